This is an optimization exercise on Yosys and OpenROAD, whose aim is small area, a short achievable clock period and few clock cycles per item, not a production implementation.
RTL that was checked went through simulation tests only; none was proved equivalent to the original.
Order is by start time. A run may have started before the one above it ended, and the first run may already hold edits.
Some runs may be left out. An edit can pass the tests and still lose a function that they never use.
Only the layout flow was run in runs 1 and 2; the RTL was not checked for function there.
Power and IR drop assume default switching activity.

File: flow/config.mk
export PLATFORM = sky130hd
export DESIGN_NAME = muldiv_sequencer
export DESIGN_NICKNAME = muldiv_sequencer
export VERILOG_FILES = /design/flow/design.v
export SDC_FILE = /design/flow/constraint.sdc
export NUM_CORES = 4
export LEC_CHECK = 0
export CAP_MARGIN = 20
export CORE_MARGIN = 2
export CORE_UTILIZATION = 40
export SLEW_MARGIN = 20
File: flow/constraint.sdc
create_clock -name core_clock -period 8.0 [get_ports {CLK}]
set_input_delay 1.6000 -clock core_clock [delete_from_list [all_inputs] [get_ports {CLK}]]
set_output_delay 1.6000 -clock core_clock [all_outputs]
set_load 0.01 [all_outputs]
File: flow/design.v
module muldiv_sequencer (
  input  logic        CLK,
  input  logic        RESET_N,
  input  logic        START,
  input  logic        ABORT,
  input  logic [2:0]  OP,
  input  logic [63:0] X,
  input  logic [63:0] Y,
  output logic        BUSY,
  output logic        DONE,
  output logic [63:0] RESULT
);
  localparam int K  = 8;           
  localparam int NM = 64 / K;      
  localparam int W  = 65 + K;      
  typedef enum logic [2:0] {
    IDLE   = 3'd0,
    MUL    = 3'd1,
    MFIN   = 3'd2,
    DPRE   = 3'd3,
    DSHIFT = 3'd4,
    DIV    = 3'd5,
    FIX    = 3'd6
  } state_e;
  state_e      state_q, state_d;
  logic [5:0]  cnt_q, cnt_d;
  logic [2:0]  op_q, op_d;
  logic [63:0] m_q, m_d;           
  logic [64:0] s_q, s_d;           
  logic [64:0] c_q, c_d;           
  logic [63:0] lo_q, lo_d;         
  logic [K-1:0] ls_q, ls_d;        
  logic [K-1:0] lc_q, lc_d;        
  logic        cy_q, cy_d;         
  logic        xneg_q, xneg_d;
  logic        yneg_q, yneg_d;
  logic        yz_q, yz_d;
  logic        busy_q, busy_d;
  logic        done_q, done_d;
  logic is_div, q_res, mulh, mulhsu, mul_lo;
  assign is_div = op_q[2];
  assign q_res  = ~op_q[1];                  
  assign mulh   = (op_q == 3'd1);
  assign mulhsu = (op_q == 3'd2);
  assign mul_lo = (op_q == 3'd0);
  logic div_signed;
  assign div_signed = ~op_q[0];              
  function automatic logic [6:0] bitlen(input logic [63:0] v);
    bitlen = 7'd0;
    for (int i = 0; i < 64; i++) begin
      if (v[i]) bitlen = 7'(i + 1);
    end
  endfunction
  logic          last_mul;
  logic [W-1:0]  rows [K];
  logic [W-1:0]  ts, tc;
  logic [K:0]    lres;
  logic [64+K:0] mfin;
  assign last_mul = (cnt_q[2:0] == 3'(NM - 1));
  always_comb begin
    logic xs, ys;
    logic [63:0] pp;
    xs = mulh | mulhsu;
    ys = mulh;
    for (int r = 0; r < K; r++) begin
      pp = m_q & {64{lo_q[r]}};
      if (r == K - 1) begin
        pp = pp ^ {xs ^ (ys & last_mul), {63{ys & last_mul}}};
      end else begin
        pp = pp ^ {xs, 63'd0};
      end
      rows[r] = W'(pp) << r;
    end
  end
  function automatic logic [2*W-1:0] csa(input logic [W-1:0] a, input logic [W-1:0] b,
                                         input logic [W-1:0] c);
    logic [W-1:0] sm, cr;
    sm  = a ^ b ^ c;
    cr  = ((a & b) | (a & c) | (b & c)) << 1;
    csa = {cr, sm};
  endfunction
  logic [W-1:0] a0, a1, a2, a3, a4, a5, b0, b1, b2, b3, c0, c1, d0, d1;
  assign {a1, a0} = csa(rows[0], rows[1], rows[2]);
  assign {a3, a2} = csa(rows[3], rows[4], rows[5]);
  assign {a5, a4} = csa(rows[6], rows[7], W'(s_q));
  assign {b1, b0} = csa(a0, a1, a2);
  assign {b3, b2} = csa(a3, a4, a5);
  assign {c1, c0} = csa(b0, b1, b2);
  assign {d1, d0} = csa(c0, c1, b3);
  assign {tc, ts} = csa(d0, d1, W'(c_q));
  assign lres = {1'b0, ls_q} + {1'b0, lc_q} + {{K{1'b0}}, cy_q};
  assign mfin = {1'b0, s_q[63:0], ls_q} + {1'b0, c_q[63:0], lc_q} + {{(64+K){1'b0}}, cy_q};
  logic [65:0] dsum;
  logic        dge;
  logic [63:0] drem;
  assign dsum = {1'b0, s_q[63:0], lo_q[63]} + {2'b11, m_q} + {65'd0, ~yneg_q};
  assign dge  = ~dsum[65];
  assign drem = dge ? dsum[63:0] : {s_q[62:0], lo_q[63]};
  logic        xneg_c, yneg_c, yz_c;
  logic [6:0]  lx, ly, ly1;
  logic [6:0]  i0;
  always_comb begin
    xneg_c = div_signed & m_q[63];
    yneg_c = div_signed & lo_q[63];
    yz_c   = (lo_q == 64'd0);
    lx     = bitlen(xneg_c ? ~m_q : m_q) + {6'd0, xneg_c};
    ly     = bitlen(yneg_c ? ~lo_q : lo_q);
    ly1    = (ly == 7'd0) ? 7'd1 : ly;
    i0     = (lx > ly1) ? (lx - ly1) : 7'd0;
  end
  logic [127:0] dshift;
  assign dshift = {64'd0, m_q} << (6'd63 - cnt_q);
  logic [63:0] neg_in, neg_out;
  assign neg_in  = (state_q == DPRE) ? m_q : (q_res ? lo_q : s_q[63:0]);
  assign neg_out = ~neg_in + 64'd1;
  logic need_fix;
  assign need_fix = q_res ? (xneg_q ^ yneg_q) : xneg_q;
  always_comb begin
    state_d = state_q;
    cnt_d   = cnt_q;
    op_d    = op_q;
    m_d     = m_q;
    s_d     = s_q;
    c_d     = c_q;
    lo_d    = lo_q;
    ls_d    = ls_q;
    lc_d    = lc_q;
    cy_d    = cy_q;
    xneg_d  = xneg_q;
    yneg_d  = yneg_q;
    yz_d    = yz_q;
    done_d  = 1'b0;
    case (state_q)
      IDLE: begin
        if (START && !ABORT) begin
          op_d    = OP;
          m_d     = X;
          lo_d    = Y;
          s_d     = (OP == 3'd1) ? {1'b1, 64'd0} :
                    (OP == 3'd2) ? {2'b01, 63'd0} : 65'd0;
          c_d     = 65'd0;
          ls_d    = '0;
          lc_d    = '0;
          cy_d    = 1'b0;
          cnt_d   = 6'd0;
          state_d = OP[2] ? DPRE : MUL;
        end
      end
      MUL: begin
        s_d     = ts[W-1:K];
        c_d     = tc[W-1:K];
        ls_d    = ts[K-1:0];
        lc_d    = tc[K-1:0];
        cy_d    = lres[K];
        lo_d    = {lres[K-1:0], lo_q[63:K]};
        cnt_d   = cnt_q + 6'd1;
        if (last_mul) state_d = MFIN;
      end
      MFIN: begin
        lo_d    = {mfin[K-1:0], lo_q[63:K]};
        s_d     = mul_lo ? {1'b0, mfin[K-1:0], lo_q[63:K]}
                         : {1'b0, mfin[63+K] ^ (mulh | mulhsu), mfin[62+K:K]};
        done_d  = 1'b1;
        state_d = IDLE;
      end
      DPRE: begin
        xneg_d  = xneg_c & ~yz_c;
        yneg_d  = yneg_c;
        yz_d    = yz_c;
        if (xneg_c && !yz_c) m_d = neg_out;
        cnt_d   = i0[5:0];
        state_d = DSHIFT;
      end
      DSHIFT: begin
        m_d = yneg_q ? lo_q : ~lo_q;
        if (yz_q) begin
          s_d     = q_res ? {1'b0, 64'hFFFF_FFFF_FFFF_FFFF} : {1'b0, m_q};
          done_d  = 1'b1;
          state_d = IDLE;
        end else begin
          s_d     = {1'b0, dshift[127:64]};
          lo_d    = dshift[63:0];
          state_d = DIV;
        end
      end
      DIV: begin
        s_d   = {1'b0, drem};
        lo_d  = {lo_q[62:0], dge};
        cnt_d = cnt_q - 6'd1;
        if (cnt_q == 6'd0) begin
          if (need_fix) begin
            state_d = FIX;
          end else begin
            if (q_res) s_d = {1'b0, lo_q[62:0], dge};
            done_d  = 1'b1;
            state_d = IDLE;
          end
        end
      end
      FIX: begin
        s_d     = {1'b0, neg_out};
        done_d  = 1'b1;
        state_d = IDLE;
      end
      default: begin
        state_d = IDLE;
      end
    endcase
    if (ABORT) begin
      state_d = IDLE;
      done_d  = 1'b0;
    end
    busy_d = (state_d != IDLE);
  end
  always_ff @(posedge CLK or negedge RESET_N) begin
    if (!RESET_N) begin
      state_q <= IDLE;
      busy_q  <= 1'b0;
      done_q  <= 1'b0;
    end else begin
      state_q <= state_d;
      busy_q  <= busy_d;
      done_q  <= done_d;
    end
  end
  always_ff @(posedge CLK) begin
    cnt_q  <= cnt_d;
    op_q   <= op_d;
    m_q    <= m_d;
    s_q    <= s_d;
    c_q    <= c_d;
    lo_q   <= lo_d;
    ls_q   <= ls_d;
    lc_q   <= lc_d;
    cy_q   <= cy_d;
    xneg_q <= xneg_d;
    yneg_q <= yneg_d;
    yz_q   <= yz_d;
  end
  assign BUSY   = busy_q;
  assign DONE   = done_q;
  assign RESULT = s_q[63:0];
endmodule
File: flow/run.sh
#!/bin/bash
# synth_recipe.tcl (not shown) runs the flow's synth.tcl, then flattens the netlist and writes it again
# the make line also repeats each setting of config.mk as NAME=value (left out here)
make -C /OpenROAD-flow-scripts/flow DESIGN_CONFIG=/design/flow/config.mk WORK_HOME=/design/flow/orfs CLKGATE_MAP_FILE= SYNTH_SCRIPT=/design/flow/synth_recipe.tcl finish
==> flow_summary.json, run 1 <==
{
  "hold_path_class": "reg2reg",
  "final_common_cell": "inv_1",
  "nFillCells": 13200,
  "hold-worst-slack_ns": 0.792,
  "yosysWarningCount": 2,
  "ir_drop_v": 0.000174,
  "hpwl_mm": 192,
  "cts_setup_buffers": 0,
  "drt-total-wl_mm": 254,
  "ys_async_sr_fraction_pct": 1.72,
  "portBuffers": 200,
  "cts_tree": "done",
  "layout.cells.most_common_list": "787 x inv_1, 735 x nand2_1, 504 x fa_1, 460 x o21ai_0, 435 x nor2_1",
  "slowest_delay_ns": 0.55,
  "synth.area.top_cells": "fa_1 19%, edfxtp_1 16%, inv_1 5.7%",
  "fp.coreArea_sq_mm": 0.130,
  "skew_ns": 0.0287,
  "grt_setup_unrepaired": "no",
  "synthesis.nets": 7373,
  "placed_cell_area_sq_mm": 0.0557,
  "cts_resized": 0,
  "startpoint_type": "flop",
  "fmax_mhz": 136,
  "syn_inst": 6550,
  "grt_usage_pct": 37.0,
  "rr_worst_depth": 30,
  "fin_crit_ns": 7.35,
  "status": "finished clean",
  "dr.first_iter.drc_count": 6757,
  "overflow": 0,
  "drtPass1Iterations": 9,
  "numCtsBuffers": 43,
  "chipHeight_microns": 366,
  "hold_viol": 0,
  "die_area_sq_mm": 0.134,
  "ctsHoldBuffers": 0,
  "critPathKind": "reg2reg",
  "dpl.cell_count": 8098,
  "grt_pass1_vias": 49800,
  "grt_pass1_wl_mm": 363,
  "clk_pin_slew_ns": 0.06,
  "tightest_slew_ns": 1.34,
  "synth-edff-count": 286,
  "ant_nets": 0,
  "clk_latency_ns": 0.64,
  "power_density_mw_per_mm2": 309,
  "seq_area_frac_synth_pct": 16.6,
  "setup_ws_ns": 0.650,
  "initial_core_util_pct": 40.4,
  "setup_viol": 0,
  "cp_max_fo": 43,
  "grt_antenna_before_repair": 15,
  "fin_area_sq_mm": 0.0572,
  "fin_cells": 8182,
  "viasPerCell": 6.29,
  "grt_max_degree": 102,
  "cts-root-buf": "clkbuf_16",
  "synth_flop_cell": "edfxtp_1",
  "rows": 132,
  "cts.sinks": 291,
  "final_core_util_pct": 44.0,
  "worstPathRequired_ns": 8.37,
  "cap_viol_max_count": 0,
  "fin_nets": 7224,
  "post-place-ws_ns": 0.908,
  "synth_cell_type_count": 88,
  "total_power_mw": 17.7,
  "areaGrowthSynthToFinish_pct": 9.08,
  "avgSynthCellArea_sq_um": 8.00,
  "vias": 51500,
  "setup_tns_ns": 0,
  "drv_slew": 0,
  "critPathCaptureType": "flop",
  "cp.arrival_ns": 7.72,
  "worst_path_max_delay_cell": "a2111oi_0",
  "fin_crit_sh_pct": 91.9,
  "pin_count": 201,
  "cpMostUsedCell": "o21ai_0",
  "p_leak_nw": 24.0,
  "netlist_area_sq_mm": 0.0524,
  "synth_top_area_cell": "fa_1",
  "synth-seq-cells": 291,
  "clockBufferDepth": 3,
  "htreeDepth": 2,
  "min_path_cells": 2,
  "max-slew-margin-rel_pct": 10.1,
  "globalplace.congestion": 1.04,
  "post_drt_wl_per_cell_microns": 31.1,
  "die_x_microns": 366,
  "drive_gt1_share_pct": 6.14,
  "synth_top_area_share_pct": 19.3,
  "drc": 0
}
routing by layer:
| metal | up-vias | GRT usage (%) | routed length [microns] |
|---|---|---|---|
| met3 | 831 | 8.87 | 26800 |
| met2 | 3183 | 56.3 | 110000 |
| met4 | 10 | 21.3 | 17800 |
| met5 | - | 0 | 71 |
| met1 | 25600 | 48.0 | 99500 |
| li1 | 21900 | - | - |
Yosys cell counts, drive strengths merged (50+ instances only):
cell / n
inv: 797
nand2: 738
o21ai: 510
fa: 504
nor2: 448
clkbuf: 435
a21oi: 352
and2: 299
edfxtp: 286
xnor2: 248
ha: 184
buf: 148
mux2i: 148
xor2: 114
a22oi: 99
nor3: 97
nand3: 96
o221ai: 92
a21o: 88
o211ai: 73
mux4: 55
and3: 52
nand2b: 51
o22ai: 51
a221oi: 50
worst paths after layout:
path / startpoint / end / slack (ns)
min in group asynchronous: RESET_N / state_q[1] / 1.20
min: c_q[0] / ls_q[0] / 0.79
max: op_q[0] / cnt_q[3] / 0.65
max in group asynchronous: RESET_N / state_q[0] / 6.56
min reg2reg: c_q[0] / ls_q[0] / 0.79
max reg2reg: op_q[0] / cnt_q[3] / 0.65
flip-flops by register name, indices dropped and copies added (netlist names):
| name | count |
|---|---|
| cy_q | 1 |
| busy_q | 1 |
| lc_q | 7 |
| done_q | 1 |
| cnt_q | 6 |
| ls_q | 8 |
| lo_q | 64 |
| yz_q | 1 |
| m_q | 64 |
| c_q | 65 |
| xneg_q | 1 |
| op_q | 3 |
| s_q | 65 |
| yneg_q | 1 |
| state_q | 3 |
cell families (layout without fill, tap and decap cells):
family,after synthesis,in the layout,synth area share [%]
and+or+nand+nor,1955,1955,17.4
other,0,7,0
xor gates and xnor gates,362,362,6.05
muxes,220,220,5.56
AOI/OAI and AO/OA,1654,1654,20.3
buffers and inverters,1380,1263,10.5
DFF,291,291,16.6
adders and majority gates,688,688,23.6
area by class of cell:
cell class	count	area [sq um]	share of cell area [%]
multi-input combinational	4879	38400	67.1
clock buffer	52	1180	2.07
sequential	291	8720	15.3
inverter	797	2990	5.24
antenna	7	17.5	0.0306
tap	1742	2180	3.81
clock inverter	25	244	0.427
timing repair buffer	389	3470	6.07
worst max-delay path: cells and delay by family, from the launching register on:
family | cells | cell delay, ns
compound gates | 18 | 3.71
simple gates | 7 | 1.30
fa+ha+maj | 3 | 0.91
buf+inv | 2 | 0.74
flops | 1 | 0.39
where the power goes:
group,total (mW),switching (mW),internal (mW)
clock network,2.06,0.877,1.18
logic,12.9,7.88,5.01
registers,2.72,0.649,2.07
==> run 2: changes to the inputs <==
==> flow/design.v (replaced) <==
module muldiv_sequencer (
  input  logic        CLK,
  input  logic        RESET_N,
  input  logic        START,
  input  logic        ABORT,
  input  logic [2:0]  OP,
  input  logic [63:0] X,
  input  logic [63:0] Y,
  output logic        BUSY,
  output logic        DONE,
  output logic [63:0] RESULT
);
  localparam int K  = 8;           
  localparam int NM = 64 / K;      
  localparam int W  = 74;          
  typedef enum logic [2:0] {
    IDLE   = 3'd0,
    MUL    = 3'd1,
    MFIN   = 3'd2,
    DNEG   = 3'd3,
    DSHIFT = 3'd4,
    DIV    = 3'd5,
    FIX    = 3'd6
  } state_e;
  state_e      state_q, state_d;
  logic [5:0]  cnt_q, cnt_d;
  logic [2:0]  op_q, op_d;
  logic [63:0] m_q, m_d;           
  logic [65:0] s_q, s_d;           
  logic [65:0] c_q, c_d;           
  logic [63:0] lo_q, lo_d;         
  logic [K-1:0] ls_q, ls_d;        
  logic [K-1:0] lc_q, lc_d;        
  logic        cy_q, cy_d;         
  logic [11:0] bo_q, bo_d;         
  logic        xs_q, xs_d;         
  logic        cor_q, cor_d;       
  logic        xneg_q, xneg_d;
  logic        yneg_q, yneg_d;
  logic        yz_q, yz_d;
  logic [5:0]  px_q, px_d;         
  logic [5:0]  py_q, py_d;         
  logic        busy_q, busy_d;
  logic        done_q, done_d;
  logic is_div, q_res, mulh, mulhsu, mul_lo;
  assign is_div = op_q[2];
  assign q_res  = ~op_q[1];                  
  assign mulh   = (op_q == 3'd1);
  assign mulhsu = (op_q == 3'd2);
  assign mul_lo = (op_q == 3'd0);
  logic div_signed;
  assign div_signed = ~op_q[0];              
  function automatic logic [6:0] topbit(input logic [63:0] v);
    logic [5:0] pos [64];
    logic       nz  [64];
    for (int i = 0; i < 64; i++) begin
      pos[i] = 6'd0;
      nz[i]  = v[i];
    end
    for (int l = 0; l < 6; l++) begin
      for (int i = 0; i < (32 >> l); i++) begin
        pos[i] = nz[2*i+1] ? (pos[2*i+1] | 6'(1 << l)) : pos[2*i];
        nz[i]  = nz[2*i+1] | nz[2*i];
      end
    end
    topbit = {nz[0], pos[0]};
  endfunction
  function automatic logic [2*W-1:0] csa(input logic [W-1:0] a, input logic [W-1:0] b,
                                         input logic [W-1:0] c);
    logic [W-1:0] sm, cr;
    sm  = a ^ b ^ c;
    cr  = ((a & b) | (a & c) | (b & c)) << 1;
    csa = {cr, sm};
  endfunction
  logic [W-1:0]  rows [4];
  logic [W-1:0]  nrow;
  logic [W-1:0]  ts, tc;
  logic [K:0]    lres;
  logic [71:0]   mf_s, mf_c;
  logic [72:0]   mfin;
  function automatic logic [11:0] booth(input logic [8:0] v);
    logic y0, y1, y2;
    for (int i = 0; i < 4; i++) begin
      y0 = v[2*i];
      y1 = v[2*i+1];
      y2 = v[2*i+2];
      booth[3*i]   = y1 ^ y0;
      booth[3*i+1] = (y2 & ~y1 & ~y0) | (~y2 & y1 & y0);
      booth[3*i+2] = y2;
    end
  endfunction
  always_comb begin
    logic [66:0] xe;
    logic [66:0] pp;
    logic        one, two, neg;
    xe   = {{3{xs_q & m_q[63]}}, m_q};
    nrow = W'(1) << 65 | W'(1) << 67 | W'(1) << 69 | W'(1) << 71;
    for (int i = 0; i < 4; i++) begin
      one = bo_q[3*i];
      two = bo_q[3*i+1];
      neg = bo_q[3*i+2];
      pp  = (({67{one}} & xe) | ({67{two}} & {xe[65:0], 1'b0})) ^ {67{neg}};
      pp[66] = ~pp[66];
      rows[i] = W'(pp) << (2 * i);
      nrow[2*i] = neg;
    end
  end
  logic [W-1:0] p0, p1, a0, a1, a2, a3, b0, b1;
  assign {p1, p0} = csa(W'(s_q), W'(c_q), nrow);
  assign {a1, a0} = csa(rows[0], rows[1], rows[2]);
  assign {a3, a2} = csa(rows[3], p0, p1);
  assign {b1, b0} = csa(a0, a1, a2);
  assign {tc, ts} = csa(b0, b1, a3);
  assign lres = {1'b0, ls_q} + {1'b0, lc_q} + {{K{1'b0}}, cy_q};
  always_comb begin
    logic [71:0] a, b, c;
    a = {s_q[63:0], ls_q};
    b = {c_q[63:0], lc_q};
    c = {cor_q ? m_q : 64'd0, 8'd0};
    mf_s = a ^ b ^ c;
    mf_c = ((a & b) | (a & c) | (b & c)) << 1;
  end
  assign mfin = {1'b0, mf_s} + {1'b0, mf_c} + {72'd0, cy_q};
  logic [65:0] dsum;
  logic        dge;
  logic [63:0] drem;
  assign dsum = {1'b0, s_q[63:0], lo_q[63]} + {2'b11, m_q} + {65'd0, ~yneg_q};
  assign dge  = ~dsum[65];
  assign drem = dge ? dsum[63:0] : {s_q[62:0], lo_q[63]};
  logic        xneg_in, yneg_in, yz_in;
  logic [6:0]  tx_in, ty_in;
  always_comb begin
    xneg_in = OP[2] & ~OP[0] & X[63];
    yneg_in = OP[2] & ~OP[0] & Y[63];
    yz_in   = (Y == 64'd0);
    tx_in   = topbit(X ^ {64{xneg_in}});
    ty_in   = topbit(Y ^ {64{yneg_in}});
  end
  logic [6:0]  dl;
  logic [5:0]  i0;
  always_comb begin
    dl = {1'b0, px_q} - {1'b0, py_q} + {6'd0, xneg_q};
    i0 = dl[6] ? 6'd0 : dl[5:0];
  end
  logic [127:0] dshift;
  assign dshift = {64'd0, lo_q} << ~i0;
  logic [63:0] neg_in, neg_out;
  assign neg_in  = (state_q == FIX && !q_res) ? s_q[63:0] : lo_q;
  assign neg_out = ~neg_in + 64'd1;
  logic need_fix;
  assign need_fix = q_res ? (xneg_q ^ yneg_q) : xneg_q;
  always_comb begin
    state_d = state_q;
    cnt_d   = cnt_q - 6'd1;
    op_d    = op_q;
    m_d     = m_q;
    s_d     = {2'b0, drem};
    c_d     = tc[W-1:K];
    lo_d    = {lo_q[62:0], dge};
    ls_d    = ts[K-1:0];
    lc_d    = tc[K-1:0];
    cy_d    = lres[K];
    bo_d    = booth(lo_q[15:7]);
    xs_d    = xs_q;
    cor_d   = cor_q;
    xneg_d  = xneg_q;
    yneg_d  = yneg_q;
    yz_d    = yz_q;
    px_d    = px_q;
    py_d    = py_q;
    done_d  = 1'b0;
    case (state_q)
      IDLE: begin
        op_d    = OP;
        m_d     = OP[2] ? Y : X;
        lo_d    = OP[2] ? X : Y;
        s_d     = {1'b1, 65'd0};
        c_d     = 66'd0;
        bo_d    = booth({Y[7:0], 1'b0});
        xs_d    = (OP == 3'd1) | (OP == 3'd2);
        cor_d   = (OP != 3'd1) & Y[63];
        ls_d    = '0;
        lc_d    = '0;
        cy_d    = 1'b0;
        cnt_d   = 6'd0;
        xneg_d  = xneg_in & ~yz_in;
        yneg_d  = yneg_in;
        yz_d    = yz_in;
        px_d    = tx_in[5:0];
        py_d    = ty_in[5:0];
        if (START && !ABORT) begin
          state_d = !OP[2] ? MUL : (xneg_in && !yz_in) ? DNEG : DSHIFT;
        end
      end
      MUL: begin
        s_d     = ts[W-1:K];
        c_d     = tc[W-1:K];
        ls_d    = ts[K-1:0];
        lc_d    = tc[K-1:0];
        cy_d    = lres[K];
        lo_d    = {lres[K-1:0], lo_q[63:K]};
        cnt_d   = cnt_q + 6'd1;
        if (cnt_q[2:0] == 3'(NM - 1)) state_d = MFIN;
      end
      MFIN: begin
        lo_d    = {mfin[K-1:0], lo_q[63:K]};
        s_d     = mul_lo ? {2'b0, mfin[K-1:0], lo_q[63:K]} : {2'b0, mfin[63+K:K]};
        done_d  = 1'b1;
        state_d = IDLE;
      end
      DNEG: begin
        lo_d    = neg_out;
        state_d = DSHIFT;
      end
      DSHIFT: begin
        m_d = m_q ^ {64{~yneg_q}};
        if (yz_q) begin
          s_d     = q_res ? {2'b0, 64'hFFFF_FFFF_FFFF_FFFF} : {2'b0, lo_q};
          done_d  = 1'b1;
          state_d = IDLE;
        end else begin
          s_d     = {2'b0, dshift[127:64]};
          lo_d    = dshift[63:0];
          cnt_d   = i0;
          state_d = DIV;
        end
      end
      DIV: begin
        s_d   = {2'b0, drem};
        lo_d  = {lo_q[62:0], dge};
        cnt_d = cnt_q - 6'd1;
        if (cnt_q == 6'd0) begin
          if (need_fix) begin
            state_d = FIX;
          end else begin
            if (q_res) s_d = {2'b0, lo_q[62:0], dge};
            done_d  = 1'b1;
            state_d = IDLE;
          end
        end
      end
      FIX: begin
        s_d     = {2'b0, neg_out};
        done_d  = 1'b1;
        state_d = IDLE;
      end
      default: begin
        state_d = IDLE;
      end
    endcase
    if (ABORT) begin
      state_d = IDLE;
      done_d  = 1'b0;
    end
    busy_d = (state_d != IDLE);
  end
  always_ff @(posedge CLK or negedge RESET_N) begin
    if (!RESET_N) begin
      state_q <= IDLE;
      busy_q  <= 1'b0;
      done_q  <= 1'b0;
    end else begin
      state_q <= state_d;
      busy_q  <= busy_d;
      done_q  <= done_d;
    end
  end
  always_ff @(posedge CLK) begin
    cnt_q  <= cnt_d;
    op_q   <= op_d;
    m_q    <= m_d;
    s_q    <= s_d;
    c_q    <= c_d;
    lo_q   <= lo_d;
    ls_q   <= ls_d;
    lc_q   <= lc_d;
    cy_q   <= cy_d;
    bo_q   <= bo_d;
    xs_q   <= xs_d;
    cor_q  <= cor_d;
    xneg_q <= xneg_d;
    yneg_q <= yneg_d;
    yz_q   <= yz_d;
    px_q   <= px_d;
    py_q   <= py_d;
  end
  assign BUSY   = busy_q;
  assign DONE   = done_q;
  assign RESULT = s_q[63:0];
endmodule
--- a/flow/config.mk
+++ b/flow/config.mk
@@ -8,4 +8,6 @@
 export CAP_MARGIN = 20
 export CORE_MARGIN = 2
 export CORE_UTILIZATION = 40
+export SETUP_SLACK_MARGIN = 4.0
 export SLEW_MARGIN = 20
+export TNS_END_PERCENT = 5
==> flow_summary.json, run 2 <==
{
  "status": "finished clean",
  "layout.cells.most_common_list": "616 x nand2_1, 468 x inv_1, 468 x o21ai_0, 459 x nor2_1, 459 x a21oi_1",
  "fin_nets": 7938,
  "pwr-share-comb_pct": 83.0,
  "clk_pin_slew_ns": 0.06,
  "startpoint_type": "flop",
  "yosys.area_share.xor_xnor_pct": 8.71,
  "globalplace.congestion": 1.14,
  "setup_ws_ns": 3.12,
  "cp.arrival_ns": 5.50,
  "critPathCaptureType": "flop",
  "portBuffers": 200,
  "drtPass1Iterations": 9,
  "synth_flop_cell": "dfxtp_1",
  "drive_gt1_share_pct": 15.4,
  "synth_cell_type_count": 97,
  "synth_comb_area_leader": "compound AO/OA/AOI/OAI gates",
  "die_area_sq_mm": 0.136,
  "synth.most_common_cell": "nand2_1",
  "grt_setup_unrepaired": "yes",
  "avgSynthCellArea_sq_um": 7.50,
  "p_seq_share_pct": 9.0,
  "ant_nets": 0,
  "cap_viol_max_count": 0,
  "synthMuxAreaShare_pct": 6.04,
  "synth_top_area_cell": "fa_1",
  "synth.area.top_cells": "fa_1 12%, dfxtp_1 8.6%, xnor2_1 7.2%",
  "setup_viol": 0,
  "syn_inst": 7120,
  "synthesis.nets": 7821,
  "grt_pass1_wl_mm": 519,
  "hold_path_class": "reg2reg",
  "power_switching_mw": 18.4,
  "fin_cells": 9070,
  "synth_compound_area_share_pct": 27.6,
  "synth_top_area_share_pct": 12.5,
  "yosysWarningCount": 6,
  "synth-seq-cells": 317,
  "clk_latency_ns": 0.74,
  "viasPerCell": 7.23,
  "ys_async_sr_fraction_pct": 1.58,
  "overflow": 0,
  "placed_cell_area_sq_mm": 0.0573,
  "netlist_area_sq_mm": 0.0534,
  "cts-root-buf": "clkbuf_16",
  "clockPowerShare_pct": 8.0,
  "cp_max_fo": 31,
  "drt-total-wl_mm": 392,
  "post-place-ws_ns": 1.74,
  "path_buf_inv": 5,
  "fin_crit_ns": 4.88,
  "post_drt_wl_per_cell_microns": 43.2,
  "initial_core_util_pct": 40.1,
  "grt_usage_pct": 55.2,
  "slowest_delay_ns": 0.75,
  "cpMostUsedCell": "buf_4",
  "fin_area_sq_mm": 0.0648,
  "cpLargestDelayFamily": "simple AND/OR/NAND/NOR gates",
  "dr.first_iter.drc_count": 12000,
  "rows": 134,
  "grt_antenna_before_repair": 56,
  "fin_crit_sh_pct": 61.0,
  "synth-edff-count": 84,
  "tightest_slew_ns": 1.40,
  "critPathKind": "reg2reg",
  "netSwitchingFraction_pct": 59.6,
  "vias": 65600,
  "largest_reg_flops": 66,
  "p_int_mw": 12.4,
  "ir_drop_v": 0.000440,
  "nFillCells": 13200,
  "cts_tree": "done",
  "setup_tns_ns": 0,
  "htreeDepth": 2,
  "synth_simple_gate_area_share_pct": 17.4,
  "seq_area_frac_synth_pct": 13.5,
  "numCtsBuffers": 49,
  "regMostFlops": "s_q",
  "path_cells": "buf_4, nor2_1, nand2_1, buf_4, nor2_4, buf_4, buf_4, nand2_1, and3_1, o211ai_1, a221oi_2, buf_4, and2_0, a311oi_1",
  "hpwl_mm": 279,
  "pin_count": 201,
  "ctsHoldBuffers": 0,
  "power_density_mw_per_mm2": 475,
  "worstPathRequired_ns": 8.62,
  "dpl.cell_count": 8679,
  "grt_pass1_vias": 60200,
  "skew_ns": 0.0744,
  "clockBufferDepth": 3,
  "p_leak_nw": 26.0,
  "final_common_cell": "nand2_1",
  "grt_max_degree": 94,
  "fp.coreArea_sq_mm": 0.133,
  "largest_registers": "s_q (66), c_q (65)",
  "yosys.area_share.adder_pct": 18.0,
  "drv_slew": 0,
  "max-slew-margin-rel_pct": 6.30,
  "cts.sinks": 317,
  "worst_path_max_delay_cell": "nor2_1",
  "synth_common_cells": "631 x nand2_1, 507 x o21ai_0, 496 x a21oi_1, 484 x nor2_1, 479 x clkbuf_1",
  "areaGrowthSynthToFinish_pct": 21.3,
  "hold_viol": 0,
  "fmax_mhz": 205,
  "drc": 0,
  "die_x_microns": 369,
  "chipHeight_microns": 369
}
==> run 2: cell types whose count changed in the layout (fill, tap and decap cells not counted), sizes merged, moves of 105 or more <==
cell	delta
a21oi	+146
a22oi	+194
and2	-263
buf	+345
dfxtp	+228
edfxtp	-202
fa	-171
inv	-320
mux2i	+119
nand2	-105
nand3	+141
xnor2	+190
==> run 2: power by group through the flow <==
| stage | Combinational, mW | Clock, mW | Sequential [mW] |
|---|---|---|---|
| after global routing | 25.9 | 2.47 | 2.74 |
| after floorplan | 11.7 | 0 | 2.32 |
| after detailed placement | 21.2 | 0 | 2.92 |
| after CTS | 23.5 | 2.42 | 2.69 |
| after global placement | 21.3 | 0 | 2.93 |
| final | 25.6 | 2.46 | 2.76 |
==> run 2: logic make-up after synthesis <==
group / count (synthesis)
buffers and inverters: 1174
adder cells (fa/ha/maj): 566
AND/OR/NAND/NOR: 1982
XOR/XNOR: 531
flip-flops: 317
multiplexers: 314
AO/OA/AOI/OAI: 2236
==> run 2: worst paths after layout <==
kind | from | end | slack (ns) | cells past startpoint
setup / recovery | state_q[2] | s_q[41] | 3.12 | 14
hold / removal | cnt_q[5] | cnt_q[5] | 0.54 | 3
setup reg to reg | state_q[2] | s_q[41] | 3.12 | 14
hold reg to reg | cnt_q[5] | cnt_q[5] | 0.54 | 3
max in group asynchronous | RESET_N | state_q[2] | 6.63 | 1
min in group asynchronous | RESET_N | done_q | 1.14 | 1
==> run 2: per-stage QoR <==
step                hold WS [ns]  utilization [%]  power, mW
floorplan                  0.481                -       14.1
global placement           0.512             43.1       24.2
detailed placement         0.518             43.1       24.1
CTS                        0.531             47.7       28.7
global route               0.552             48.7       31.1
finish                     0.536             48.7       30.8
==> run 2: final cells by class <==
type                            count  area, sq um  area share [%]
Antenna cell                       25         62.6          0.0966
Inverter                          476         1800            2.78
Clock buffer                       69         1390            2.15
Tap cell                         1768         2210            3.42
Timing Repair Buffer              756         7830            12.1
Clock inverter                     22          303           0.468
Sequential cell                   317         7290            11.3
Multi-Input combinational cell   5637        43900            67.7
==> run 2: per-layer routing <==
layer / vias to the layer above / track usage [%] / routed length (microns)
met5: - / 4.02 / 1140
met4: 62 / 45.6 / 41800
met3: 1742 / 26.5 / 61900
met2: 5941 / 73.3 / 148000
met1: 32100 / 66.2 / 139000
li1: 25800 / - / -
==> run 2: timing repair <==
| action | CTS | global route |
|---|---|---|
| pin swaps | 54 | 46 |
| setup buffers | 201 | 40 |
| cloned | 24 | 8 |
| resized for setup | 387 | 183 |
| endpoints found under the setup margin | 147 | 145 |
==> run 2: tightest hold or removal path: stages (launching register included) <==
cell and delay (ns):
dfxtp_1 0.32, nand2_1 0.05, o21ai_0 0.07, nand2_1 0.06
==> run 3: changes to the inputs <==
--- a/flow/design.v
+++ b/flow/design.v
@@ -27,6 +27,7 @@
   logic [2:0]  op_q, op_d;
   logic [63:0] m_q, m_d;           
   logic [65:0] s_q, s_d;           
+  logic [63:0] r_q, r_d;           
   logic [65:0] c_q, c_d;           
   logic [63:0] lo_q, lo_d;         
   logic [K-1:0] ls_q, ls_d;        
@@ -38,6 +39,8 @@
   logic        xneg_q, xneg_d;
   logic        yneg_q, yneg_d;
   logic        yz_q, yz_d;
+  logic        nsel_q, nsel_d;     
+  logic        msel_q, msel_d;     
   logic [5:0]  px_q, px_d;         
   logic [5:0]  py_q, py_d;         
   logic        busy_q, busy_d;
@@ -116,7 +119,7 @@
     logic [71:0] a, b, c;
     a = {s_q[63:0], ls_q};
     b = {c_q[63:0], lc_q};
-    c = {cor_q ? m_q : 64'd0, 8'd0};
+    c = {m_q, 8'd0};               
     mf_s = a ^ b ^ c;
     mf_c = ((a & b) | (a & c) | (b & c)) << 1;
   end
@@ -133,19 +136,27 @@
     xneg_in = OP[2] & ~OP[0] & X[63];
     yneg_in = OP[2] & ~OP[0] & Y[63];
     yz_in   = (Y == 64'd0);
-    tx_in   = topbit(X ^ {64{xneg_in}});
-    ty_in   = topbit(Y ^ {64{yneg_in}});
+    tx_in   = xneg_in ? topbit(~X) : topbit(X);
+    ty_in   = yneg_in ? topbit(~Y) : topbit(Y);
   end
   logic [6:0]  dl;
-  logic [5:0]  i0;
   always_comb begin
     dl = {1'b0, px_q} - {1'b0, py_q} + {6'd0, xneg_q};
-    i0 = dl[6] ? 6'd0 : dl[5:0];
   end
-  logic [127:0] dshift;
-  assign dshift = {64'd0, lo_q} << ~i0;
+  logic [5:0]  sh;
+  logic [63:0] rot, wrap, dsh_hi, dsh_lo;
+  always_comb begin
+    sh   = ~dl[5:0];
+    rot  = m_q;
+    for (int k = 0; k < 6; k++) begin
+      if (sh[k]) rot = (rot << (1 << k)) | (rot >> (64 - (1 << k)));
+    end
+    wrap = ~({64{1'b1}} << sh);
+    dsh_hi = rot & wrap;
+    dsh_lo = rot & ~wrap;
+  end
   logic [63:0] neg_in, neg_out;
-  assign neg_in  = (state_q == FIX && !q_res) ? s_q[63:0] : lo_q;
+  assign neg_in  = nsel_q ? s_q[63:0] : msel_q ? m_q : lo_q;
   assign neg_out = ~neg_in + 64'd1;
   logic need_fix;
   assign need_fix = q_res ? (xneg_q ^ yneg_q) : xneg_q;
@@ -155,6 +166,7 @@
     op_d    = op_q;
     m_d     = m_q;
     s_d     = {2'b0, drem};
+    r_d     = neg_out;
     c_d     = tc[W-1:K];
     lo_d    = {lo_q[62:0], dge};
     ls_d    = ts[K-1:0];
@@ -172,8 +184,8 @@
     case (state_q)
       IDLE: begin
         op_d    = OP;
-        m_d     = OP[2] ? Y : X;
-        lo_d    = OP[2] ? X : Y;
+        m_d     = X;
+        lo_d    = Y;
         s_d     = {1'b1, 65'd0};
         c_d     = 66'd0;
         bo_d    = booth({Y[7:0], 1'b0});
@@ -189,7 +201,7 @@
         px_d    = tx_in[5:0];
         py_d    = ty_in[5:0];
         if (START && !ABORT) begin
-          state_d = !OP[2] ? MUL : (xneg_in && !yz_in) ? DNEG : DSHIFT;
+          state_d = !OP[2] ? MUL : xneg_in ? DNEG : DSHIFT;
         end
       end
       MUL: begin
@@ -199,29 +211,40 @@
         lc_d    = tc[K-1:0];
         cy_d    = lres[K];
         lo_d    = {lres[K-1:0], lo_q[63:K]};
+        m_d     = m_q & {64{(cnt_q[2:0] != 3'(NM - 1)) | cor_q}};
         cnt_d   = cnt_q + 6'd1;
         if (cnt_q[2:0] == 3'(NM - 1)) state_d = MFIN;
       end
       MFIN: begin
         lo_d    = {mfin[K-1:0], lo_q[63:K]};
-        s_d     = mul_lo ? {2'b0, mfin[K-1:0], lo_q[63:K]} : {2'b0, mfin[63+K:K]};
+        r_d     = mul_lo ? {mfin[K-1:0], lo_q[63:K]} : mfin[63+K:K];
         done_d  = 1'b1;
         state_d = IDLE;
       end
       DNEG: begin
-        lo_d    = neg_out;
+        m_d     = yz_q ? m_q : neg_out;
+        lo_d    = lo_q;
         state_d = DSHIFT;
       end
       DSHIFT: begin
-        m_d = m_q ^ {64{~yneg_q}};
+        m_d = lo_q ^ {64{~yneg_q}};
         if (yz_q) begin
-          s_d     = q_res ? {2'b0, 64'hFFFF_FFFF_FFFF_FFFF} : {2'b0, lo_q};
+          r_d     = q_res ? 64'hFFFF_FFFF_FFFF_FFFF : m_q;
           done_d  = 1'b1;
           state_d = IDLE;
+        end else if (dl[6]) begin
+          s_d = {2'b0, m_q};
+          if (!q_res && xneg_q) begin
+            state_d = FIX;
+          end else begin
+            r_d     = q_res ? 64'd0 : m_q;
+            done_d  = 1'b1;
+            state_d = IDLE;
+          end
         end else begin
-          s_d     = {2'b0, dshift[127:64]};
-          lo_d    = dshift[63:0];
-          cnt_d   = i0;
+          s_d     = {2'b0, dsh_hi};
+          lo_d    = dsh_lo;
+          cnt_d   = dl[5:0];
           state_d = DIV;
         end
       end
@@ -233,14 +256,13 @@
           if (need_fix) begin
             state_d = FIX;
           end else begin
-            if (q_res) s_d = {2'b0, lo_q[62:0], dge};
+            r_d     = q_res ? {lo_q[62:0], dge} : drem;
             done_d  = 1'b1;
             state_d = IDLE;
           end
         end
       end
       FIX: begin
-        s_d     = {2'b0, neg_out};
         done_d  = 1'b1;
         state_d = IDLE;
       end
@@ -248,11 +270,13 @@
         state_d = IDLE;
       end
     endcase
+    busy_d = ~ABORT & ((state_q == IDLE) ? START : ~done_d & (state_q != 3'd7));
     if (ABORT) begin
       state_d = IDLE;
       done_d  = 1'b0;
     end
-    busy_d = (state_d != IDLE);
+    nsel_d = (state_d == FIX) & ~q_res;
+    msel_d = (state_d == DNEG);
   end
   always_ff @(posedge CLK or negedge RESET_N) begin
     if (!RESET_N) begin
@@ -270,6 +294,7 @@
     op_q   <= op_d;
     m_q    <= m_d;
     s_q    <= s_d;
+    r_q    <= r_d;
     c_q    <= c_d;
     lo_q   <= lo_d;
     ls_q   <= ls_d;
@@ -281,10 +306,12 @@
     xneg_q <= xneg_d;
     yneg_q <= yneg_d;
     yz_q   <= yz_d;
+    nsel_q <= nsel_d;
+    msel_q <= msel_d;
     px_q   <= px_d;
     py_q   <= py_d;
   end
   assign BUSY   = busy_q;
   assign DONE   = done_q;
-  assign RESULT = s_q[63:0];
+  assign RESULT = r_q;
 endmodule
--- a/flow/config.mk
+++ b/flow/config.mk
@@ -6,8 +6,11 @@
 export NUM_CORES = 4
 export LEC_CHECK = 0
 export CAP_MARGIN = 20
+export CELL_PAD_IN_SITES_DETAIL_PLACEMENT = 1
+export CELL_PAD_IN_SITES_GLOBAL_PLACEMENT = 2
 export CORE_MARGIN = 2
-export CORE_UTILIZATION = 40
-export SETUP_SLACK_MARGIN = 4.0
+export CORE_UTILIZATION = 30
+export PLACE_DENSITY = 0.45
+export SETUP_SLACK_MARGIN = 4.5
 export SLEW_MARGIN = 20
 export TNS_END_PERCENT = 5
==> flow_summary.json, run 3 <==
{
  "chipHeight_microns": 424,
  "fp.coreArea_sq_mm": 0.176,
  "critPathCaptureType": "flop",
  "synth_comb_area_leader": "compound AO/OA/AOI/OAI gates",
  "numCtsBuffers": 60,
  "final_core_util_pct": 37.8,
  "power_density_mw_per_mm2": 470,
  "worstPathRequired_ns": 8.59,
  "cpLargestDelayFamily": "adder cells",
  "ctsHoldBuffers": 0,
  "status": "finished clean",
  "dr.first_iter.drc_count": 6156,
  "cts_tree": "done",
  "synth_simple_gate_area_share_pct": 16.5,
  "critPathKind": "reg2reg",
  "drt-total-wl_mm": 380,
  "fin_crit_sh_pct": 54.6,
  "setup_tns_ns": 0,
  "vias": 58900,
  "cts-root-buf": "clkbuf_16",
  "cap_viol_max_count": 0,
  "globalplace.congestion": 1.01,
  "skew_ns": 0.0256,
  "drc": 0,
  "cp_num_cells": 17,
  "ys_async_sr_fraction_pct": 1.31,
  "hold_path_class": "reg2reg",
  "areaGrowthSynthToFinish_pct": 25.4,
  "yosys.area_share.adder_pct": 18.1,
  "grt_setup_unrepaired": "yes",
  "worst_path_max_delay_cell": "fa_4",
  "fin_area_sq_mm": 0.0663,
  "grt_pass1_vias": 59500,
  "die_area_sq_mm": 0.180,
  "post-place-ws_ns": 2.27,
  "post_drt_wl_per_cell_microns": 40.9,
  "synth.most_common_cell": "a21oi_1",
  "cp_max_fo": 6,
  "synth_common_cells": "648 x a21oi_1, 642 x nand2_1, 608 x nor2_1, 526 x o21ai_0, 425 x clkbuf_1",
  "rr_worst_depth": 17,
  "htreeDepth": 2,
  "initial_core_util_pct": 30.1,
  "cp.arrival_ns": 4.96,
  "synthMuxAreaShare_pct": 7.71,
  "ff2ff_setup_slack_ns": 3.63,
  "die_x_microns": 424,
  "seq_area_frac_synth_pct": 17.3,
  "synth_compound_area_share_pct": 25.3,
  "regMostFlops": "s_q",
  "ant_nets": 0,
  "synth-seq-cells": 383,
  "ir_drop_v": 0.000365,
  "tightest_slew_ns": 1.22,
  "fin_cells": 9293,
  "final_common_cell": "nand2_1",
  "setup_ws_ns": 3.63,
  "yosysWarningCount": 10,
  "drtPass1Iterations": 8,
  "yosys.area_share.xor_xnor_pct": 8.84,
  "largest_reg_flops": 66,
  "grt_max_degree": 77,
  "startpoint": "py_q[0]",
  "synth_cell_type_count": 95,
  "placed_cell_area_sq_mm": 0.0580,
  "total_power_mw": 31.2,
  "avgSynthCellArea_sq_um": 7.90,
  "dpl.cell_count": 8941,
  "netlist_area_sq_mm": 0.0529,
  "startpoint_type": "flop",
  "hold-worst-slack_ns": 0.635,
  "clockBufferDepth": 3,
  "cts.sinks": 383,
  "drv_slew": 0,
  "grt_antenna_before_repair": 24,
  "hold_viol": 0,
  "layout.cells.most_common_list": "605 x nand2_1, 576 x nor2_1, 556 x a21oi_1, 436 x o21ai_0, 350 x buf_4",
  "pin_count": 201,
  "hpwl_mm": 280,
  "slowest_delay_ns": 0.82,
  "fin_nets": 7600,
  "synth_top_area_share_pct": 12.6,
  "viasPerCell": 6.34,
  "r2r-start": "py_q[0]",
  "grt_usage_pct": 40.9,
  "critPathCapture": "s_q[12]",
  "cpMostUsedCell": "nand2_1",
  "setup_viol": 0,
  "synth_flop_cell": "dfxtp_1",
  "clk_latency_ns": 0.74,
  "syn_inst": 6698,
  "grt_pass1_wl_mm": 512,
  "synth.area.top_cells": "fa_1 13%, dfxtp_1 8.7%, edfxtp_1 8.4%",
  "rows": 154,
  "largest_registers": "s_q (66), c_q (65)",
  "synthesis.nets": 7399,
  "overflow": 0,
  "path_cells": "ha_1, inv_2, ha_4, fa_4, buf_12, buf_12, mux4_2, nand2_1, nand2_1, nor2_2, a21oi_2, nand2_1, nand2_2, o211ai_1, a31oi_1, o21ai_1, o21ai_1",
  "clk_pin_slew_ns": 0.07,
  "synth-edff-count": 148,
  "synth_top_area_cell": "fa_1",
  "portBuffers": 200,
  "max-slew-margin-rel_pct": 18.4,
  "path_buf_inv": 3,
  "fin_crit_ns": 4.37,
  "r2r_end": "s_q[12]",
  "p_leak_nw": 25.8,
  "fmax_mhz": 229,
  "drive_gt1_share_pct": 18.7
}
-- run 3: changes by cell type in the layout (fill, tap and decap cells not counted), sizes merged, moves of 80 or more --
cell	before	now
xnor2	438	326
inv	476	316
a21oi	498	650
xor2	93	208
nor2	486	609
nand3	237	96
mux2i	267	187
-- run 3: power by group --
| part | total (mW) | internal (mW) | switching (mW) | leakage [nW] |
|---|---|---|---|---|
| registers | 3.49 | 2.60 | 0.898 | 3.55 |
| logic | 24.6 | 9.13 | 15.4 | 21.3 |
| clock network | 3.09 | 1.81 | 1.28 | 1.05 |
| total | 31.2 | 13.5 | 17.6 | 25.8 |
-- run 3: cell type report --
| cell class | count | area [sq um] |
|---|---|---|
| fill | 20500 | 109000 |
| multi-input combinational | 5466 | 44000 |
| sequential | 383 | 9260 |
| timing repair buffer | 670 | 6830 |
| tap | 2340 | 2930 |
| clock buffer | 81 | 1750 |
| inverter | 318 | 1200 |
| clock inverter | 31 | 402 |
| antenna | 4 | 10.0 |
-- run 3: per-layer routing --
metal  GRT usage [%]  share of wire (%)  vias to the layer above
li1                -                  -                    24500
met1            51.7                 40                    30400
met2            64.0                 44                     3063
met3            7.42                7.9                      898
met4            26.5                8.0                       10
met5               0              0.018                        -
-- run 3: how the worst min path moves through the flow --
stage,start,end,slack (ns),cells past startpoint
after floorplan,lo_q[4],r_q[5],0.53,2
after global placement,cnt_q[0],cnt_q[0],0.60,3
after detailed placement,cnt_q[0],cnt_q[0],0.61,3
after CTS,cnt_q[0],cnt_q[0],0.62,3
after global routing,lo_q[15],bo_q[11],0.66,2
final,lo_q[15],bo_q[11],0.64,2
-- run 3: timing repair --
item	CTS	global route
gates cloned	17	4
pin swaps	133	52
setup buffers	192	23
resized for setup	707	192
setup endpoints to repair	366	356
-- run 3: worst register-to-register path, cell delays in order (launching register included) --
cell	delay (ns)
edfxtp_1	0.37
ha_1	0.30
inv_2	0.05
ha_4	0.16
fa_4	0.82
buf_12	0.16
buf_12	0.17
mux4_2	0.57
nand2_1	0.10
nand2_1	0.09
nor2_2	0.16
a21oi_2	0.08
nand2_1	0.10
nand2_2	0.08
o211ai_1	0.62
a31oi_1	0.18
o21ai_1	0.14
o21ai_1	0.09
-- run 3: kinds of logic after synthesis --
logic type,count (synthesis)
flip-flops,383
buffers and inverters,855
XOR/XNOR,533
AND/OR/NAND/NOR,1909
multiplexers,317
adder cells (fa/ha/maj),566
AO/OA/AOI/OAI,2135
Testbench counts for the RTL of run 3, summed over its fixed seeds: cycles 36,078, ops 3,200.
==> run 4: changes to the inputs <==
--- a/flow/design.v
+++ b/flow/design.v
@@ -136,12 +136,12 @@
     xneg_in = OP[2] & ~OP[0] & X[63];
     yneg_in = OP[2] & ~OP[0] & Y[63];
     yz_in   = (Y == 64'd0);
-    tx_in   = xneg_in ? topbit(~X) : topbit(X);
+    tx_in   = xneg_in ? topbit({~X[62:0], 1'b1}) : topbit(X);
     ty_in   = yneg_in ? topbit(~Y) : topbit(Y);
   end
   logic [6:0]  dl;
   always_comb begin
-    dl = {1'b0, px_q} - {1'b0, py_q} + {6'd0, xneg_q};
+    dl = {1'b0, px_q} - {1'b0, py_q};
   end
   logic [5:0]  sh;
   logic [63:0] rot, wrap, dsh_hi, dsh_lo;
==> flow_summary.json, run 4 <==
{
  "setup_viol": 0,
  "fin_crit_ns": 4.26,
  "areaGrowthSynthToFinish_pct": 23.3,
  "synth_top_area_cell": "fa_1",
  "initial_core_util_pct": 30.1,
  "synth-seq-cells": 383,
  "drc": 0,
  "cts_tree": "done",
  "status": "finished clean",
  "power_density_mw_per_mm2": 458,
  "fin_crit_sh_pct": 53.3,
  "setup_ws_ns": 3.74,
  "final_common_cell": "nor2_1",
  "drtPass1Iterations": 10,
  "synth_compound_area_share_pct": 26.1,
  "grt_max_degree": 86,
  "portBuffers": 200,
  "ir_drop_v": 0.000283,
  "htreeDepth": 2,
  "clockPowerShare_pct": 10.0,
  "min_path_cells": 1,
  "r2r-start": "py_q[0]",
  "yosys.area_share.xor_xnor_pct": 8.86,
  "placed_cell_area_sq_mm": 0.0573,
  "pwr-share-comb_pct": 78.2,
  "fmax_mhz": 235,
  "die_x_microns": 421,
  "largest_reg_flops": 66,
  "seq_area_sq_mm": 0.00925,
  "p_int_mw": 12.7,
  "pin_count": 201,
  "r2r_end": "lo_q[30]",
  "layout.cells.most_common_list": "592 x nor2_1, 569 x nand2_1, 525 x a21oi_1, 493 x o21ai_0, 380 x xnor2_1",
  "hold_viol": 0,
  "tightest_slew_ns": 1.10,
  "vias": 58200,
  "min_to": "cnt_q[0]",
  "grt_usage_pct": 40.0,
  "fin_nets": 7473,
  "dpl.cell_count": 8844,
  "yosys.area_share.adder_pct": 18.2,
  "worstHoldStart": "cnt_q[0]",
  "clockBufferDepth": 3,
  "synthMuxAreaShare_pct": 7.44,
  "critPathCaptureType": "flop",
  "multi_input_area_sq_mm": 0.0424,
  "globalplace.congestion": 1.05,
  "max-slew-margin-rel_pct": 26.2,
  "critPathKind": "reg2reg",
  "hold-worst-slack_ns": 0.579,
  "post_drt_wl_per_cell_microns": 40.0,
  "yosysWarningCount": 10,
  "numCtsBuffers": 59,
  "synth.area.top_cells": "fa_1 13%, dfxtp_1 8.8%, edfxtp_1 8.5%",
  "chipHeight_microns": 421,
  "cp_max_fo": 15,
  "drv_slew": 0,
  "viasPerCell": 6.35,
  "synth_simple_gate_area_share_pct": 15.2,
  "cp.arrival_ns": 4.76,
  "synth_common_cells": "616 x nor2_1, 580 x nand2_1, 571 x a21oi_1, 552 x o21ai_0, 422 x clkbuf_1",
  "ys_async_sr_fraction_pct": 1.31,
  "synth_cell_type_count": 95,
  "netSwitchingFraction_pct": 56.8,
  "startpoint_type": "flop",
  "largest_registers": "s_q (66), c_q (65)",
  "grt_setup_unrepaired": "yes",
  "synth.most_common_cell": "nor2_1",
  "worstPathRequired_ns": 8.49,
  "p_leak_nw": 25.4,
  "synth_flop_cell": "dfxtp_1",
  "syn_inst": 6606,
  "die_area_sq_mm": 0.177,
  "ant_nets": 0,
  "rr_worst_depth": 13,
  "drt-total-wl_mm": 366,
  "power_switching_mw": 16.8,
  "drive_gt1_share_pct": 16.2,
  "seq_area_frac_synth_pct": 17.6,
  "avgSynthCellArea_sq_um": 7.90,
  "setup_tns_ns": 0,
  "synth_comb_area_leader": "compound AO/OA/AOI/OAI gates",
  "final_core_util_pct": 37.1,
  "p_seq_share_pct": 11.8,
  "dr.first_iter.drc_count": 6861,
  "synthesis.nets": 7302,
  "clk_latency_ns": 0.74,
  "cts.sinks": 383,
  "cts-root-buf": "clkbuf_16",
  "grt_pass1_wl_mm": 498,
  "synth_top_area_share_pct": 12.8,
  "regMostFlops": "s_q",
  "post-place-ws_ns": 2.16,
  "skew_ns": 0.0434,
  "fp.coreArea_sq_mm": 0.173,
  "cap_viol_max_count": 0,
  "grt_antenna_before_repair": 37,
  "nFillCells": 20400,
  "ctsHoldBuffers": 0,
  "hold_path_class": "reg2reg",
  "ff2ff_setup_slack_ns": 3.74,
  "netlist_area_sq_mm": 0.0522,
  "hpwl_mm": 273,
  "total_power_mw": 29.5,
  "clk_pin_slew_ns": 0.06,
  "fin_cells": 9158,
  "overflow": 0,
  "grt_pass1_vias": 57600,
  "synth-edff-count": 148,
  "fin_area_sq_mm": 0.0644,
  "rows": 153
}
-- run 4: cell count changes after synthesis, moves of 34 or more --
cell	previous run	this run
xor2_1	207	143
mux2i_1	175	209
a21oi_1	648	571
inv_1	314	358
nand2_1	642	580
and2_1	101	22
xnor2_1	325	385
-- run 4: layer usage --
layer	track usage [%]	vias up	wire length, microns
li1	-	24100	-
met1	55.4	30300	157000
met3	10.1	670	37300
met2	57.9	3077	152000
met5	0	-	215
met4	18.2	32	19900
-- run 4: worst max-delay path by stage --
stage | startpoint | depth (start not counted) | endpoint
after floorplan | m_q[0] | 16 | r_q[58]
after global routing | yneg_q | 18 | r_q[16]
after detailed placement | nsel_q | 13 | r_q[37]
final | py_q[0] | 13 | lo_q[30]
after CTS | yneg_q | 18 | r_q[49]
after global placement | nsel_q | 13 | r_q[37]
-- run 4: kinds of logic (layout without fill, tap and decap cells) --
| group | Yosys count | in the layout |
|---|---|---|
| buf+inv | 894 | 1111 |
| flops | 383 | 383 |
| compound gates | 2142 | 2144 |
| mux | 325 | 325 |
| xor+xnor | 528 | 530 |
| fa+ha+maj | 561 | 561 |
| other cells | 0 | 6 |
| simple gates | 1773 | 1773 |
-- run 4: power groups by stage --
stage | registers, mW | clock network (mW) | logic [mW]
after global routing | 3.50 | 3.03 | 24.6
after CTS | 3.45 | 2.96 | 22.5
after detailed placement | 3.53 | 0 | 20.4
after floorplan | 3.08 | 0 | 11.5
final | 3.48 | 2.94 | 23.1
after global placement | 3.53 | 0 | 20.3
-- run 4: layout make-up --
type	instances	share of cell area, %
multi-input cells	5333	65.8
diodes	6	0.0233
clock buffers	86	2.69
repair buffers	638	9.95
flip-flops and latches	383	14.4
inverters	362	2.14
well taps	2325	4.52
clock inverters	25	0.490
-- run 4: critical path, cell delays in order (launching register included) --
cell and delay, ns:
edfxtp_1 0.43, ha_4 0.19, fa_4 0.76, buf_4 0.23, bufbuf_16 0.29, o21ai_0 0.42, nor2_1 0.12, a21oi_2 0.33
mux2_2 0.41, nor2_1 0.09, a31oi_2 0.32, o22ai_1 0.17, a21oi_1 0.18, nor2_1 0.06
-- run 4: repair_timing --
action / 4_1_cts / 5_1_grt
gates resized for setup: 573 / 124
setup buffers: 159 / 19
setup endpoints to repair: 409 / 329
pin swaps: 100 / 14
cloned: 16 / 2
Testbench counts for the RTL of run 4, summed over its fixed seeds: cycles 36,078, ops 3,200.
==> run 5: changes to the inputs <==
--- a/flow/design.v
+++ b/flow/design.v
@@ -13,16 +13,12 @@
   localparam int K  = 8;           
   localparam int NM = 64 / K;      
   localparam int W  = 74;          
-  typedef enum logic [2:0] {
-    IDLE   = 3'd0,
-    MUL    = 3'd1,
-    MFIN   = 3'd2,
-    DNEG   = 3'd3,
-    DSHIFT = 3'd4,
-    DIV    = 3'd5,
-    FIX    = 3'd6
-  } state_e;
-  state_e      state_q, state_d;
+  logic        s_mul_q, s_mul_d;     
+  logic        s_mfin_q, s_mfin_d;   
+  logic        s_dneg_q, s_dneg_d;   
+  logic        s_dsh_q, s_dsh_d;     
+  logic        s_div_q, s_div_d;     
+  logic        s_fix_q, s_fix_d;     
   logic [5:0]  cnt_q, cnt_d;
   logic [2:0]  op_q, op_d;
   logic [63:0] m_q, m_d;           
@@ -160,133 +156,83 @@
   assign neg_out = ~neg_in + 64'd1;
   logic need_fix;
   assign need_fix = q_res ? (xneg_q ^ yneg_q) : xneg_q;
-  always_comb begin
-    state_d = state_q;
-    cnt_d   = cnt_q - 6'd1;
-    op_d    = op_q;
-    m_d     = m_q;
-    s_d     = {2'b0, drem};
-    r_d     = neg_out;
-    c_d     = tc[W-1:K];
-    lo_d    = {lo_q[62:0], dge};
-    ls_d    = ts[K-1:0];
-    lc_d    = tc[K-1:0];
-    cy_d    = lres[K];
-    bo_d    = booth(lo_q[15:7]);
-    xs_d    = xs_q;
-    cor_d   = cor_q;
-    xneg_d  = xneg_q;
-    yneg_d  = yneg_q;
-    yz_d    = yz_q;
-    px_d    = px_q;
-    py_d    = py_q;
-    done_d  = 1'b0;
-    case (state_q)
-      IDLE: begin
-        op_d    = OP;
-        m_d     = X;
-        lo_d    = Y;
-        s_d     = {1'b1, 65'd0};
-        c_d     = 66'd0;
-        bo_d    = booth({Y[7:0], 1'b0});
-        xs_d    = (OP == 3'd1) | (OP == 3'd2);
-        cor_d   = (OP != 3'd1) & Y[63];
-        ls_d    = '0;
-        lc_d    = '0;
-        cy_d    = 1'b0;
-        cnt_d   = 6'd0;
-        xneg_d  = xneg_in & ~yz_in;
-        yneg_d  = yneg_in;
-        yz_d    = yz_in;
-        px_d    = tx_in[5:0];
-        py_d    = ty_in[5:0];
-        if (START && !ABORT) begin
-          state_d = !OP[2] ? MUL : xneg_in ? DNEG : DSHIFT;
-        end
-      end
-      MUL: begin
-        s_d     = ts[W-1:K];
-        c_d     = tc[W-1:K];
-        ls_d    = ts[K-1:0];
-        lc_d    = tc[K-1:0];
-        cy_d    = lres[K];
-        lo_d    = {lres[K-1:0], lo_q[63:K]};
-        m_d     = m_q & {64{(cnt_q[2:0] != 3'(NM - 1)) | cor_q}};
-        cnt_d   = cnt_q + 6'd1;
-        if (cnt_q[2:0] == 3'(NM - 1)) state_d = MFIN;
-      end
-      MFIN: begin
-        lo_d    = {mfin[K-1:0], lo_q[63:K]};
-        r_d     = mul_lo ? {mfin[K-1:0], lo_q[63:K]} : mfin[63+K:K];
-        done_d  = 1'b1;
-        state_d = IDLE;
-      end
-      DNEG: begin
-        m_d     = yz_q ? m_q : neg_out;
-        lo_d    = lo_q;
-        state_d = DSHIFT;
-      end
-      DSHIFT: begin
-        m_d = lo_q ^ {64{~yneg_q}};
-        if (yz_q) begin
-          r_d     = q_res ? 64'hFFFF_FFFF_FFFF_FFFF : m_q;
-          done_d  = 1'b1;
-          state_d = IDLE;
-        end else if (dl[6]) begin
-          s_d = {2'b0, m_q};
-          if (!q_res && xneg_q) begin
-            state_d = FIX;
-          end else begin
-            r_d     = q_res ? 64'd0 : m_q;
-            done_d  = 1'b1;
-            state_d = IDLE;
-          end
-        end else begin
-          s_d     = {2'b0, dsh_hi};
-          lo_d    = dsh_lo;
-          cnt_d   = dl[5:0];
-          state_d = DIV;
-        end
-      end
-      DIV: begin
-        s_d   = {2'b0, drem};
-        lo_d  = {lo_q[62:0], dge};
-        cnt_d = cnt_q - 6'd1;
-        if (cnt_q == 6'd0) begin
-          if (need_fix) begin
-            state_d = FIX;
-          end else begin
-            r_d     = q_res ? {lo_q[62:0], dge} : drem;
-            done_d  = 1'b1;
-            state_d = IDLE;
-          end
-        end
-      end
-      FIX: begin
-        done_d  = 1'b1;
-        state_d = IDLE;
-      end
-      default: begin
-        state_d = IDLE;
-      end
-    endcase
-    busy_d = ~ABORT & ((state_q == IDLE) ? START : ~done_d & (state_q != 3'd7));
-    if (ABORT) begin
-      state_d = IDLE;
-      done_d  = 1'b0;
-    end
-    nsel_d = (state_d == FIX) & ~q_res;
-    msel_d = (state_d == DNEG);
+  logic idle, go, mlast, dlast, dl_neg, dtriv_fix;
+  always_comb begin
+    idle      = ~busy_q;
+    go        = idle & START & ~ABORT;
+    mlast     = (cnt_q[2:0] == 3'(NM - 1));
+    dlast     = (cnt_q == 6'd0);
+    dl_neg    = dl[6];
+    dtriv_fix = ~q_res & xneg_q;     
+    s_mul_d  = ~ABORT & ((go & ~OP[2]) | (s_mul_q & ~mlast));
+    s_mfin_d = ~ABORT & s_mul_q & mlast;
+    s_dneg_d = ~ABORT & go & OP[2] & xneg_in;
+    s_dsh_d  = ~ABORT & ((go & OP[2] & ~xneg_in) | s_dneg_q);
+    s_div_d  = ~ABORT & ((s_dsh_q & ~yz_q & ~dl_neg) | (s_div_q & ~dlast));
+    s_fix_d  = ~ABORT & ((s_dsh_q & ~yz_q & dl_neg & dtriv_fix) | (s_div_q & dlast & need_fix));
+    done_d   = ~ABORT & (s_mfin_q | s_fix_q |
+                         (s_dsh_q & (yz_q | (dl_neg & ~dtriv_fix))) |
+                         (s_div_q & dlast & ~need_fix));
+    busy_d   = s_mul_d | s_mfin_d | s_dneg_d | s_dsh_d | s_div_d | s_fix_d;
+    nsel_d   = s_fix_d & ~q_res;
+    msel_d   = s_dneg_d;
+    op_d   = idle ? OP : op_q;
+    xs_d   = idle ? ((OP == 3'd1) | (OP == 3'd2)) : xs_q;
+    cor_d  = idle ? ((OP != 3'd1) & Y[63]) : cor_q;
+    xneg_d = idle ? (xneg_in & ~yz_in) : xneg_q;
+    yneg_d = idle ? yneg_in : yneg_q;
+    yz_d   = idle ? yz_in : yz_q;
+    px_d   = idle ? tx_in[5:0] : px_q;
+    py_d   = idle ? ty_in[5:0] : py_q;
+    cnt_d  = idle ? 6'd0 : s_mul_q ? cnt_q + 6'd1 : s_dsh_q ? dl[5:0] : cnt_q - 6'd1;
+    bo_d   = idle ? booth({Y[7:0], 1'b0}) : booth(lo_q[15:7]);
+    ls_d   = {K{~idle}} & ts[K-1:0];
+    lc_d   = {K{~idle}} & tc[K-1:0];
+    cy_d   = ~idle & lres[K];
+    c_d    = {66{s_mul_q}} & tc[W-1:K];
+    m_d    = ({64{idle}} & X) |
+             ({64{s_dneg_q & ~yz_q}} & neg_out) |
+             ({64{s_dsh_q}} & (lo_q ^ {64{~yneg_q}})) |
+             ({64{(s_dneg_q & yz_q) | (s_mul_q & (~mlast | cor_q)) |
+                  s_mfin_q | s_div_q | s_fix_q}} & m_q);
+    s_d    = ({66{idle}} & {1'b1, 65'd0}) |
+             ({66{s_mul_q}} & ts[W-1:K]) |
+             ({66{s_dsh_q & dl_neg}} & {2'b0, m_q}) |
+             ({66{s_dsh_q & ~dl_neg}} & {2'b0, dsh_hi}) |
+             ({66{s_div_q}} & {2'b0, drem});
+    lo_d   = ({64{idle}} & Y) |
+             ({64{s_mul_q}} & {lres[K-1:0], lo_q[63:K]}) |
+             ({64{s_mfin_q}} & {mfin[K-1:0], lo_q[63:K]}) |
+             ({64{s_dneg_q}} & lo_q) |
+             ({64{s_dsh_q}} & dsh_lo) |
+             ({64{s_div_q}} & {lo_q[62:0], dge});
+    r_d    = ({64{s_mfin_q & mul_lo}} & {mfin[K-1:0], lo_q[63:K]}) |
+             ({64{s_mfin_q & ~mul_lo}} & mfin[63+K:K]) |
+             ({64{s_dsh_q & yz_q & q_res}}) |
+             ({64{s_dsh_q & ((yz_q & ~q_res) | (~yz_q & dl_neg & ~q_res))}} & m_q) |
+             ({64{s_div_q & q_res}} & {lo_q[62:0], dge}) |
+             ({64{s_div_q & ~q_res}} & drem) |
+             ({64{s_fix_q}} & neg_out);
   end
   always_ff @(posedge CLK or negedge RESET_N) begin
     if (!RESET_N) begin
-      state_q <= IDLE;
-      busy_q  <= 1'b0;
-      done_q  <= 1'b0;
+      s_mul_q  <= 1'b0;
+      s_mfin_q <= 1'b0;
+      s_dneg_q <= 1'b0;
+      s_dsh_q  <= 1'b0;
+      s_div_q  <= 1'b0;
+      s_fix_q  <= 1'b0;
+      busy_q   <= 1'b0;
+      done_q   <= 1'b0;
     end else begin
-      state_q <= state_d;
-      busy_q  <= busy_d;
-      done_q  <= done_d;
+      s_mul_q  <= s_mul_d;
+      s_mfin_q <= s_mfin_d;
+      s_dneg_q <= s_dneg_d;
+      s_dsh_q  <= s_dsh_d;
+      s_div_q  <= s_div_d;
+      s_fix_q  <= s_fix_d;
+      busy_q   <= busy_d;
+      done_q   <= done_d;
     end
   end
   always_ff @(posedge CLK) begin
==> flow_summary.json, run 5 <==
{
  "fin_crit_ns": 4.64,
  "netSwitchingFraction_pct": 55.2,
  "synth_comb_area_leader": "compound AO/OA/AOI/OAI gates",
  "slowest_delay_ns": 0.59,
  "drc": 0,
  "p_int_mw": 10.4,
  "dpl.cell_count": 7846,
  "grt_antenna_before_repair": 14,
  "min_path_cells": 2,
  "synth.area.top_cells": "dfxtp_1 15%, fa_1 14%, xnor2_1 8.0%",
  "tightest_slew_ns": 1.26,
  "pwr-share-comb_pct": 74.1,
  "vias": 50800,
  "synth_flop_cell": "dfxtp_1",
  "synth-seq-cells": 386,
  "cts.sinks": 386,
  "pin_count": 201,
  "overflow": 0,
  "synthesis.nets": 6603,
  "clk_latency_ns": 0.69,
  "p_leak_nw": 22.9,
  "initial_core_util_pct": 30.1,
  "placed_cell_area_sq_mm": 0.0526,
  "drv_slew": 0,
  "fin_area_sq_mm": 0.0585,
  "areaGrowthSynthToFinish_pct": 21.2,
  "cp_max_fo": 3,
  "chipHeight_microns": 405,
  "critPathKind": "reg2reg",
  "drt-total-wl_mm": 306,
  "p_seq_share_pct": 13.4,
  "drtPass1Iterations": 13,
  "cpMostUsedCell": "fa_2",
  "die_x_microns": 405,
  "rr_worst_depth": 15,
  "hold_path_class": "reg2reg",
  "yosys.area_share.adder_pct": 19.7,
  "clockBufferDepth": 3,
  "ys_async_sr_fraction_pct": 2.07,
  "synth.most_common_cell": "nand2_1",
  "clockPowerShare_pct": 12.5,
  "synth_simple_gate_area_share_pct": 14.5,
  "largest_registers": "s_q (66), c_q (65)",
  "worst_path_max_delay_cell": "o211ai_1",
  "worstPathRequired_ns": 8.53,
  "fin_cells": 8117,
  "die_area_sq_mm": 0.164,
  "skew_ns": 0.0211,
  "post_drt_wl_per_cell_microns": 37.7,
  "avgSynthCellArea_sq_um": 8.16,
  "grt_max_degree": 79,
  "viasPerCell": 6.26,
  "critPathCaptureType": "flop",
  "synth_top_area_cell": "dfxtp_1",
  "rows": 147,
  "hpwl_mm": 233,
  "dr.first_iter.drc_count": 5760,
  "yosysWarningCount": 10,
  "nFillCells": 18500,
  "hold-worst-slack_ns": 0.574,
  "seq_area_frac_synth_pct": 16.5,
  "multi_input_area_sq_mm": 0.0390,
  "status": "finished clean",
  "fin_nets": 6677,
  "fmax_mhz": 216,
  "cap_viol_max_count": 0,
  "setup_tns_ns": 0,
  "drive_gt1_share_pct": 15.8,
  "path_cells": "inv_2, fa_2, fa_2, a211oi_4, nor2_4, o31ai_4, buf_6, a21oi_4, o31a_1, o211ai_1, nor3b_4, o41a_1, xor2_1, a21oi_2, a221o_1",
  "numCtsBuffers": 56,
  "synth_compound_area_share_pct": 25.0,
  "clk_pin_slew_ns": 0.06,
  "grt_pass1_vias": 50700,
  "cts_tree": "done",
  "globalplace.congestion": 0.973,
  "synth_top_area_share_pct": 14.9,
  "yosys.area_share.xor_xnor_pct": 9.72,
  "max-slew-margin-rel_pct": 16.3,
  "grt_setup_unrepaired": "yes",
  "grt_usage_pct": 36.0,
  "final_common_cell": "nand2_1",
  "seq_area_sq_mm": 0.00816,
  "ant_nets": 0,
  "synth_cell_type_count": 104,
  "cts-root-buf": "clkbuf_16",
  "ir_drop_v": 0.000299,
  "setup_viol": 0,
  "largest_reg_flops": 66,
  "fin_crit_sh_pct": 58.0,
  "regMostFlops": "s_q",
  "synth-edff-count": 20,
  "cp.arrival_ns": 5.17,
  "netlist_area_sq_mm": 0.0482,
  "portBuffers": 200,
  "fp.coreArea_sq_mm": 0.160,
  "power_density_mw_per_mm2": 396,
  "htreeDepth": 2,
  "power_switching_mw": 12.8,
  "layout.cells.most_common_list": "548 x nand2_1, 435 x xnor2_1, 391 x nor2_1, 339 x o21ai_0, 326 x fa_1",
  "startpoint_type": "flop",
  "hold_viol": 0,
  "syn_inst": 5908,
  "grt_pass1_wl_mm": 417,
  "synth_common_cells": "566 x nand2_1, 446 x clkbuf_1, 442 x xnor2_1, 406 x nor2_1, 383 x o21ai_0",
  "synthMuxAreaShare_pct": 7.75
}
==> run 5: changes by cell type after synthesis, moves of 116 or more <==
cell      change
a21oi_1     -217
a222oi_1    +116
dfxtp_1     +128
edfxtp_1    -128
nor2_1      -210
o21ai_0     -169
==> run 5: path summary, 6_finish.rpt <==
path	start	endpoint	slack (ns)
worst max-delay path	yneg_q	s_q[52]	3.36
worst min-delay path	m_q[15]	r_q[15]	0.57
worst max register to register	yneg_q	s_q[52]	3.36
worst min register to register	m_q[15]	r_q[15]	0.57
max in group asynchronous	RESET_N	s_dsh_q	6.37
min in group asynchronous	RESET_N	done_q	1.25
==> run 5: stage by stage <==
stage,utilization [%],total power [mW],setup WS (ns)
CTS,35.4,22.7,3.54
floorplan,-,12.3,4.18
global route,36.5,24.7,3.36
finish,36.5,23.1,3.36
global placement,32.9,18.9,2.10
detailed placement,32.9,18.9,2.04
==> run 5: power groups by stage <==
stage / clock network, mW / registers [mW] / logic (mW)
after CTS: 2.92 / 3.11 / 16.7
after global placement: 0 / 3.15 / 15.7
after floorplan: 0 / 2.68 / 9.59
final: 2.89 / 3.10 / 17.1
after global routing: 2.99 / 3.13 / 18.6
after detailed placement: 0 / 3.15 / 15.8
==> run 5: routing by layer <==
metal / vias to the layer above / routed length (microns) / part of all wire, % / global-route usage (%)
met3: 506 / 19600 / 6.4 / 5.06
met4: 10 / 15800 / 5.2 / 15.0
li1: 21600 / - / - / -
met2: 2158 / 140000 / 46 / 58.5
met1: 26600 / 130000 / 43 / 47.6
met5: - / 60 / 0.020 / 0
==> run 5: final cells by class <==
type,count,share of cell area (%)
Clock buffer,75,2.80
Antenna cell,4,0.0171
Clock inverter,28,0.655
Sequential cell,386,14.0
Tap cell,2086,4.46
Multi-Input combinational cell,4663,66.8
Timing Repair Buffer,545,9.20
Inverter,330,2.13
==> run 5: worst max-delay path, delay by kind of cell, from the launching register on <==
family | cells | cell delay, ns
buffers and inverters | 2 | 0.24
AOI/OAI and AO/OA | 8 | 2.38
and+or+nand+nor | 2 | 0.46
DFF | 1 | 0.37
adders and majority gates | 2 | 0.78
xor gates and xnor gates | 1 | 0.22
==> run 5: logic make-up (layout without fill, tap and decap cells) <==
family,after synthesis,after routing
DFF,386,386
buffers and inverters,861,978
AOI/OAI and AO/OA,1743,1744
and+or+nand+nor,1529,1529
muxes,294,294
xor gates and xnor gates,535,536
other,0,4
adders and majority gates,560,560
==> run 5: timing repair <==
action                     CTS  global route
gates cloned                10             4
resized for setup          275           318
hold buffers                 0             0
pin swaps                   36            69
setup buffers               73            77
setup endpoints to repair  272           247
Testbench counts for the RTL of run 5, summed over its fixed seeds: cycles 36,078, ops 3,200.
==> run 6: changes to the inputs <==
--- a/flow/config.mk
+++ b/flow/config.mk
@@ -11,6 +11,6 @@
 export CORE_MARGIN = 2
 export CORE_UTILIZATION = 30
 export PLACE_DENSITY = 0.45
-export SETUP_SLACK_MARGIN = 4.5
+export SETUP_SLACK_MARGIN = 4.3
 export SLEW_MARGIN = 20
-export TNS_END_PERCENT = 5
+export TNS_END_PERCENT = 25
==> flow_summary.json, run 6 <==
{
  "status": "finished clean",
  "synth-edff-count": 20,
  "cts-root-buf": "clkbuf_16",
  "placed_cell_area_sq_mm": 0.0527,
  "drtPass1Iterations": 11,
  "synth_flop_cell": "dfxtp_1",
  "clk_latency_ns": 0.70,
  "initial_core_util_pct": 30.1,
  "die_x_microns": 405,
  "cp.arrival_ns": 5.35,
  "fin_cells": 8104,
  "cts_tree": "done",
  "hold-worst-slack_ns": 0.541,
  "tightest_slew_ns": 1.21,
  "clockBufferDepth": 3,
  "fp.coreArea_sq_mm": 0.160,
  "viasPerCell": 6.22,
  "drt-total-wl_mm": 303,
  "synth_top_area_cell": "dfxtp_1",
  "largest_registers": "s_q (66), c_q (65)",
  "clk_pin_slew_ns": 0.06,
  "overflow": 0,
  "grt_antenna_before_repair": 11,
  "ant_nets": 0,
  "layout.cells.most_common_list": "544 x nand2_1, 434 x xnor2_1, 383 x nor2_1, 328 x fa_1",
  "synthesis.nets": 6603,
  "htreeDepth": 2,
  "dpl.cell_count": 7863,
  "dr.first_iter.drc_count": 5432,
  "worst_path_max_delay_cell": "o211ai_1",
  "grt_max_degree": 76,
  "cap_viol_max_count": 0,
  "grt_pass1_vias": 51200,
  "critPathCaptureType": "flop",
  "slowest_delay_ns": 0.57,
  "post_drt_wl_per_cell_microns": 37.4,
  "fin_nets": 6662,
  "hold_viol": 0,
  "path_buf_inv": 4,
  "chipHeight_microns": 405,
  "syn_inst": 5908,
  "setup_ws_ns": 3.24,
  "fin_crit_sh_pct": 59.6,
  "fin_area_sq_mm": 0.0581,
  "startpoint_type": "flop",
  "cp_max_fo": 5,
  "fin_crit_ns": 4.76,
  "setup_tns_ns": 0,
  "synth.area.top_cells": "dfxtp_1 15%, fa_1 14%, xnor2_1 8.0%",
  "synth.most_common_cell": "nand2_1",
  "wl_met2_mm": 139,
  "drive_gt1_share_pct": 15.0,
  "critPathKind": "reg2reg",
  "seq_area_frac_synth_pct": 16.5,
  "netlist_area_sq_mm": 0.0482,
  "routed.top_layer": "met4",
  "pin_count": 201,
  "globalplace.congestion": 0.993,
  "rows": 147,
  "post-place-ws_ns": 1.82,
  "final_common_cell": "nand2_1",
  "die_area_sq_mm": 0.164,
  "grt_pass1_wl_mm": 418,
  "skew_ns": 0.0235,
  "grt_usage_pct": 36.1,
  "vias": 50400,
  "drv_slew": 0,
  "power_density_mw_per_mm2": 400,
  "hold_path_class": "reg2reg",
  "regMostFlops": "s_q",
  "setup_viol": 0,
  "p_leak_nw": 22.5,
  "cts.sinks": 386,
  "ys_async_sr_fraction_pct": 2.07,
  "max-slew-margin-rel_pct": 19.0,
  "ir_drop_v": 0.000276,
  "avgSynthCellArea_sq_um": 8.16,
  "path_cells": "buf_12, clkinvlp_4, fa_2, fa_2, a211oi_2, nor2_2, o31ai_4, buf_6, a21oi_4, o31a_1, o211ai_1, nor3b_4, o41a_1, buf_6, o31ai_4, a41o_1, a221o_1",
  "wl_met1_mm": 131,
  "portBuffers": 200,
  "grt_setup_unrepaired": "yes",
  "largest_reg_flops": 66,
  "synth-seq-cells": 386,
  "synth_cell_type_count": 104,
  "synth_common_cells": "566 x nand2_1, 446 x clkbuf_1, 442 x xnor2_1, 406 x nor2_1, 383 x o21ai_0",
  "total_power_mw": 23.2,
  "final_core_util_pct": 36.3,
  "wl_met3_mm": 17.4,
  "cpLargestDelayFamily": "compound AO/OA/AOI/OAI gates",
  "drc": 0,
  "ctsHoldBuffers": 0,
  "worstPathRequired_ns": 8.58,
  "hpwl_mm": 235,
  "synth_top_area_share_pct": 14.9,
  "areaGrowthSynthToFinish_pct": 20.4,
  "numCtsBuffers": 58,
  "fmax_mhz": 210,
  "yosysWarningCount": 10
}
run 6: cell counts after synthesis:
Identical to the previous run, type by type.
run 6: repair_timing:
item                                    in CTS  in global routing
endpoints found under the setup margin     242                213
pin swaps                                   59                 32
gates cloned                                12                  3
setup buffers                               89                 26
gates resized for setup                    362                147
run 6: cells by family (layout without fill, tap and decap cells):
kind of cell / count (synthesis) / in the layout / share of synthesized area (%)
compound gates: 1743 / 1744 / 25.0
simple gates: 1529 / 1529 / 14.5
buf+inv: 861 / 963 / 6.88
fa+ha+maj: 560 / 560 / 19.7
xor+xnor: 535 / 536 / 9.72
flops: 386 / 386 / 16.5
mux: 294 / 294 / 7.75
other cells: 0 / 6 / 0
run 6: per-layer routing:
layer / global-route usage [%] / vias to the layer above
li1: - / 21600
met1: 47.7 / 26400
met2: 58.4 / 1908
met3: 4.18 / 472
met4: 17.0 / 0
met5: 0 / -
run 6: path summary, 6_finish.rpt:
check / depth (start not counted) / from / end / slack (ns)
min reg2reg: 1 / m_q[1] / m_q[1] / 0.54
max reg2reg: 17 / yneg_q / r_q[60] / 3.24
max in group asynchronous: 1 / RESET_N / s_dsh_q / 6.41
min: 1 / m_q[1] / m_q[1] / 0.54
max: 17 / yneg_q / r_q[60] / 3.24
min in group asynchronous: 1 / RESET_N / done_q / 1.22
run 6: layout make-up:
| cell class | count | area (sq um) |
|---|---|---|
| Multi-Input combinational cell | 4663 | 38900 |
| Clock inverter | 17 | 218 |
| Clock buffer | 88 | 1760 |
| Tap cell | 2086 | 2610 |
| Sequential cell | 386 | 8130 |
| Antenna cell | 6 | 15.0 |
| Fill cell | 18500 | 102000 |
| Inverter | 330 | 1250 |
| Timing Repair Buffer | 528 | 5180 |
run 6: report_power, final:
part	internal (mW)	switching, mW	leakage, nW
Clock	1.66	1.15	0.981
Sequential	2.34	0.758	3.26
Combinational	6.42	10.9	18.3
run 6: worst reg2reg max path: cells and delay by family, from the launching register on:
family,cells,cell delay (ns)
AOI/OAI and AO/OA,9,2.35
adders and majority gates,2,0.84
buffers and inverters,4,0.59
DFF,1,0.40
and+or+nand+nor,2,0.49
==> run 7: changes to the inputs <==
--- a/flow/design.v
+++ b/flow/design.v
@@ -19,6 +19,7 @@
   logic        s_dsh_q, s_dsh_d;     
   logic        s_div_q, s_div_d;     
   logic        s_fix_q, s_fix_d;     
+  logic        s_mcor_q, s_mcor_d;   
   logic [5:0]  cnt_q, cnt_d;
   logic [2:0]  op_q, op_d;
   logic [63:0] m_q, m_d;           
@@ -75,7 +76,6 @@
   logic [W-1:0]  nrow;
   logic [W-1:0]  ts, tc;
   logic [K:0]    lres;
-  logic [71:0]   mf_s, mf_c;
   logic [72:0]   mfin;
   function automatic logic [11:0] booth(input logic [8:0] v);
     logic y0, y1, y2;
@@ -111,19 +111,11 @@
   assign {b1, b0} = csa(a0, a1, a2);
   assign {tc, ts} = csa(b0, b1, a3);
   assign lres = {1'b0, ls_q} + {1'b0, lc_q} + {{K{1'b0}}, cy_q};
-  always_comb begin
-    logic [71:0] a, b, c;
-    a = {s_q[63:0], ls_q};
-    b = {c_q[63:0], lc_q};
-    c = {m_q, 8'd0};               
-    mf_s = a ^ b ^ c;
-    mf_c = ((a & b) | (a & c) | (b & c)) << 1;
-  end
-  assign mfin = {1'b0, mf_s} + {1'b0, mf_c} + {72'd0, cy_q};
+  assign mfin = {1'b0, s_q[63:0], ls_q} + {1'b0, c_q[63:0], lc_q} + {72'd0, cy_q};
   logic [65:0] dsum;
   logic        dge;
   logic [63:0] drem;
-  assign dsum = {1'b0, s_q[63:0], lo_q[63]} + {2'b11, m_q} + {65'd0, ~yneg_q};
+  assign dsum = {1'b0, s_q[63:0], lo_q[63]} + {2'b11, m_q};
   assign dge  = ~dsum[65];
   assign drem = dge ? dsum[63:0] : {s_q[62:0], lo_q[63]};
   logic        xneg_in, yneg_in, yz_in;
@@ -156,7 +148,7 @@
   assign neg_out = ~neg_in + 64'd1;
   logic need_fix;
   assign need_fix = q_res ? (xneg_q ^ yneg_q) : xneg_q;
-  logic idle, go, mlast, dlast, dl_neg, dtriv_fix;
+  logic idle, go, mlast, dlast, dl_neg, dtriv_fix, mcor;
   always_comb begin
     idle      = ~busy_q;
     go        = idle & START & ~ABORT;
@@ -164,16 +156,18 @@
     dlast     = (cnt_q == 6'd0);
     dl_neg    = dl[6];
     dtriv_fix = ~q_res & xneg_q;     
+    mcor      = cor_q & ~mul_lo;
     s_mul_d  = ~ABORT & ((go & ~OP[2]) | (s_mul_q & ~mlast));
     s_mfin_d = ~ABORT & s_mul_q & mlast;
+    s_mcor_d = ~ABORT & s_mfin_q & mcor;
     s_dneg_d = ~ABORT & go & OP[2] & xneg_in;
     s_dsh_d  = ~ABORT & ((go & OP[2] & ~xneg_in) | s_dneg_q);
     s_div_d  = ~ABORT & ((s_dsh_q & ~yz_q & ~dl_neg) | (s_div_q & ~dlast));
     s_fix_d  = ~ABORT & ((s_dsh_q & ~yz_q & dl_neg & dtriv_fix) | (s_div_q & dlast & need_fix));
-    done_d   = ~ABORT & (s_mfin_q | s_fix_q |
+    done_d   = ~ABORT & ((s_mfin_q & ~mcor) | s_mcor_q | s_fix_q |
                          (s_dsh_q & (yz_q | (dl_neg & ~dtriv_fix))) |
                          (s_div_q & dlast & ~need_fix));
-    busy_d   = s_mul_d | s_mfin_d | s_dneg_d | s_dsh_d | s_div_d | s_fix_d;
+    busy_d   = s_mul_d | s_mfin_d | s_mcor_d | s_dneg_d | s_dsh_d | s_div_d | s_fix_d;
     nsel_d   = s_fix_d & ~q_res;
     msel_d   = s_dneg_d;
     op_d   = idle ? OP : op_q;
@@ -186,17 +180,18 @@
     py_d   = idle ? ty_in[5:0] : py_q;
     cnt_d  = idle ? 6'd0 : s_mul_q ? cnt_q + 6'd1 : s_dsh_q ? dl[5:0] : cnt_q - 6'd1;
     bo_d   = idle ? booth({Y[7:0], 1'b0}) : booth(lo_q[15:7]);
-    ls_d   = {K{~idle}} & ts[K-1:0];
-    lc_d   = {K{~idle}} & tc[K-1:0];
-    cy_d   = ~idle & lres[K];
-    c_d    = {66{s_mul_q}} & tc[W-1:K];
+    ls_d   = {K{s_mul_q}} & ts[K-1:0];
+    lc_d   = {K{s_mul_q}} & tc[K-1:0];
+    cy_d   = s_mul_q & lres[K];
+    c_d    = ({66{s_mul_q}} & tc[W-1:K]) | ({66{s_mfin_q}} & {2'b0, m_q});
     m_d    = ({64{idle}} & X) |
              ({64{s_dneg_q & ~yz_q}} & neg_out) |
-             ({64{s_dsh_q}} & (lo_q ^ {64{~yneg_q}})) |
-             ({64{(s_dneg_q & yz_q) | (s_mul_q & (~mlast | cor_q)) |
-                  s_mfin_q | s_div_q | s_fix_q}} & m_q);
+             ({64{s_dsh_q & yneg_q}} & lo_q) |
+             ({64{s_dsh_q & ~yneg_q}} & neg_out) |
+             ({64{(s_dneg_q & yz_q) | s_mul_q | s_mfin_q | s_div_q | s_fix_q}} & m_q);
     s_d    = ({66{idle}} & {1'b1, 65'd0}) |
              ({66{s_mul_q}} & ts[W-1:K]) |
+             ({66{s_mfin_q}} & {2'b0, mfin[63+K:K]}) |
              ({66{s_dsh_q & dl_neg}} & {2'b0, m_q}) |
              ({66{s_dsh_q & ~dl_neg}} & {2'b0, dsh_hi}) |
              ({66{s_div_q}} & {2'b0, drem});
@@ -207,7 +202,7 @@
              ({64{s_dsh_q}} & dsh_lo) |
              ({64{s_div_q}} & {lo_q[62:0], dge});
     r_d    = ({64{s_mfin_q & mul_lo}} & {mfin[K-1:0], lo_q[63:K]}) |
-             ({64{s_mfin_q & ~mul_lo}} & mfin[63+K:K]) |
+             ({64{(s_mfin_q | s_mcor_q) & ~mul_lo}} & mfin[63+K:K]) |
              ({64{s_dsh_q & yz_q & q_res}}) |
              ({64{s_dsh_q & ((yz_q & ~q_res) | (~yz_q & dl_neg & ~q_res))}} & m_q) |
              ({64{s_div_q & q_res}} & {lo_q[62:0], dge}) |
@@ -222,6 +217,7 @@
       s_dsh_q  <= 1'b0;
       s_div_q  <= 1'b0;
       s_fix_q  <= 1'b0;
+      s_mcor_q <= 1'b0;
       busy_q   <= 1'b0;
       done_q   <= 1'b0;
     end else begin
@@ -231,6 +227,7 @@
       s_dsh_q  <= s_dsh_d;
       s_div_q  <= s_div_d;
       s_fix_q  <= s_fix_d;
+      s_mcor_q <= s_mcor_d;
       busy_q   <= busy_d;
       done_q   <= done_d;
     end
--- a/flow/config.mk
+++ b/flow/config.mk
@@ -11,6 +11,6 @@
 export CORE_MARGIN = 2
 export CORE_UTILIZATION = 30
 export PLACE_DENSITY = 0.45
-export SETUP_SLACK_MARGIN = 4.3
+export SETUP_SLACK_MARGIN = 4.5
 export SLEW_MARGIN = 20
-export TNS_END_PERCENT = 25
+export TNS_END_PERCENT = 5
==> flow_summary.json, run 7 <==
{
  "status": "finished clean",
  "cap_viol_max_count": 0,
  "cpMostUsedCell": "nand2_1",
  "drc": 0,
  "rr_worst_depth": 8,
  "slowest_delay_ns": 0.94,
  "die_x_microns": 397,
  "drive_gt1_share_pct": 18.8,
  "fin_nets": 6710,
  "synth-edff-count": 20,
  "portBuffers": 200,
  "rows": 144,
  "vias": 53100,
  "drv_slew": 0,
  "viasPerCell": 6.45,
  "layout.cells.most_common_list": "751 x nand2_1, 346 x xnor2_1, 336 x inv_1, 319 x nor2_1, 317 x buf_4",
  "hold-worst-slack_ns": 0.523,
  "regMostFlops": "s_q",
  "synthesis.nets": 6489,
  "setup_viol": 0,
  "grt_pass1_wl_mm": 451,
  "worstPathRequired_ns": 8.50,
  "worstHoldStart": "lo_q[35]",
  "r2r_end": "s_q[0]",
  "synth_top_area_share_pct": 15.5,
  "pin_count": 201,
  "drtPass1Iterations": 11,
  "syn_inst": 5925,
  "cp_max_fo": 7,
  "p_leak_nw": 22.4,
  "clk_pin_slew_ns": 0.07,
  "die_area_sq_mm": 0.157,
  "grt_max_degree": 74,
  "synth.most_common_cell": "nand2_1",
  "synth-seq-cells": 387,
  "globalplace.congestion": 1.01,
  "fin_crit_sh_pct": 51.7,
  "critPathKind": "in2reg",
  "synth_common_cells": "770 x nand2_1, 393 x clkbuf_1, 376 x o21ai_0, 359 x a21oi_1, 358 x dfxtp_1",
  "htreeDepth": 2,
  "cpLargestDelayFamily": "simple AND/OR/NAND/NOR gates",
  "power_density_mw_per_mm2": 392,
  "tightest_slew_ns": 1.21,
  "chipHeight_microns": 397,
  "largest_reg_flops": 66,
  "cts_tree": "done",
  "fin_crit_ns": 4.14,
  "clk_latency_ns": 0.70,
  "grt_pass1_vias": 53000,
  "worst_path_max_delay_cell": "clkdlybuf4s50_1",
  "cts-root-buf": "clkbuf_16",
  "grt_antenna_before_repair": 20,
  "numCtsBuffers": 55,
  "drt-total-wl_mm": 335,
  "cts.sinks": 387,
  "hold_viol": 0,
  "synth_cell_type_count": 97,
  "setup_tns_ns": 0,
  "ys_async_sr_fraction_pct": 2.33,
  "critPathCapture": "px_q[3]",
  "dr.first_iter.drc_count": 6503,
  "overflow": 0,
  "ir_drop_v": 0.000264,
  "skew_ns": 0.0227,
  "grt_setup_unrepaired": "yes",
  "ctsHoldBuffers": 0,
  "critPathCaptureType": "flop",
  "r2r-start": "bo_q[6]",
  "post_drt_wl_per_cell_microns": 40.6,
  "fmax_mhz": 242,
  "hold_path_class": "reg2reg",
  "synth_top_area_cell": "dfxtp_1",
  "hpwl_mm": 252,
  "netlist_area_sq_mm": 0.0463,
  "path_cells": "clkdlybuf4s50_1, nand2_1, nor2_1, nand2_1, nor3_4, and2_1, o21ai_0, a41oi_1",
  "cp.arrival_ns": 4.64,
  "avgSynthCellArea_sq_um": 7.81,
  "yosysWarningCount": 10,
  "startpoint_type": "primary input",
  "startpoint": "X[46]",
  "synth_flop_cell": "dfxtp_1",
  "clockBufferDepth": 3,
  "fp.coreArea_sq_mm": 0.154,
  "grt_usage_pct": 40.8,
  "max-slew-margin-rel_pct": 18.6,
  "path_buf_inv": 1,
  "final_common_cell": "nand2_1",
  "total_power_mw": 23.1,
  "areaGrowthSynthToFinish_pct": 27.5,
  "largest_registers": "s_q (66), c_q (65)",
  "synth.area.top_cells": "dfxtp_1 15%, fa_1 11%, xnor2_1 6.7%",
  "cp_num_cells": 8,
  "seq_area_frac_synth_pct": 17.3,
  "ff2ff_setup_slack_ns": 3.91,
  "initial_core_util_pct": 30.1,
  "ant_nets": 0
}
[run 7: tightest hold or removal path, cell delays in order, from the launching register on]
cell and delay [ns]:
dfxtp_1 0.33, nand2_1 0.07, o211ai_1 0.08
[run 7: cells by family after synthesis]
family                     synth area share (%)
muxes                                      7.42
and+or+nand+nor                            16.0
adders and majority gates                  15.9
xor gates and xnor gates                   8.61
buffers and inverters                      6.79
AOI/OAI and AO/OA                          28.0
DFF                                        17.3
[run 7: metal layers]
layer / wire [microns] / GRT usage [%]
met5: 90 / 0
met2: 145000 / 62.9
met1: 137000 / 52.7
met3: 26800 / 7.71
met4: 25500 / 24.6
[run 7: worst min path at each step]
stage | cells past startpoint | slack, ns | to
floorplan | 0 | 0.42 | s_q[64]
global placement | 2 | 0.50 | lo_q[27]
detailed placement | 2 | 0.52 | lo_q[27]
CTS | 2 | 0.52 | lo_q[27]
global route | 2 | 0.55 | lo_q[28]
finish | 2 | 0.52 | lo_q[27]
[run 7: per-stage QoR]
stage          area (sq um)  cells  setup WS, ns  util, %
2_1_floorplan         46300   5925          4.43        -
3_3_place_gp          50800   7898          2.46     33.1
3_5_place_dp          50900   7906          2.54     33.1
4_1_cts               57800   8200          4.05     37.6
5_1_grt               59000   8234          3.85     38.4
6_report              59000   8238          3.86     38.4
[run 7: power breakdown]
group	internal [mW]	total [mW]	leakage, nW	switching [mW]
Sequential	2.37	3.06	3.27	0.686
Clock	1.57	2.72	0.934	1.16
Combinational	6.50	17.3	18.1	10.8
Total	10.4	23.1	22.4	12.7
[run 7: final cells by class]
class | instances | area (sq um)
diodes | 4 | 10.0
clock buffers | 80 | 1630
clock inverters | 21 | 244
fillers | 17900 | 94700
inverters | 345 | 1310
multi-input cells | 4720 | 38600
flip-flops and latches | 387 | 8140
well taps | 2044 | 2560
repair buffers | 637 | 6540
[run 7: what timing repair did]
action | 4_1_cts | 5_1_grt
gates cloned | 11 | 7
setup buffers | 182 | 27
pin swaps | 92 | 41
endpoints found under the setup margin | 310 | 246
resized for setup | 729 | 214
Testbench counts for the RTL of run 7, summed over its fixed seeds: cycles 36,360, ops 3,200.
==> run 8: changes to the inputs <==
--- a/flow/config.mk
+++ b/flow/config.mk
@@ -11,6 +11,6 @@
 export CORE_MARGIN = 2
 export CORE_UTILIZATION = 30
 export PLACE_DENSITY = 0.45
-export SETUP_SLACK_MARGIN = 4.5
+export SETUP_SLACK_MARGIN = 5.0
 export SLEW_MARGIN = 20
-export TNS_END_PERCENT = 5
+export TNS_END_PERCENT = 10
==> flow_summary.json, run 8 <==
{
  "status": "finished clean",
  "slowest_delay_ns": 0.78,
  "startpoint_type": "flop",
  "grt_pass1_vias": 53400,
  "viasPerCell": 6.48,
  "path_cells": "inv_1, ha_2, inv_2, fa_4, buf_12, buf_12, buf_12, mux2i_4, a21oi_1, mux2i_1, mux2i_1, nand2_1, o21ai_0, buf_4, o211ai_1, o211ai_1",
  "synth_flop_cell": "dfxtp_1",
  "p_int_mw": 10.8,
  "path_buf_inv": 6,
  "synth_top_area_cell": "dfxtp_1",
  "grt_setup_unrepaired": "yes",
  "setup_viol": 0,
  "hpwl_mm": 254,
  "cap_viol_max_count": 0,
  "clockPowerShare_pct": 11.5,
  "rows": 144,
  "p_seq_share_pct": 12.5,
  "cts_tree": "done",
  "overflow": 0,
  "largest_registers": "s_q (66), c_q (65)",
  "post_drt_wl_per_cell_microns": 41.1,
  "grt_antenna_before_repair": 22,
  "die_area_sq_mm": 0.157,
  "netlist_area_sq_mm": 0.0463,
  "cpMostUsedCell": "buf_12",
  "clk_latency_ns": 0.72,
  "fp.coreArea_sq_mm": 0.154,
  "synth_common_cells": "770 x nand2_1, 393 x clkbuf_1, 376 x o21ai_0, 359 x a21oi_1, 358 x dfxtp_1",
  "seq_area_frac_synth_pct": 17.3,
  "tightest_slew_ns": 1.32,
  "hold_viol": 0,
  "dpl.cell_count": 7915,
  "chipHeight_microns": 397,
  "fin_area_sq_mm": 0.0622,
  "grt_usage_pct": 42.0,
  "portBuffers": 200,
  "avgSynthCellArea_sq_um": 7.81,
  "ant_nets": 0,
  "synth-edff-count": 20,
  "layout.cells.most_common_list": "734 x nand2_1, 418 x buf_4, 335 x inv_1, 335 x xnor2_1, 299 x nor2_1",
  "r2r-start": "px_q[0]",
  "power_density_mw_per_mm2": 388,
  "numCtsBuffers": 57,
  "fmax_mhz": 247,
  "fin_cells": 8379,
  "synth.most_common_cell": "nand2_1",
  "cp.arrival_ns": 4.60,
  "cp_max_fo": 7,
  "max-slew-margin-rel_pct": 11.4,
  "power_switching_mw": 13.3,
  "pin_count": 201,
  "setup_ws_ns": 3.96,
  "synth_cell_type_count": 97,
  "clockBufferDepth": 3,
  "worstPathRequired_ns": 8.55,
  "skew_ns": 0.0552,
  "netSwitchingFraction_pct": 55.2,
  "die_x_microns": 397,
  "synthesis.nets": 6489,
  "synth-seq-cells": 387,
  "ys_async_sr_fraction_pct": 2.33,
  "pwr-share-comb_pct": 76.0,
  "critPathKind": "reg2reg",
  "drv_slew": 0,
  "cts-root-buf": "clkbuf_16",
  "worstHoldStart": "m_q[1]",
  "synth_top_area_share_pct": 15.5,
  "cts.sinks": 387,
  "grt_max_degree": 83,
  "areaGrowthSynthToFinish_pct": 34.4,
  "yosysWarningCount": 10,
  "drive_gt1_share_pct": 25.8,
  "hold-worst-slack_ns": 0.517,
  "setup_tns_ns": 0,
  "hold_path_class": "reg2reg",
  "final_core_util_pct": 40.5,
  "syn_inst": 5925,
  "synth.area.top_cells": "dfxtp_1 15%, fa_1 11%, xnor2_1 6.7%",
  "globalplace.congestion": 1.02,
  "largest_reg_flops": 66,
  "ir_drop_v": 0.000261,
  "startpoint": "px_q[0]",
  "regMostFlops": "s_q",
  "htreeDepth": 2,
  "grt_pass1_wl_mm": 461,
  "p_leak_nw": 23.7,
  "initial_core_util_pct": 30.1,
  "ctsHoldBuffers": 0,
  "fin_nets": 6848,
  "clk_pin_slew_ns": 0.06,
  "post-place-ws_ns": 2.59,
  "total_power_mw": 24.1,
  "drt-total-wl_mm": 345,
  "fin_crit_sh_pct": 50.5,
  "placed_cell_area_sq_mm": 0.0514,
  "cpLargestDelayFamily": "compound AO/OA/AOI/OAI gates",
  "worst_path_max_delay_cell": "fa_4",
  "drc": 0,
  "fin_crit_ns": 4.04,
  "dr.first_iter.drc_count": 6927,
  "critPathCaptureType": "flop",
  "drtPass1Iterations": 13,
  "vias": 54300,
  "final_common_cell": "nand2_1"
}
run 8: cell count changes in the layout (fill, tap and decap cells not counted), sizes merged, moves of 2 or more:
cell and delta:
buf +161, bufbuf +9, clkbuf +47, clkdlybuf4s50 -76
clkinv +2, clkinvlp +7, dlygate4sd2 -15, dlymetal6s2s +8
run 8: cells by family after synthesis:
logic type	after synthesis	share of synthesized area (%)
compound gates	1859	28.0
flops	387	17.3
simple gates	1658	16.0
buf+inv	820	6.79
xor+xnor	455	8.61
fa+ha+maj	429	15.9
mux	317	7.42
run 8: metal layers:
layer  GRT usage [%]  up-vias  share of wire, %
met1            53.3    27800                39
li1                -    22500                 -
met3            9.30      924               9.3
met5               0        -             0.023
met2            64.1     3109                43
met4            27.6       14               8.3
run 8: cell type report:
class | count | area (sq um)
inverter | 345 | 1320
antenna | 4 | 10.0
fill | 17800 | 91500
sequential | 387 | 8180
clock inverter | 28 | 284
tap | 2044 | 2560
timing repair buffer | 773 | 7960
clock buffer | 78 | 1660
multi-input combinational | 4720 | 40200
run 8: power groups by stage:
stage / Sequential [mW] / Clock (mW) / Combinational, mW
2_1_floorplan: 2.68 / 0 / 8.85
3_3_place_gp: 3.05 / 0 / 15.3
3_5_place_dp: 3.05 / 0 / 15.2
4_1_cts: 2.97 / 2.80 / 17.4
5_1_grt: 3.01 / 2.85 / 19.5
6_report: 3.01 / 2.78 / 18.3
run 8: timing repair:
action,CTS,global route
gates cloned,23,4
resized for setup,706,908
pin swaps,102,149
setup buffers,189,135
setup endpoints to repair,407,392
run 8: final timing paths:
check	slack, ns	cells past startpoint	to
worst max-delay path	3.96	16	s_q[11]
max in group asynchronous	6.32	1	s_mfin_q
worst min-delay path	0.52	2	m_q[1]
min in group asynchronous	1.27	1	done_q
worst max register to register	3.96	16	s_q[11]
worst min register to register	0.52	2	m_q[1]
run 8: worst reg2reg max path, stage by stage (launching register included):
cell	delay [ns]
edfxtp_1	0.36
inv_1	0.06
ha_2	0.18
inv_2	0.04
fa_4	0.78
buf_12	0.17
buf_12	0.17
buf_12	0.16
mux2i_4	0.27
a21oi_1	0.14
mux2i_1	0.25
mux2i_1	0.14
nand2_1	0.11
o21ai_0	0.13
buf_4	0.25
o211ai_1	0.55
o211ai_1	0.17
==> run 9: changes to the inputs <==
==> flow/config.mk (replaced) <==
export PLATFORM = sky130hd
export DESIGN_NAME = muldiv_sequencer
export DESIGN_NICKNAME = muldiv_sequencer
export VERILOG_FILES = /design/flow/design.v
export SDC_FILE = /design/flow/constraint.sdc
export NUM_CORES = 4
export LEC_CHECK = 0
export CAP_MARGIN = 20
export CELL_PAD_IN_SITES_DETAIL_PLACEMENT = 1
export CELL_PAD_IN_SITES_GLOBAL_PLACEMENT = 1
export CORE_MARGIN = 2
export CORE_UTILIZATION = 35
export PLACE_DENSITY = 0.55
export SETUP_SLACK_MARGIN = 4.5
export SLEW_MARGIN = 20
export TNS_END_PERCENT = 5
==> flow_summary.json, run 9 <==
{
  "cts-root-buf": "clkbuf_16",
  "grt_max_degree": 74,
  "seq_area_frac_synth_pct": 17.3,
  "cap_viol_max_count": 0,
  "fin_nets": 6647,
  "startpoint_type": "primary input",
  "initial_core_util_pct": 35.2,
  "synthesis.nets": 6489,
  "final_common_cell": "nand2_1",
  "hold_path_class": "reg2reg",
  "grt_usage_pct": 43.2,
  "setup_tns_ns": 0,
  "ctsHoldBuffers": 0,
  "cp.arrival_ns": 4.75,
  "cp_max_fo": 7,
  "skew_ns": 0.0402,
  "tightest_slew_ns": 1.21,
  "synth-edff-count": 20,
  "final_core_util_pct": 43.4,
  "worstPathRequired_ns": 8.53,
  "p_leak_nw": 21.6,
  "power_density_mw_per_mm2": 393,
  "synth.most_common_cell": "nand2_1",
  "grt_antenna_before_repair": 30,
  "fp.coreArea_sq_mm": 0.131,
  "drc": 0,
  "avgSynthCellArea_sq_um": 7.81,
  "portBuffers": 200,
  "synth_top_area_cell": "dfxtp_1",
  "grt_pass1_vias": 52100,
  "post_drt_wl_per_cell_microns": 39.6,
  "vias": 53400,
  "cts_tree": "done",
  "netlist_area_sq_mm": 0.0463,
  "htreeDepth": 2,
  "ir_drop_v": 0.000350,
  "dr.first_iter.drc_count": 7035,
  "hold-worst-slack_ns": 0.532,
  "hold_viol": 0,
  "ys_async_sr_fraction_pct": 2.33,
  "die_area_sq_mm": 0.135,
  "worst_path_max_delay_cell": "or4_1",
  "syn_inst": 5925,
  "regMostFlops": "s_q",
  "synth_flop_cell": "dfxtp_1",
  "synth.area.top_cells": "dfxtp_1 15%, fa_1 11%, xnor2_1 6.7%",
  "fin_crit_ns": 4.21,
  "fin_crit_sh_pct": 52.7,
  "chipHeight_microns": 368,
  "hpwl_mm": 227,
  "path_cells": "clkdlybuf4s50_1, or4_1, a31oi_1, o21ai_0, a21oi_1, o21ai_0, nand2_1, nand2_1, a21oi_1",
  "drv_slew": 0,
  "drt-total-wl_mm": 313,
  "fmax_mhz": 237,
  "critPathKind": "in2reg",
  "largest_reg_flops": 66,
  "clk_pin_slew_ns": 0.06,
  "clk_latency_ns": 0.70,
  "globalplace.congestion": 1.04,
  "multi_input_area_sq_mm": 0.0376,
  "status": "finished clean",
  "ant_nets": 0,
  "synth-seq-cells": 387,
  "numCtsBuffers": 55,
  "total_power_mw": 22.4,
  "pin_count": 201,
  "synth_cell_type_count": 97,
  "die_x_microns": 368,
  "drive_gt1_share_pct": 15.9,
  "clockBufferDepth": 3,
  "cts.sinks": 387,
  "synth_top_area_share_pct": 15.5,
  "synth_common_cells": "770 x nand2_1, 393 x clkbuf_1, 376 x o21ai_0, 359 x a21oi_1, 358 x dfxtp_1",
  "drtPass1Iterations": 12,
  "largest_registers": "s_q (66), c_q (65)",
  "max-slew-margin-rel_pct": 17.3,
  "overflow": 0,
  "slowest_delay_ns": 0.81,
  "areaGrowthSynthToFinish_pct": 23.3,
  "grt_setup_unrepaired": "yes",
  "grt_pass1_wl_mm": 418,
  "viasPerCell": 6.77,
  "rows": 133,
  "critPathCaptureType": "flop",
  "setup_viol": 0,
  "layout.cells.most_common_list": "753 x nand2_1, 346 x xnor2_1, 335 x inv_1, 331 x nor2_1, 324 x a21oi_1",
  "nFillCells": 15400,
  "yosysWarningCount": 10,
  "seq_area_sq_mm": 0.00817
}
-- run 9: final timing paths --
kind,from,end,slack (ns),cells past startpoint
max,X[26],px_q[2],3.79,9
min,m_q[63],m_q[63],0.53,2
max reg2reg,px_q[2],s_q[41],3.83,10
min reg2reg,m_q[63],m_q[63],0.53,2
max in group asynchronous,RESET_N,s_mfin_q,6.44,1
min in group asynchronous,RESET_N,s_dsh_q,1.21,1
-- run 9: power by group --
part	total (mW)	internal, mW	switching [mW]
logic	16.6	6.22	10.4
registers	3.10	2.38	0.721
clock network	2.72	1.59	1.13
total	22.4	10.2	12.2
-- run 9: cell families after synthesis --
| kind of cell | count (synthesis) | share of synthesized area [%] |
|---|---|---|
| AND/OR/NAND/NOR | 1658 | 16.0 |
| multiplexers | 317 | 7.42 |
| flip-flops | 387 | 17.3 |
| XOR/XNOR | 455 | 8.61 |
| AO/OA/AOI/OAI | 1859 | 28.0 |
| adder cells (fa/ha/maj) | 429 | 15.9 |
| buffers and inverters | 820 | 6.79 |
-- run 9: worst max-delay path: cells and delay by family --
kind | cells | cell delay, ns
compound gates | 5 | 1.40
simple gates | 3 | 1.01
buf+inv | 1 | 0.72
-- run 9: repair_timing --
action,4_1_cts,5_1_grt
endpoints found under the hold margin,0,0
pin swaps,32,88
cloned,4,13
setup endpoints to repair,321,270
resized for setup,277,399
setup buffers,71,99
-- run 9: area by class of cell --
class / count / area share, %
multi-input cells: 4718 / 65.9
flip-flops and latches: 387 / 14.3
repair buffers: 576 / 10.3
well taps: 1755 / 3.85
clock buffers: 84 / 2.85
inverters: 345 / 2.29
clock inverters: 19 / 0.469
diodes: 9 / 0.0395
-- run 9: routing by layer --
layer | GRT usage [%] | wire length [microns] | vias up
met4 | 28.5 | 28200 | 22
met5 | 0 | 154 | -
met3 | 10.2 | 30700 | 955
met1 | 54.9 | 122000 | 27300
met2 | 65.2 | 132000 | 3188
li1 | - | - | 22000
-- run 9: per-stage QoR --
stage / instance area, sq um / setup slack, ns / instances
after floorplan: 46300 / 4.43 / 5925
after detailed placement: 50400 / 2.43 / 7594
after global placement: 50400 / 2.50 / 7592
after CTS: 54100 / 3.84 / 7772
final: 57000 / 3.79 / 7893
after global routing: 57000 / 3.80 / 7885
==> run 10: changes to the inputs <==
--- a/flow/config.mk
+++ b/flow/config.mk
@@ -7,10 +7,10 @@
 export LEC_CHECK = 0
 export CAP_MARGIN = 20
 export CELL_PAD_IN_SITES_DETAIL_PLACEMENT = 1
-export CELL_PAD_IN_SITES_GLOBAL_PLACEMENT = 1
+export CELL_PAD_IN_SITES_GLOBAL_PLACEMENT = 2
 export CORE_MARGIN = 2
-export CORE_UTILIZATION = 35
-export PLACE_DENSITY = 0.55
-export SETUP_SLACK_MARGIN = 4.5
+export CORE_UTILIZATION = 30
+export PLACE_DENSITY = 0.45
+export SETUP_SLACK_MARGIN = 4.2
 export SLEW_MARGIN = 20
 export TNS_END_PERCENT = 5
==> flow_summary.json, run 10 <==
{
  "status": "finished clean",
  "clockPowerShare_pct": 12.1,
  "p_int_mw": 9.72,
  "grt_usage_pct": 40.1,
  "grt_antenna_before_repair": 21,
  "tightest_slew_ns": 1.12,
  "worstPathRequired_ns": 8.45,
  "drv_slew": 0,
  "ant_nets": 0,
  "viasPerCell": 6.47,
  "grt_pass1_vias": 52000,
  "clk_latency_ns": 0.72,
  "cp.arrival_ns": 4.55,
  "regMostFlops": "s_q",
  "grt_max_degree": 99,
  "fin_nets": 6610,
  "max-slew-margin-rel_pct": 24.3,
  "critPathCaptureType": "flop",
  "synth_cell_type_count": 97,
  "hold_path_class": "reg2reg",
  "yosysWarningCount": 10,
  "netlist_area_sq_mm": 0.0463,
  "pin_count": 201,
  "synth-seq-cells": 387,
  "drtPass1Iterations": 10,
  "yosys.area_share.xor_xnor_pct": 8.61,
  "startpoint_type": "primary input",
  "rows": 144,
  "globalplace.congestion": 1.01,
  "avgSynthCellArea_sq_um": 7.81,
  "ir_drop_v": 0.000196,
  "fin_crit_ns": 4.11,
  "synth.most_common_cell": "nand2_1",
  "synthesis.nets": 6489,
  "p_leak_nw": 21.4,
  "numCtsBuffers": 57,
  "synth_compound_area_share_pct": 28.0,
  "drt-total-wl_mm": 326,
  "grt_setup_unrepaired": "yes",
  "synth-edff-count": 20,
  "ys_async_sr_fraction_pct": 2.33,
  "dr.first_iter.drc_count": 6426,
  "final_common_cell": "nand2_1",
  "cts-root-buf": "clkbuf_16",
  "fin_cells": 8145,
  "post_drt_wl_per_cell_microns": 40.0,
  "fmax_mhz": 244,
  "power_switching_mw": 12.2,
  "hold_viol": 0,
  "cap_viol_max_count": 0,
  "synth_flop_cell": "dfxtp_1",
  "fp.coreArea_sq_mm": 0.154,
  "cts.sinks": 387,
  "largest_registers": "s_q (66), c_q (65)",
  "vias": 52700,
  "drive_gt1_share_pct": 14.9,
  "setup_viol": 0,
  "cp_max_fo": 7,
  "largest_reg_flops": 66,
  "synth_common_cells": "770 x nand2_1, 393 x clkbuf_1, 376 x o21ai_0, 359 x a21oi_1, 358 x dfxtp_1",
  "htreeDepth": 2,
  "total_power_mw": 21.9,
  "pwr-share-comb_pct": 74.1,
  "netSwitchingFraction_pct": 55.6,
  "worstHoldStart": "m_q[9]",
  "synth_top_area_cell": "dfxtp_1",
  "initial_core_util_pct": 30.1,
  "areaGrowthSynthToFinish_pct": 22.3,
  "synth_comb_area_leader": "compound AO/OA/AOI/OAI gates",
  "overflow": 0,
  "post-place-ws_ns": 2.57,
  "yosys.area_share.adder_pct": 15.9,
  "clk_pin_slew_ns": 0.06,
  "skew_ns": 0.0404,
  "p_seq_share_pct": 13.8,
  "layout.cells.most_common_list": "756 x nand2_1, 347 x xnor2_1, 338 x inv_1, 334 x nor2_1, 321 x a21oi_1",
  "power_density_mw_per_mm2": 387,
  "synth_top_area_share_pct": 15.5,
  "clockBufferDepth": 3,
  "startpoint": "X[17]",
  "critPathKind": "in2reg",
  "r2r-start": "s_q[59]",
  "synth.area.top_cells": "dfxtp_1 15%, fa_1 11%, xnor2_1 6.7%",
  "syn_inst": 5925,
  "fin_crit_sh_pct": 51.3,
  "synthMuxAreaShare_pct": 7.42,
  "hold-worst-slack_ns": 0.511,
  "grt_pass1_wl_mm": 444,
  "setup_ws_ns": 3.89,
  "die_area_sq_mm": 0.157,
  "seq_area_frac_synth_pct": 17.3,
  "synth_simple_gate_area_share_pct": 16.0,
  "drc": 0,
  "ctsHoldBuffers": 0,
  "hpwl_mm": 248,
  "die_x_microns": 397,
  "dpl.cell_count": 7892,
  "chipHeight_microns": 397,
  "portBuffers": 200,
  "setup_tns_ns": 0,
  "cts_tree": "done"
}
-- run 10: cell counts after synthesis --
Identical to the previous run, type by type.
-- run 10: path summary, 6_finish.rpt --
| path | to | slack [ns] | cells after the start |
|---|---|---|---|
| min in group asynchronous | done_q | 1.25 | 1 |
| setup / recovery | px_q[1] | 3.89 | 9 |
| hold / removal | m_q[9] | 0.51 | 2 |
| hold reg to reg | m_q[9] | 0.51 | 2 |
| max in group asynchronous | s_mfin_q | 6.32 | 1 |
| setup reg to reg | s_q[63] | 3.90 | 10 |
-- run 10: cell type report --
cell class,instances,area (sq um)
antenna,6,15.0
clock buffer,83,1650
clock inverter,25,180
fill,18000,97100
inverter,345,1310
multi-input combinational,4718,37300
sequential,387,8110
tap,2044,2560
timing repair buffer,537,5530
-- run 10: per-layer routing --
metal | global-route usage (%) | part of all wire [%] | vias up
met2 | 61.1 | 43 | 2647
met3 | 6.91 | 7.8 | 679
li1 | - | - | 22000
met4 | 23.2 | 7.0 | 12
met1 | 53.1 | 42 | 27400
met5 | 0 | 0.024 | -
-- run 10: repair_timing --
item / in CTS / in global routing
endpoints found under the setup margin: 240 / 200
setup buffers: 107 / 25
resized for setup: 460 / 164
gates cloned: 5 / 2
pin swaps: 45 / 21
-- run 10: worst max-delay path, stage by stage --
cell             delay (ns)
clkdlybuf4s50_1        0.73
nor4_1                 0.55
nand3_2                0.31
a21oi_1                0.37
a2111oi_0              0.14
nor3_1                 0.35
nor3_1                 0.13
o31ai_1                0.25
a21oi_1                0.11
-- run 10: cell families after synthesis --
kind of cell | count (synthesis)
and+or+nand+nor | 1658
adders and majority gates | 429
AOI/OAI and AO/OA | 1859
muxes | 317
DFF | 387
xor gates and xnor gates | 455
buffers and inverters | 820
-- run 10: power by group through the flow --
stage | sequential [mW] | clock, mW | combinational [mW]
after floorplan | 2.67 | 0 | 8.57
after global placement | 3.10 | 0 | 14.5
after detailed placement | 3.10 | 0 | 14.6
after CTS | 2.99 | 2.67 | 15.9
after global routing | 3.02 | 2.75 | 17.5
final | 3.01 | 2.65 | 16.2
-- run 10: through the flow --
stage	utilization (%)	cell area [sq um]
2_1_floorplan	-	46300
3_3_place_gp	33.1	50800
3_5_place_dp	33.1	50800
4_1_cts	36.2	55700
5_1_grt	36.8	56600
6_report	36.8	56600
==> run 11: changes to the inputs <==
--- a/flow/config.mk
+++ b/flow/config.mk
@@ -11,6 +11,6 @@
 export CORE_MARGIN = 2
 export CORE_UTILIZATION = 30
 export PLACE_DENSITY = 0.45
-export SETUP_SLACK_MARGIN = 4.2
+export SETUP_SLACK_MARGIN = 3.9
 export SLEW_MARGIN = 20
 export TNS_END_PERCENT = 5
==> flow_summary.json, run 11 <==
{
  "vias": 52200,
  "startpoint_type": "flop",
  "fin_crit_sh_pct": 57.6,
  "status": "finished clean",
  "p_leak_nw": 21.1,
  "pin_count": 201,
  "initial_core_util_pct": 30.1,
  "synth.area.top_cells": "dfxtp_1 15%, fa_1 11%, xnor2_1 6.7%",
  "regMostFlops": "s_q",
  "dpl.cell_count": 7899,
  "chipHeight_microns": 397,
  "cts_tree": "done",
  "cts-root-buf": "clkbuf_16",
  "synthesis.nets": 6489,
  "clk_latency_ns": 0.71,
  "fmax_mhz": 217,
  "setup_viol": 0,
  "syn_inst": 5925,
  "hold_path_class": "reg2reg",
  "setup_tns_ns": 0,
  "met1_usage_pct": 52.1,
  "numCtsBuffers": 57,
  "post_drt_wl_per_cell_microns": 40.2,
  "fp.coreArea_sq_mm": 0.154,
  "die_x_microns": 397,
  "htreeDepth": 2,
  "post-place-ws_ns": 2.44,
  "cp_max_fo": 12,
  "cts.sinks": 387,
  "skew_ns": 0.0265,
  "ctsHoldBuffers": 0,
  "globalplace.congestion": 0.999,
  "dr.first_iter.drc_count": 6177,
  "netlist_area_sq_mm": 0.0463,
  "grt_antenna_before_repair": 19,
  "ir_drop_v": 0.000280,
  "clockBufferDepth": 3,
  "final_common_cell": "nand2_1",
  "busiest_layer": "met2",
  "tightest_slew_ns": 1.18,
  "ant_nets": 0,
  "ys_async_sr_fraction_pct": 2.33,
  "largest_registers": "s_q (66), c_q (65)",
  "worstPathRequired_ns": 8.57,
  "drv_slew": 0,
  "die_area_sq_mm": 0.157,
  "use_met3_pct": 7.98,
  "seq_area_frac_synth_pct": 17.3,
  "avgSynthCellArea_sq_um": 7.81,
  "grt_setup_unrepaired": "yes",
  "largest_reg_flops": 66,
  "power_density_mw_per_mm2": 393,
  "synth_common_cells": "770 x nand2_1, 393 x clkbuf_1, 376 x o21ai_0, 359 x a21oi_1, 358 x dfxtp_1",
  "grt_max_degree": 160,
  "grt_pass1_wl_mm": 442,
  "fin_nets": 6578,
  "synth.most_common_cell": "nand2_1",
  "synth-edff-count": 20,
  "drt-total-wl_mm": 326,
  "cp.arrival_ns": 5.18,
  "layout.cells.most_common_list": "765 x nand2_1, 348 x xnor2_1, 339 x inv_1, 335 x nor2_1, 328 x a21oi_1",
  "yosysWarningCount": 10,
  "critPathCaptureType": "flop",
  "overflow": 0,
  "synth_cell_type_count": 97,
  "fin_crit_ns": 4.61,
  "grt_pass1_vias": 51800,
  "rows": 144,
  "synth_top_area_cell": "dfxtp_1",
  "viasPerCell": 6.43,
  "hpwl_mm": 250,
  "clk_pin_slew_ns": 0.07,
  "drc": 0,
  "fin_cells": 8112,
  "met2_usage_pct": 61.5,
  "hold_viol": 0,
  "setup_ws_ns": 3.39,
  "max-slew-margin-rel_pct": 20.9,
  "critPathKind": "reg2reg",
  "drtPass1Iterations": 9,
  "synth_flop_cell": "dfxtp_1",
  "synth_top_area_share_pct": 15.5,
  "areaGrowthSynthToFinish_pct": 19.6,
  "synth-seq-cells": 387,
  "portBuffers": 200,
  "grt_usage_pct": 40.0,
  "drive_gt1_share_pct": 12.8,
  "cap_viol_max_count": 0
}
==> run 11: cell types whose count changed in the layout (fill, tap and decap cells not counted), moves of 12 or more <==
| cell | before | now |
|---|---|---|
| buf_12 | 51 | 31 |
| clkdlybuf4s50_1 | 173 | 196 |
| ha_1 | 135 | 149 |
| mux2i_1 | 178 | 190 |
| mux2i_4 | 25 | 11 |
| o21ai_0 | 302 | 315 |
| o21ai_4 | 14 | 2 |
==> run 11: per-stage QoR <==
stage / total power, mW / instance area [sq um] / utilization, % / hold WS, ns
3_5_place_dp: 17.8 / 50900 / 33.1 / 0.516
4_1_cts: 21.1 / 54000 / 35.2 / 0.531
2_1_floorplan: 11.2 / 46300 / - / 0.422
3_3_place_gp: 17.8 / 50800 / 33.1 / 0.505
5_1_grt: 23.0 / 55300 / 36.0 / 0.570
6_report: 21.7 / 55300 / 36.0 / 0.529
==> run 11: cell type report <==
| class | instances | area, sq um |
|---|---|---|
| clock buffer | 79 | 1600 |
| sequential | 387 | 8090 |
| multi-input combinational | 4720 | 36500 |
| antenna | 6 | 15.0 |
| inverter | 345 | 1300 |
| timing repair buffer | 503 | 4960 |
| fill | 18200 | 98300 |
| clock inverter | 28 | 300 |
| tap | 2044 | 2560 |
==> run 11: final timing paths <==
path / start / end / slack (ns) / cells past startpoint
min in group asynchronous: RESET_N / done_q / 1.22 / 1
worst min-delay path: lo_q[42] / lo_q[42] / 0.53 / 2
worst min register to register: lo_q[42] / lo_q[42] / 0.53 / 2
max in group asynchronous: RESET_N / s_mfin_q / 6.42 / 1
worst max-delay path: s_q[59] / s_q[63] / 3.39 / 11
worst max register to register: s_q[59] / s_q[63] / 3.39 / 11
==> run 11: what timing repair did <==
action                     in CTS  in global routing
resized for setup             168                207
cloned                          2                  5
setup endpoints to repair     225                170
setup buffers                  52                 41
pin swaps                      15                 30
hold endpoints to repair        0                  0
==> run 11: report_power, final <==
group          switching, mW  internal (mW)  leakage [nW]
Sequential             0.670           2.36          3.26
Combinational           10.2           5.69          16.9
Clock                   1.21           1.55         0.937
==> run 11: layer usage <==
metal  part of all wire [%]  wire [microns]
met5                  0.034             111
met3                    7.6           24900
met1                     42          136000
met4                    7.2           23400
met2                     43          141000
==> run 11: cells by family after synthesis <==
kind of cell / count (synthesis) / synth area share, %
compound gates: 1859 / 28.0
buf+inv: 820 / 6.79
flops: 387 / 17.3
fa+ha+maj: 429 / 15.9
xor+xnor: 455 / 8.61
simple gates: 1658 / 16.0
mux: 317 / 7.42
==> run 11: worst max-delay path, stage by stage, from the launching register on <==
cell and delay, ns:
dfxtp_1 0.59, ha_1 0.64, nand4_1 0.67, nor4_1 1.08
and3_1 0.33, a221oi_1 0.10, o21ai_0 0.19, a31oi_1 0.10
buf_4 0.23, xnor2_1 0.19, a222oi_1 0.22, o21ai_0 0.13

## what the ideal ports hide
The flow's constraints put no driver on any port. The routed layouts listed below were extracted and timed again, unchanged, in two steps. Step 1 assumes that a clkbuf_16 drives the clock port and a buf_2 every other input. Step 2, shift: input delay + t, output delay - t, t = (earliest + latest rising clock arrival at the registers) / 2. This alone moves slack from input paths to output paths. Three values: ideal, step 1, step 2; two values: the first two.
run | t, ns | setup WS [ns] | latest minus earliest clock arrival (ns)
run 1 | 0.711 | 0.650 / 0.650 / 0.650 | 0.030 / 0.030
run 2 | 0.792 | 3.122 / 3.122 / 2.814 | 0.076 / 0.076
run 3 | 0.821 | 3.629 / 3.629 / 3.106 | 0.026 / 0.026
run 4 | 0.807 | 3.737 / 3.737 / 3.215 | 0.044 / 0.044
run 5 | 0.770 | 3.363 / 3.363 / 2.698 | 0.021 / 0.021
run 6 | 0.775 | 3.235 / 3.235 / 2.812 | 0.024 / 0.024
run 7 | 0.780 | 3.864 / 3.915 / 3.147 | 0.023 / 0.023
run 8 | 0.778 | 3.959 / 3.959 / 3.941 | 0.055 / 0.055
run 9 | 0.760 | 3.787 / 3.835 / 3.082 | 0.041 / 0.041
run 10 | 0.794 | 3.894 / 3.895 / 3.169 | 0.041 / 0.041
run 11 | 0.790 | 3.391 / 3.391 / 2.949 | 0.026 / 0.027
After both steps every run listed still meets setup and hold. For run 10, which loses most, drivers alone change the setup slack by +0.001 ns; drivers and shift together by -0.725 ns.
